Source: an optimization exercise on an open RTL-to-GDS flow (aim: a short achievable clock period and few clock cycles per item). Production flows keep margins and buffers that such runs may drop.
Function was checked by simulation only, so behaviour that the tests miss may differ from the original.
Runs are listed by start time; runs that overlapped did not see each other's results, and the first one shown may already differ from the original design.
Some runs may be left out. An edit can pass the tests and still lose a function that they never use.
Power figures rest on the tool's default switching activity, not on a simulated workload.

<file path="design/flow/run.sh">
#!/bin/bash
# synth_recipe.tcl (not shown) runs the flow's synth.tcl, then flattens the netlist and writes it again
# the make line also repeats each setting of config.mk as NAME=value (left out here)
make -C /OpenROAD-flow-scripts/flow DESIGN_CONFIG=/design/flow/config.mk WORK_HOME=/design/flow/orfs CLKGATE_MAP_FILE= SYNTH_SCRIPT=/design/flow/synth_recipe.tcl finish
</file>
<file path="design/flow/config.mk">
export PLATFORM = sky130hd
export DESIGN_NAME = systolic_top
export DESIGN_NICKNAME = systolic_top
export VERILOG_FILES = /design/flow/design.v
export SDC_FILE = /design/flow/constraint.sdc
export NUM_CORES = 4
export LEC_CHECK = 0
export CAP_MARGIN = 20
export CORE_MARGIN = 2
export CORE_UTILIZATION = 40
export SLEW_MARGIN = 20
</file>
<file path="design/flow/constraint.sdc">
create_clock -name core_clock -period 5.0 [get_ports {clk}]
set_input_delay 1.0000 -clock core_clock [delete_from_list [all_inputs] [get_ports {clk}]]
set_output_delay 1.0000 -clock core_clock [all_outputs]
set_load 0.01 [all_outputs]
</file>
<file path="design/flow/design.v">
`default_nettype none
package systolic_pkg;
	localparam int ELEM_W = 8;  
	localparam int DIM = 8;  
	localparam int WORD_W = DIM * ELEM_W;
	localparam int IDX_W = 8;
	localparam int K_W = 4;
	localparam int ROW_W = $clog2(DIM);  
	typedef logic [ELEM_W-1:0] elem_t;
	typedef elem_t lane_vec_t [DIM];  
	typedef logic [WORD_W-1:0] word_t;
	typedef logic [IDX_W-1:0] idx_t;
	typedef enum logic [2:0] {
		SEQ_IDLE,
		SEQ_FEED,
		SEQ_DRAIN,
		SEQ_WRITE,
		SEQ_DONE
	} seq_state_t;
endpackage
`default_nettype wire
`timescale 1ns/1ns
`default_nettype none
module pe (
	input wire clk,
	input wire rst,
	input logic clear_i,
	input systolic_pkg::elem_t data_i,
	input systolic_pkg::elem_t weight_i,
	output systolic_pkg::elem_t data_o,
	output systolic_pkg::elem_t weight_o,
	output systolic_pkg::elem_t acc_o
);
	systolic_pkg::elem_t acc_q;
	systolic_pkg::elem_t prod;
	assign prod = data_i * weight_i;  
	assign acc_o = acc_q;
	always_ff @(posedge clk or posedge rst) begin
		if (rst) begin
			data_o <= '0;
			weight_o <= '0;
			acc_q <= '0;
		end else begin
			data_o <= data_i;  
			weight_o <= weight_i;  
			if (clear_i) begin
				acc_q <= '0;
			end else begin
				acc_q <= acc_q + prod;
			end
		end
	end
endmodule
`default_nettype wire
`timescale 1ns/1ns
`default_nettype none
module skew_feeder (
	input wire clk,
	input wire rst,
	input logic feed_en_i,
	input systolic_pkg::word_t a_word_i,
	input systolic_pkg::word_t b_word_i,
	output logic [systolic_pkg::WORD_W-1:0] a_lane_o,
	output logic [systolic_pkg::WORD_W-1:0] b_lane_o
);
	localparam int DIM = systolic_pkg::DIM;
	localparam int ELEM_W = systolic_pkg::ELEM_W;
	localparam int WORD_W = systolic_pkg::WORD_W;
	logic [WORD_W-1:0] a_in;
	logic [WORD_W-1:0] b_in;
	always_comb begin
		for (int r = 0; r < DIM; r++) begin
			a_in[r*ELEM_W +: ELEM_W] = feed_en_i ? a_word_i[WORD_W-1-r*ELEM_W -: ELEM_W] : '0;
			b_in[r*ELEM_W +: ELEM_W] = feed_en_i ? b_word_i[WORD_W-1-r*ELEM_W -: ELEM_W] : '0;
		end
	end
	for (genvar r = 0; r < DIM; r++) begin : g_lane
		if (r == 0) begin : g_direct
			assign a_lane_o[r*ELEM_W +: ELEM_W] = a_in[r*ELEM_W +: ELEM_W];  
			assign b_lane_o[r*ELEM_W +: ELEM_W] = b_in[r*ELEM_W +: ELEM_W];
		end else begin : g_delay
			logic [r*ELEM_W-1:0] a_sr;  
			logic [r*ELEM_W-1:0] b_sr;
			always_ff @(posedge clk or posedge rst) begin
				if (rst) begin
					a_sr <= '0;
					b_sr <= '0;
				end else begin
					a_sr[0 +: ELEM_W] <= a_in[r*ELEM_W +: ELEM_W];
					b_sr[0 +: ELEM_W] <= b_in[r*ELEM_W +: ELEM_W];
					for (int i = 1; i < r; i++) begin
						a_sr[i*ELEM_W +: ELEM_W] <= a_sr[(i-1)*ELEM_W +: ELEM_W];
						b_sr[i*ELEM_W +: ELEM_W] <= b_sr[(i-1)*ELEM_W +: ELEM_W];
					end
				end
			end
			assign a_lane_o[r*ELEM_W +: ELEM_W] = a_sr[(r-1)*ELEM_W +: ELEM_W];  
			assign b_lane_o[r*ELEM_W +: ELEM_W] = b_sr[(r-1)*ELEM_W +: ELEM_W];
		end
	end
endmodule
`default_nettype wire
`timescale 1ns/1ns
`default_nettype none
module pe_array (
	input wire clk,
	input wire rst,
	input logic [systolic_pkg::WORD_W-1:0] a_lane_i,  
	input logic [systolic_pkg::WORD_W-1:0] b_lane_i,  
	input logic acc_clear_i,
	input logic [systolic_pkg::ROW_W-1:0] row_sel_i,
	output systolic_pkg::word_t row_data_o  
);
	localparam int DIM = systolic_pkg::DIM;
	localparam int ELEM_W = systolic_pkg::ELEM_W;
	logic [DIM-1:0][DIM:0][ELEM_W-1:0] d_net;
	logic [DIM:0][DIM-1:0][ELEM_W-1:0] w_net;
	logic [DIM-1:0][DIM-1:0][ELEM_W-1:0] acc;
	for (genvar r = 0; r < DIM; r++) begin : g_edge_a
		assign d_net[r][0] = a_lane_i[r*ELEM_W +: ELEM_W];
	end
	for (genvar c = 0; c < DIM; c++) begin : g_edge_b
		assign w_net[0][c] = b_lane_i[c*ELEM_W +: ELEM_W];
	end
	for (genvar r = 0; r < DIM; r++) begin : g_row
		for (genvar c = 0; c < DIM; c++) begin : g_col
			pe pe_inst (
				.clk(clk),
				.rst(rst),
				.clear_i(acc_clear_i),
				.data_i(d_net[r][c]),
				.weight_i(w_net[r][c]),
				.data_o(d_net[r][c+1]),
				.weight_o(w_net[r+1][c]),
				.acc_o(acc[r][c])
			);
		end
	end
	always_comb begin
		row_data_o = '0;
		for (int c = 0; c < DIM; c++) begin
			row_data_o[c*ELEM_W +: ELEM_W] = acc[row_sel_i][c];
		end
	end
endmodule
`default_nettype wire
`timescale 1ns/1ns
`default_nettype none
module array_sequencer #(
	parameter int MAX_K = 9
) (
	input wire clk,
	input wire rst,
	input logic start_i,
	input logic [systolic_pkg::K_W-1:0] k_i,
	output logic acc_clear_o,
	output logic [systolic_pkg::ROW_W-1:0] row_sel_o,
	input systolic_pkg::word_t row_data_i,
	output logic feed_en_o,
	output systolic_pkg::idx_t rd_index_o,
	output logic out_we_o,
	output systolic_pkg::idx_t out_index_o,
	output systolic_pkg::word_t out_wdata_o,
	output logic done_o
);
	localparam int K_W = systolic_pkg::K_W;
	localparam int ROW_W = systolic_pkg::ROW_W;
	localparam int DIM = systolic_pkg::DIM;
	typedef systolic_pkg::idx_t idx_t;
	typedef systolic_pkg::seq_state_t seq_state_t;
	localparam seq_state_t SEQ_IDLE = systolic_pkg::SEQ_IDLE;
	localparam seq_state_t SEQ_FEED = systolic_pkg::SEQ_FEED;
	localparam seq_state_t SEQ_DRAIN = systolic_pkg::SEQ_DRAIN;
	localparam seq_state_t SEQ_WRITE = systolic_pkg::SEQ_WRITE;
	localparam seq_state_t SEQ_DONE = systolic_pkg::SEQ_DONE;
	localparam logic [K_W-1:0] K_MAX = K_W'(MAX_K);
	localparam logic [K_W-1:0] DRAIN_LAST = K_W'(2 * (DIM - 1));
	localparam logic [K_W-1:0] WRITE_LAST = K_W'(DIM - 1);
	seq_state_t state_q;
	seq_state_t state_d;
	logic [K_W-1:0] cnt_q;  
	logic [K_W-1:0] k_q;
	logic [K_W-1:0] k_clamp;
	logic phase_last;
	always_comb begin
		if (k_i > K_MAX) begin
			k_clamp = K_MAX;
		end else if (k_i == '0) begin
			k_clamp = K_W'(1);  
		end else begin
			k_clamp = k_i;
		end
	end
	always_comb begin
		case (state_q)
			SEQ_FEED: phase_last = (cnt_q == k_q - K_W'(1));
			SEQ_DRAIN: phase_last = (cnt_q == DRAIN_LAST);
			SEQ_WRITE: phase_last = (cnt_q == WRITE_LAST);
			default: phase_last = 1'b1;
		endcase
	end
	always_comb begin
		state_d = state_q;
		case (state_q)
			SEQ_IDLE: begin
				if (start_i) begin
					state_d = SEQ_FEED;
				end
			end
			SEQ_FEED: begin
				if (phase_last) begin
					state_d = SEQ_DRAIN;
				end
			end
			SEQ_DRAIN: begin
				if (phase_last) begin
					state_d = SEQ_WRITE;
				end
			end
			SEQ_WRITE: begin
				if (phase_last) begin
					state_d = SEQ_DONE;
				end
			end
			default: state_d = SEQ_IDLE;  
		endcase
	end
	always_ff @(posedge clk or posedge rst) begin
		if (rst) begin
			state_q <= SEQ_IDLE;
			cnt_q <= '0;
			k_q <= '0;
		end else begin
			state_q <= state_d;
			if (state_q == SEQ_IDLE || state_d != state_q) begin
				cnt_q <= '0;
			end else begin
				cnt_q <= cnt_q + K_W'(1);
			end
			if (state_q == SEQ_IDLE && start_i) begin
				k_q <= k_clamp;  
			end
		end
	end
	assign feed_en_o = (state_q == SEQ_FEED);
	assign rd_index_o = feed_en_o ? idx_t'(cnt_q) : '0;
	assign row_sel_o = cnt_q[ROW_W-1:0];
	assign out_we_o = (state_q == SEQ_WRITE);
	assign out_index_o = out_we_o ? idx_t'(cnt_q) : '0;
	assign out_wdata_o = out_we_o ? row_data_i : '0;
	assign done_o = (state_q == SEQ_DONE);
	assign acc_clear_o = done_o;  
endmodule
`default_nettype wire
`timescale 1ns/1ns
`default_nettype none
module systolic_top #(
	parameter int MAX_K = 9
) (
	input wire clk,
	input wire rst,
	input logic start_i,
	input logic [systolic_pkg::K_W-1:0] k_i,
	input systolic_pkg::word_t a_rdata_i,  
	input systolic_pkg::word_t b_rdata_i,  
	output systolic_pkg::idx_t rd_index_o,
	output logic out_we_o,
	output systolic_pkg::idx_t out_index_o,
	output systolic_pkg::word_t out_wdata_o,
	output logic done_o
);
	logic [systolic_pkg::WORD_W-1:0] a_lane;
	logic [systolic_pkg::WORD_W-1:0] b_lane;
	logic acc_clear;
	logic [systolic_pkg::ROW_W-1:0] row_sel;
	systolic_pkg::word_t row_data;
	logic feed_en;
	skew_feeder skew_feeder_inst (
		.clk(clk),
		.rst(rst),
		.feed_en_i(feed_en),
		.a_word_i(a_rdata_i),
		.b_word_i(b_rdata_i),
		.a_lane_o(a_lane),
		.b_lane_o(b_lane)
	);
	pe_array pe_array_inst (
		.clk(clk),
		.rst(rst),
		.a_lane_i(a_lane),
		.b_lane_i(b_lane),
		.acc_clear_i(acc_clear),
		.row_sel_i(row_sel),
		.row_data_o(row_data)
	);
	array_sequencer #(
		.MAX_K(MAX_K)
	) array_sequencer_inst (
		.clk(clk),
		.rst(rst),
		.start_i(start_i),
		.k_i(k_i),
		.acc_clear_o(acc_clear),
		.row_sel_o(row_sel),
		.row_data_i(row_data),
		.feed_en_o(feed_en),
		.rd_index_o(rd_index_o),
		.out_we_o(out_we_o),
		.out_index_o(out_index_o),
		.out_wdata_o(out_wdata_o),
		.done_o(done_o)
	);
endmodule
`default_nettype wire
</file>
==> results by group, run 1 <==
Outcome
  • Status: timing/DRC/antenna clean

Route
  • Antenna viol nets, final: 0
  • Pre-Repair DR Iteration Count: 7
  • Wirelength per Cell: approximately 18 um
  • Post-DR vias/cell: roughly 4.6
  • DRC Markers: 0
  • Total number of vias: between 70000 and 80000
  • WL final: between 200000 and 300000 um
  • Iter 0 DRT Violations: between 3000 and 4000

Yosys
  • Yosys reg bits: ~1900
  • Syn Inst Count: ~11000
  • Post-synthesis sequential area ratio: 38.18%
  • Netlist cell types: 47
  • Mean Syn Cell Area: ~11 sq um
  • Post-synth EDFFs: 0
  • Most used DFF post-synth: dfrtp_1
  • Synth Cell Area: roughly 0.12 sq mm
  • Asr flop ratio synth: 100.0%
  • Synth warn: 4

Power
  • Power Density: roughly 530 mW/mm^2
  • Pleak: around 0.070 uW
  • Maximum VDD drop: ~0.35 mV

Layout
  • Share of layout cells above drive strength 1: under 10%
  • Design area: roughly 0.14 sq mm
  • Leading cell types in the layout, fill and taps excluded: inv_1, dfrtp_1, nand2_1, fa_1, ha_1
  • Final #Nets: between 10000 and 15000
  • Commonest non-fill, non-tap cell in the layout: inv_1
  • Area added between synthesis and finish: 12.30%
  • Multi-input logic area: about 0.066 sq mm
  • Fillers: 28550
  • Reg area: 0.04673 sq mm

Floorplanning
  • # rows: about 200
  • DIE WIDTH: ~560 um
  • Die Footprint: between 0.3 and 0.4 sq mm
  • Starting Density: around 40%
  • CORE AREA: 0.3050 sq mm
  • Die Y: roughly 560 um
  • IO Pins: roughly 220

Place
  • Placer Congestion: 0.8666
  • Hpwl dp: around 220000 um
  • I/O Buffers: roughly 210
  • Pre-CTS setup slack: -0.3403 ns
  • Area post-placement: 0.1300 sq mm

Critical path
  • Max Fanout on Critical Path: 17
  • Critical path arrival: between 5 and 6 ns
  • CP Class: reg2reg
  • Worst EP required: approximately 5.7 ns
  • Crit start category: flip-flop
  • CP endpoint kind: flip-flop

STA
  • Slew @ Worst Pin: between 0.9 and 1 ns
  • Final worst slack: roughly 0.19 ns
  • Final-report hold violation count: 0
  • TNS Setup: 0 ns
  • Max Fclk: between 0.2 and 0.25 GHz
  • Final worst path period need: 4.806 ns
  • Max Slew Vio Count: 0
  • Setup violators final: 0
  • Slew headroom: approximately a third
  • Worst hold slack: just over 0.3 ns
  • Final period util: a little over nine tenths
  • Setup Skew: roughly 0.083 ns

Clocking
  • Clock slew at reported path FFs: 0.06 ns
  • H-tree Lvls: 4
  • Total CTS buffers: 212
  • Clk sinks: between 1500 and 2000
  • Root Driver: clkbuf_16
  • Clock Path Buffers: 4
  • Clock latency on the worst-skew pair: between 0.8 and 0.9 ns
  • CTS tree: built

Job
  • Max_cap viols: 0

Global routing
  • Initial antenna violation count: 23
  • Largest net degree at the start of global routing: about 150
  • First-pass GRT wire length: 460000 um
  • GRT overflow: 0
  • GRT Total Usage: 19.06%
  • Number of global-route vias before repair: around 79000

Hold path
  • Hold Crit Class: reg2reg
-- registers in the layout, summed over array words and instances, names as in the netlist --
signal / cells
pe_array_inst.g_row.g_col.pe_inst.acc_q: 512
pe_array_inst.g_row.g_col.pe_inst.data_o: 448
pe_array_inst.g_row.g_col.pe_inst.weight_o: 448
skew_feeder_inst.g_lane.g_delay.a_sr: 224
skew_feeder_inst.g_lane.g_delay.b_sr: 224
array_sequencer_inst.cnt_q: 4
array_sequencer_inst.k_q: 4
array_sequencer_inst.state_q: 3
-- stage by stage --
step	util, %	instances	power, uW
after floorplan	-	11280	46120
after global placement	42.60	15500	56450
after detailed placement	42.60	15500	57020
after CTS	45.00	15880	73730
after global routing	45.05	15890	79180
final	45.05	15890	72580
-- layout make-up --
type	instances	share of cell area (%)
clock inverters	103	0.9396
flip-flops and latches	1867	34.01
multi-input cells	6914	48.20
inverters	2309	6.310
well taps	4100	3.733
repair buffers	313	2.418
diodes	2	0.003642
clock buffers	282	4.389
-- power breakdown --
group          total [uW]  internal, uW  switching (uW)  leakage (uW)
clock               16200          9720            6450       0.00359
combinational       29000         13300           15700        0.0416
sequential          27400         20400            7010        0.0244
total               72600         43400           29200        0.0696
-- cells in the mapped netlist, types with 2 or more instances --
cell type | instances | area [sq um]
nor3_1 | 6 | 30.03
and2_0 | 2 | 12.51
dfrtp_1 | 1867 | 46720
and2_1 | 763 | 4773
ha_1 | 1090 | 13640
clkbuf_1 | 141 | 529.3
o31ai_1 | 2 | 15.01
buf_4 | 9 | 67.56
nor2_1 | 321 | 1205
buf_1 | 15 | 56.30
a21oi_1 | 130 | 650.6
nor2b_1 | 256 | 1602
fa_1 | 1152 | 23060
a21o_1 | 128 | 960.9
mux2i_1 | 65 | 650.6
and3_1 | 12 | 75.07
o21ai_0 | 3 | 15.01
xor2_1 | 258 | 2260
inv_1 | 2308 | 8663
mux4_2 | 128 | 2883
nand2_1 | 1668 | 6261
buf_2 | 26 | 130.1
nand2b_1 | 3 | 18.77
xnor2_1 | 899 | 7874
-- cells by family (layout without fill, tap and decap cells) --
kind of cell / after synthesis / count (layout) / share of synthesized area, %
AOI/OAI and AO/OA: 266 / 266 / 1.357
xor gates and xnor gates: 1158 / 1158 / 8.300
muxes: 195 / 195 / 2.906
other: 1 / 10 / 0.003065
DFF: 1867 / 1867 / 38.18
adders and majority gates: 2242 / 2242 / 29.99
buffers and inverters: 2501 / 3007 / 7.732
and+or+nand+nor: 3045 / 3045 / 11.53
-- path summary, 6_finish.rpt --
path | start | endpoint | slack (ns) | depth (start not counted)
min | skew_feeder_inst.g_lane[3].g_delay.a_sr[12]$_DFF_PP0_ | skew_feeder_inst.g_lane[3].g_delay.a_sr[20]$_DFF_PP0_ | 0.31 | 0
min in group asynchronous | rst | async pin | 0.74 | 2
max reg2reg | array_sequencer_inst.state_q[1]$_DFF_PP0_ | pe_array_inst.g_row[0].g_col[0].pe_inst.acc_q[7]$_DFF_PP0_ | 0.19 | 17
max in group asynchronous | rst | skew_feeder_inst.g_lane[7].g_delay.a_sr[46]$_DFF_PP0_ | 2.95 | 4
min reg2reg | skew_feeder_inst.g_lane[3].g_delay.a_sr[12]$_DFF_PP0_ | skew_feeder_inst.g_lane[3].g_delay.a_sr[20]$_DFF_PP0_ | 0.31 | 0
max | array_sequencer_inst.state_q[1]$_DFF_PP0_ | pe_array_inst.g_row[0].g_col[0].pe_inst.acc_q[7]$_DFF_PP0_ | 0.19 | 17
-- repair_timing --
action	CTS	global route
endpoints found under the setup margin	0	1
hold buffers	0	0
resized for setup	0	9
setup buffers	0	4
-- critical path, cell delays in order (launching register included) --
cell     delay [ns]
dfrtp_1        0.40
nor3b_4        0.31
buf_12         0.20
buf_12         0.16
and2_1         0.14
nand2_1        0.08
fa_1           0.44
fa_1           0.49
inv_1          0.05
fa_1           0.53
inv_1          0.05
fa_1           0.47
inv_1          0.04
ha_1           0.29
a21oi_2        0.14
xnor3_1        0.32
or3_1          0.37
a21oi_2        0.11
-- metal layers --
metal	wire length, um	global-route usage [%]	up-vias
li1	-	-	34260
met1	125600	25.73	37170
met2	135400	31.38	1175
met3	12610	2.772	466
met4	10750	6.555	34
met5	218	0	-
Testbench counts, summed over its fixed seeds: cycles 36,142, items 1,200.
==> run 2, diff against run 1 <==
==> design/flow/design.v (replaced) <==
`default_nettype none
package systolic_pkg;
	localparam int ELEM_W = 8;  
	localparam int DIM = 8;  
	localparam int WORD_W = DIM * ELEM_W;
	localparam int IDX_W = 8;
	localparam int K_W = 4;
	localparam int ROW_W = $clog2(DIM);  
	localparam int PROD_W = 26;  
	localparam int ACC_W = 2 * ELEM_W;  
	typedef logic [ELEM_W-1:0] elem_t;
	typedef logic [WORD_W-1:0] word_t;
	typedef logic [IDX_W-1:0] idx_t;
endpackage
`default_nettype wire
`timescale 1ns/1ns
`default_nettype none
module pe_mul (
	input logic [7:0] a,
	input logic [7:0] b,
	output logic [25:0] v
);
	logic n1, n2, n3, n4, n5, n6, n7, n8, n9, n10, n11, n12, n13, n14, n15, n16, n17, n18, n19, n20;
	assign n1 = (a[0] & b[6]) ^ (a[1] & b[5]);
	assign n2 = (a[0] & b[6]) & (a[1] & b[5]);
	assign n3 = (a[0] & b[7]) ^ (a[1] & b[6]) ^ (a[2] & b[5]);
	assign n4 = ((a[0] & b[7]) & (a[1] & b[6])) | ((a[0] & b[7]) & (a[2] & b[5])) | ((a[1] & b[6]) & (a[2] & b[5]));
	assign n5 = (a[3] & b[4]) ^ (a[4] & b[3]);
	assign n6 = (a[3] & b[4]) & (a[4] & b[3]);
	assign n7 = (a[0] & b[4]) ^ (a[1] & b[3]);
	assign n8 = (a[0] & b[4]) & (a[1] & b[3]);
	assign n9 = (a[0] & b[5]) ^ (a[1] & b[4]) ^ (a[2] & b[3]);
	assign n10 = ((a[0] & b[5]) & (a[1] & b[4])) | ((a[0] & b[5]) & (a[2] & b[3])) | ((a[1] & b[4]) & (a[2] & b[3]));
	assign n11 = (a[3] & b[2]) ^ (a[4] & b[1]);
	assign n12 = (a[3] & b[2]) & (a[4] & b[1]);
	assign n13 = n1 ^ (a[2] & b[4]) ^ (a[3] & b[3]);
	assign n14 = (n1 & (a[2] & b[4])) | (n1 & (a[3] & b[3])) | ((a[2] & b[4]) & (a[3] & b[3]));
	assign n15 = (a[4] & b[2]) ^ (a[5] & b[1]) ^ (a[6] & b[0]);
	assign n16 = ((a[4] & b[2]) & (a[5] & b[1])) | ((a[4] & b[2]) & (a[6] & b[0])) | ((a[5] & b[1]) & (a[6] & b[0]));
	assign n17 = n3 ^ n5 ^ (a[5] & b[2]);
	assign n18 = (n3 & n5) | (n3 & (a[5] & b[2])) | (n5 & (a[5] & b[2]));
	assign n19 = (a[6] & b[1]) ^ (a[7] & b[0]) ^ n2;
	assign n20 = ((a[6] & b[1]) & (a[7] & b[0])) | ((a[6] & b[1]) & n2) | ((a[7] & b[0]) & n2);
	assign v[0] = (a[0] & b[0]);
	assign v[1] = (a[0] & b[1]);
	assign v[2] = (a[1] & b[0]);
	assign v[3] = (a[0] & b[2]);
	assign v[4] = (a[1] & b[1]);
	assign v[5] = (a[2] & b[0]);
	assign v[6] = (a[0] & b[3]);
	assign v[7] = (a[1] & b[2]);
	assign v[8] = (a[2] & b[1]);
	assign v[9] = (a[3] & b[0]);
	assign v[10] = n7;
	assign v[11] = (a[2] & b[2]);
	assign v[12] = (a[3] & b[1]);
	assign v[13] = (a[4] & b[0]);
	assign v[14] = n9;
	assign v[15] = n11;
	assign v[16] = (a[5] & b[0]);
	assign v[17] = n8;
	assign v[18] = n13;
	assign v[19] = n15;
	assign v[20] = n10;
	assign v[21] = n12;
	assign v[22] = n17;
	assign v[23] = n19;
	assign v[24] = n14;
	assign v[25] = n16;
endmodule
module pe_acc (
	input logic [25:0] v,
	input logic [15:0] acc,
	output logic [15:0] acc_n
);
	logic n1, n2, n3, n4, n5, n6, n7, n8, n9, n10, n11, n12, n13, n14, n15, n16, n17, n18, n19, n20, n21, n22, n23, n24, n25, n26, n27, n28, n29, n30, n31, n32, n33, n34, n35, n36, n37, n38, n39, n40, n41, n42, n43, n44, n45, n46, n47, n48, n49, n50, n51, n52;
	assign n1 = v[3] ^ v[4];
	assign n2 = v[3] & v[4];
	assign n3 = v[6] ^ v[7] ^ v[8];
	assign n4 = (v[6] & v[7]) | (v[6] & v[8]) | (v[7] & v[8]);
	assign n5 = v[9] ^ acc[6];
	assign n6 = v[9] & acc[6];
	assign n7 = v[10] ^ v[11] ^ v[12];
	assign n8 = (v[10] & v[11]) | (v[10] & v[12]) | (v[11] & v[12]);
	assign n9 = v[13] ^ acc[8] ^ acc[9];
	assign n10 = (v[13] & acc[8]) | (v[13] & acc[9]) | (acc[8] & acc[9]);
	assign n11 = v[14] ^ v[15] ^ v[16];
	assign n12 = (v[14] & v[15]) | (v[14] & v[16]) | (v[15] & v[16]);
	assign n13 = v[17] ^ acc[10] ^ acc[11];
	assign n14 = (v[17] & acc[10]) | (v[17] & acc[11]) | (acc[10] & acc[11]);
	assign n15 = v[18] ^ v[19] ^ v[20];
	assign n16 = (v[18] & v[19]) | (v[18] & v[20]) | (v[19] & v[20]);
	assign n17 = v[21] ^ acc[12] ^ acc[13];
	assign n18 = (v[21] & acc[12]) | (v[21] & acc[13]) | (acc[12] & acc[13]);
	assign n19 = v[22] ^ v[23] ^ v[24];
	assign n20 = (v[22] & v[23]) | (v[22] & v[24]) | (v[23] & v[24]);
	assign n21 = v[25] ^ acc[14] ^ acc[15];
	assign n22 = (v[25] & acc[14]) | (v[25] & acc[15]) | (acc[14] & acc[15]);
	assign n23 = v[1] ^ v[2];
	assign n24 = v[1] & v[2];
	assign n25 = n1 ^ v[5] ^ acc[4];
	assign n26 = (n1 & v[5]) | (n1 & acc[4]) | (v[5] & acc[4]);
	assign n27 = n3 ^ n5 ^ acc[7];
	assign n28 = (n3 & n5) | (n3 & acc[7]) | (n5 & acc[7]);
	assign n29 = n7 ^ n9 ^ n4;
	assign n30 = (n7 & n9) | (n7 & n4) | (n9 & n4);
	assign n31 = n11 ^ n13 ^ n8;
	assign n32 = (n11 & n13) | (n11 & n8) | (n13 & n8);
	assign n33 = n15 ^ n17 ^ n12;
	assign n34 = (n15 & n17) | (n15 & n12) | (n17 & n12);
	assign n35 = n19 ^ n21 ^ n16;
	assign n36 = (n19 & n21) | (n19 & n16) | (n21 & n16);
	assign n37 = v[0] ^ acc[0];
	assign n38 = v[0] & acc[0];
	assign n39 = n23 ^ acc[2] ^ acc[3];
	assign n40 = (n23 & acc[2]) | (n23 & acc[3]) | (acc[2] & acc[3]);
	assign n41 = n25 ^ acc[5] ^ n24;
	assign n42 = (n25 & acc[5]) | (n25 & n24) | (acc[5] & n24);
	assign n43 = n27 ^ n2 ^ n26;
	assign n44 = (n27 & n2) | (n27 & n26) | (n2 & n26);
	assign n45 = n29 ^ n6 ^ n28;
	assign n46 = (n29 & n6) | (n29 & n28) | (n6 & n28);
	assign n47 = n31 ^ n10 ^ n30;
	assign n48 = (n31 & n10) | (n31 & n30) | (n10 & n30);
	assign n49 = n33 ^ n14 ^ n32;
	assign n50 = (n33 & n14) | (n33 & n32) | (n14 & n32);
	assign n51 = n35 ^ n18 ^ n34;
	assign n52 = (n35 & n18) | (n35 & n34) | (n18 & n34);
	assign acc_n[0] = n37;
	assign acc_n[1] = acc[1];
	assign acc_n[2] = n39;
	assign acc_n[3] = n38;
	assign acc_n[4] = n41;
	assign acc_n[5] = n40;
	assign acc_n[6] = n43;
	assign acc_n[7] = n42;
	assign acc_n[8] = n45;
	assign acc_n[9] = n44;
	assign acc_n[10] = n47;
	assign acc_n[11] = n46;
	assign acc_n[12] = n49;
	assign acc_n[13] = n48;
	assign acc_n[14] = n51;
	assign acc_n[15] = n50;
endmodule
module pe_res (
	input logic [15:0] acc,
	output logic [7:0] sum
);
	logic [1:0][7:0] x;
	assign x[0] = {acc[14], acc[12], acc[10], acc[8], acc[6], acc[4], acc[2], acc[0]};
	assign x[1] = {acc[15], acc[13], acc[11], acc[9], acc[7], acc[5], acc[3], acc[1]};
	assign sum = x[0] + x[1];
endmodule
`default_nettype wire
`timescale 1ns/1ns
`default_nettype none
module skew_feeder (
	input wire clk,
	input wire rst,
	input logic feed_en_i,
	input systolic_pkg::word_t a_word_i,  
	input systolic_pkg::word_t b_word_i,
	output logic [systolic_pkg::DIM*systolic_pkg::DIM*systolic_pkg::PROD_W-1:0] prod_o  
);
	localparam int DIM = systolic_pkg::DIM;
	localparam int ELEM_W = systolic_pkg::ELEM_W;
	localparam int WORD_W = systolic_pkg::WORD_W;
	localparam int PROD_W = systolic_pkg::PROD_W;
	logic [DIM*DIM*PROD_W-1:0] prod_d;
	for (genvar r = 0; r < DIM; r++) begin : g_row
		for (genvar c = 0; c < DIM; c++) begin : g_col
			pe_mul mul_inst (
				.a(a_word_i[WORD_W-1-r*ELEM_W -: ELEM_W]),
				.b(b_word_i[WORD_W-1-c*ELEM_W -: ELEM_W]),
				.v(prod_d[(r*DIM+c)*PROD_W +: PROD_W])
			);
		end
	end
	always_ff @(posedge clk or posedge rst) begin
		if (rst) begin
			prod_o <= '0;
		end else begin
			prod_o <= feed_en_i ? prod_d : '0;
		end
	end
endmodule
`default_nettype wire
`timescale 1ns/1ns
`default_nettype none
module pe_array (
	input wire clk,
	input wire rst,
	input logic [systolic_pkg::DIM*systolic_pkg::DIM*systolic_pkg::PROD_W-1:0] prod_i,
	input logic clear_i,
	output logic [systolic_pkg::DIM*systolic_pkg::WORD_W-1:0] sum_o  
);
	localparam int DIM = systolic_pkg::DIM;
	localparam int ELEM_W = systolic_pkg::ELEM_W;
	localparam int PROD_W = systolic_pkg::PROD_W;
	localparam int ACC_W = systolic_pkg::ACC_W;
	for (genvar e = 0; e < DIM*DIM; e++) begin : g_pe
		logic [ACC_W-1:0] acc_q;
		logic [ACC_W-1:0] acc_d;
		pe_acc acc_inst (
			.v(prod_i[e*PROD_W +: PROD_W]),
			.acc(clear_i ? '0 : acc_q),
			.acc_n(acc_d)
		);
		always_ff @(posedge clk or posedge rst) begin
			if (rst) begin
				acc_q <= '0;
			end else begin
				acc_q <= acc_d;
			end
		end
		pe_res res_inst (
			.acc(acc_q),
			.sum(sum_o[e*ELEM_W +: ELEM_W])
		);
	end
endmodule
`default_nettype wire
`timescale 1ns/1ns
`default_nettype none
module array_sequencer #(
	parameter int MAX_K = 9
) (
	input wire clk,
	input wire rst,
	input logic start_i,
	input logic [systolic_pkg::K_W-1:0] k_i,
	input logic [systolic_pkg::DIM*systolic_pkg::WORD_W-1:0] sum_i,
	output logic feed_en_o,
	output logic clear_o,
	output systolic_pkg::idx_t rd_index_o,
	output logic out_we_o,
	output systolic_pkg::idx_t out_index_o,
	output systolic_pkg::word_t out_wdata_o,
	output logic done_o
);
	localparam int K_W = systolic_pkg::K_W;
	localparam int ROW_W = systolic_pkg::ROW_W;
	localparam int DIM = systolic_pkg::DIM;
	localparam int WORD_W = systolic_pkg::WORD_W;
	localparam int IDX_W = systolic_pkg::IDX_W;
	localparam logic [K_W-1:0] K_MAX = K_W'(MAX_K);
	logic busy_q;  
	logic feed_q;  
	logic [K_W-1:0] rd_q;  
	logic [K_W-1:0] klast_q;  
	logic [K_W-1:0] k_clamp;
	logic start;
	logic first_q;  
	logic last1_q;  
	logic last2_q;  
	logic drain_q;  
	logic [ROW_W-1:0] row_q;  
	logic we_q;
	logic [ROW_W-1:0] idx_q;
	logic done_q;
	logic [DIM-1:1][WORD_W-1:0] bank_q;  
	logic [WORD_W-1:0] out_q;
	always_comb begin
		if (k_i > K_MAX) begin
			k_clamp = K_MAX;
		end else if (k_i == '0) begin
			k_clamp = K_W'(1);
		end else begin
			k_clamp = k_i;
		end
	end
	assign start = !busy_q && start_i;
	assign feed_en_o = start || feed_q;
	assign clear_o = first_q;
	always_ff @(posedge clk or posedge rst) begin
		if (rst) begin
			busy_q <= 1'b0;
			feed_q <= 1'b0;
			rd_q <= '0;
			klast_q <= '0;
			first_q <= 1'b0;
			last1_q <= 1'b0;
			last2_q <= 1'b0;
			drain_q <= 1'b0;
			row_q <= '0;
			we_q <= 1'b0;
			idx_q <= '0;
			done_q <= 1'b0;
		end else begin
			first_q <= start;
			last2_q <= last1_q;
			if (start) begin
				busy_q <= 1'b1;
				feed_q <= (k_clamp != K_W'(1));
				rd_q <= (k_clamp != K_W'(1)) ? K_W'(1) : '0;  
				klast_q <= k_clamp - K_W'(1);
				last1_q <= (k_clamp == K_W'(1));
				row_q <= '0;
			end else begin
				if (done_q) begin
					busy_q <= 1'b0;
				end
				last1_q <= feed_q && (rd_q == klast_q);
				if (feed_q) begin
					if (rd_q == klast_q) begin
						feed_q <= 1'b0;
						rd_q <= '0;
					end else begin
						rd_q <= rd_q + K_W'(1);
					end
				end
			end
			if (last2_q || drain_q) begin
				we_q <= 1'b1;
				idx_q <= row_q;
				row_q <= row_q + ROW_W'(1);
				drain_q <= (row_q != ROW_W'(DIM - 1));
				done_q <= (row_q == ROW_W'(DIM - 1));
			end else begin
				we_q <= 1'b0;
				done_q <= 1'b0;
			end
		end
	end
	always_ff @(posedge clk or posedge rst) begin
		if (rst) begin
			out_q <= '0;
			bank_q <= '0;
		end else if (last2_q) begin
			out_q <= sum_i[0 +: WORD_W];
			for (int r = 1; r < DIM; r++) begin
				bank_q[r] <= sum_i[r*WORD_W +: WORD_W];
			end
		end else if (drain_q) begin
			out_q <= bank_q[1];
			for (int r = 1; r < DIM - 1; r++) begin
				bank_q[r] <= bank_q[r+1];
			end
		end
	end
	assign rd_index_o = IDX_W'(rd_q);
	assign out_we_o = we_q;
	assign out_index_o = IDX_W'(idx_q);
	assign out_wdata_o = out_q;
	assign done_o = done_q;
endmodule
`default_nettype wire
`timescale 1ns/1ns
`default_nettype none
module systolic_top #(
	parameter int MAX_K = 9
) (
	input wire clk,
	input wire rst,
	input logic start_i,
	input logic [systolic_pkg::K_W-1:0] k_i,
	input systolic_pkg::word_t a_rdata_i,  
	input systolic_pkg::word_t b_rdata_i,  
	output systolic_pkg::idx_t rd_index_o,
	output logic out_we_o,
	output systolic_pkg::idx_t out_index_o,
	output systolic_pkg::word_t out_wdata_o,
	output logic done_o
);
	localparam int DIM = systolic_pkg::DIM;
	localparam int WORD_W = systolic_pkg::WORD_W;
	localparam int PROD_W = systolic_pkg::PROD_W;
	logic feed_en;
	logic clear;
	logic [DIM*DIM*PROD_W-1:0] prod;
	logic [DIM*WORD_W-1:0] sum;
	skew_feeder skew_feeder_inst (
		.clk(clk),
		.rst(rst),
		.feed_en_i(feed_en),
		.a_word_i(a_rdata_i),
		.b_word_i(b_rdata_i),
		.prod_o(prod)
	);
	pe_array pe_array_inst (
		.clk(clk),
		.rst(rst),
		.prod_i(prod),
		.clear_i(clear),
		.sum_o(sum)
	);
	array_sequencer #(
		.MAX_K(MAX_K)
	) array_sequencer_inst (
		.clk(clk),
		.rst(rst),
		.start_i(start_i),
		.k_i(k_i),
		.sum_i(sum),
		.feed_en_o(feed_en),
		.clear_o(clear),
		.rd_index_o(rd_index_o),
		.out_we_o(out_we_o),
		.out_index_o(out_index_o),
		.out_wdata_o(out_wdata_o),
		.done_o(done_o)
	);
endmodule
`default_nettype wire
==> run 2 against run 1 <==
- sequential share of layout area up 6.5 points
- routed wire length grew 70%
- setup slack improved by 1.2 ns
- non-clock buffer count grew 235
- maximum frequency up 33%
- global-route usage increased by 3.2 points
- still clean on timing, DRC and antenna
==> results by group, run 2 <==
Outcome
  • Status: timing/DRC/antenna clean (unchanged)

Yosys
  • Leading area contributor after synthesis: dfrtp_1 (unchanged)
  • Cell with the most instances after synthesis: dfrtp_1 (was inv_1)
  • Synth warn: 3 (was 4)
  • Yosys reg bits: 3158 (was 1867)
  • Post-synth top cells: dfrtp_1, inv_1, nand2_1 (was inv_1, dfrtp_1, nand2_1)
  • Mean Syn Cell Area: 11.30 sq um (was 10.85 sq um)
  • Post-synthesis sequential area ratio: 45.32% (was 38.18%)
  • Post-synth EDFFs: 0 (unchanged)
  • Synth Cell Area: 0.1744 sq mm (was 0.1224 sq mm)
  • Most used DFF post-synth: dfrtp_1 (unchanged)
  • Netlist cell types: 46 (was 47)
  • Synth top area cells: dfrtp_1, fa_1, ha_1 (unchanged)
  • Asr flop ratio synth: 100.0% (unchanged)
  • Syn Inst Count: 15430 (was 11280)
  • Yosys top cell area share: 45.32% (was 38.18%)

Layout
  • Commonest non-fill, non-tap cell in the layout: dfrtp_1 (was inv_1)
  • Share of layout cells above drive strength 1: 7.469% (was 5.166%)
  • Area added between synthesis and finish: 11.80% (was 12.30%)
  • Largest reg by FF count: skew_feeder_inst.prod_o (was pe_array_inst.g_row.g_col.pe_inst.acc_q)
  • Design area: 0.1949 sq mm (was 0.1374 sq mm)
  • Leading cell types in the layout, fill and taps excluded: dfrtp_1, inv_1, nand2_1, fa_1, and3_1 (was inv_1, dfrtp_1, nand2_1, fa_1, ha_1)
  • Max reg flops: 1664 (was 512)
  • Biggest regs: skew_feeder_inst.prod_o: 1664 flops, pe_array_inst.g_pe.acc_q: 960 flops, array_sequencer_inst.bank_q: 448 flops (was pe_array_inst.g_row.g_col.pe_inst.acc_q: 512 flops, pe_array_inst.g_row.g_col.pe_inst.data_o: 448 flops, pe_array_inst.g_row.g_col.pe_inst.weight_o: 448 flops)
  • Final #Nets: 17770 (was 13990)

STA
  • Final worst path period need: 3.622 ns (was 4.806 ns)
  • Slew @ Worst Pin: 1.201 ns (was 0.9843 ns)
  • Slew headroom: 19.67% (was 34.38%)
  • RSZ-0062 raised after global routing: false
  • Setup Skew: 0.03838 ns (was 0.08334 ns)
  • Final-report hold violation count: 0 (unchanged)
  • Setup violators final: 0 (unchanged)
  • Max Slew Vio Count: 0 (unchanged)
  • TNS Setup: 0 ns (unchanged)
  • Final period util: 72.44% (was 96.11%)
  • Max Fclk: 0.2761 GHz (was 0.2081 GHz)

Place
  • Placer Congestion: 0.8179 (was 0.8666)
  • Hpwl dp: 324400 um (was 221700 um)
  • Area post-placement: 0.1829 sq mm (was 0.1300 sq mm)
  • I/O Buffers: 207 (was 208)

Power
  • Maximum VDD drop: 0.4378 mV (was 0.3515 mV)
  • Sw Share: 37.78% (was 40.20%)
  • Register share of total power: 34.6% (was 37.8%)
  • Int Pwr: 70820 uW (was 43400 uW)
  • Pleak: 0.09612 uW (was 0.06956 uW)
  • Logic pwr share: 41.7% (was 39.9%)
  • Power Density: 583.9 mW/mm^2 (was 528.1 mW/mm^2)
  • Psw: 43000 uW (was 29180 uW)
  • Clk pwr share: 23.7% (was 22.3%)

Route
  • WL final: 484100 um (was 284600 um)
  • Post-DR vias/cell: 5.017 (was 4.601)
  • DRC Markers: 0 (unchanged)
  • Antenna viol nets, final: 0 (unchanged)
  • Wirelength per Cell: 22.58 um (was 17.91 um)
  • Iter 0 DRT Violations: 7026 (was 3530)
  • Total number of vias: 107500 (was 73100)
  • Pre-Repair DR Iteration Count: 6 (was 7)

Clocking
  • H-tree Lvls: 5 (was 4)
  • Root Driver: clkbuf_16 (unchanged)
  • CTS tree: built (unchanged)
  • Post-cts repair resize count: 0 (unchanged)
  • Clock latency on the worst-skew pair: 0.97 ns (was 0.89 ns)
  • Hold_buf cts: 0 (unchanged)
  • Total CTS buffers: 352 (was 212)
  • Clk sinks: 3158 (was 1867)
  • Post-CTS setup buffers: 0 (unchanged)
  • Clock Path Buffers: 4 (unchanged)
  • Clock slew at reported path FFs: 0.06 ns (about the same)

Hold path
  • Hold Crit Depth: 0 (unchanged)
  • Startpoint of the worst hold path: array_sequencer_inst.last1_q$_DFF_PP0_ (was skew_feeder_inst.g_lane[3].g_delay.a_sr[12]$_DFF_PP0_)
  • Hold Crit Class: reg2reg (unchanged)
  • Hold endpoint: array_sequencer_inst.last2_q$_DFF_PP0_ (was skew_feeder_inst.g_lane[3].g_delay.a_sr[20]$_DFF_PP0_)

Critical path
  • RR Endpoint: pe_array_inst.g_pe[28].acc_q[8]$_DFF_PP0_ (was pe_array_inst.g_row[0].g_col[0].pe_inst.acc_q[7]$_DFF_PP0_)
  • CP Class: reg2reg (unchanged)
  • Max Fanout on Critical Path: 61 (was 17)
  • CP top delay family: adder cells (unchanged)
  • Stages on worst setup path: 7 (was 17)
  • Worst Path Buf+Inv: 3 (was 5)
  • Slowest Stage Delay on Critical Path: 1.06 ns (was 0.53 ns)
  • Critical path arrival: 4.44 ns (was 5.55 ns)
  • CP max-delay cell: dfrtp_4 (was fa_1)
  • Worst Reg-to-Reg Cells: 7 (was 17)
  • RR Startpoint: array_sequencer_inst.first_q$_DFF_PP0_ (was array_sequencer_inst.state_q[1]$_DFF_PP0_)
  • Worst EP required: 5.82 ns (was 5.74 ns)
  • Worst path cell trace: buf_12 -> buf_4 -> nand2b_1 -> fa_1 -> fa_1 -> fa_1 -> inv_1 (was nor3b_4 -> buf_12 -> buf_12 -> and2_1 -> nand2_1 -> fa_1 -> fa_1 -> inv_1 -> fa_1 -> inv_1 -> fa_1 -> inv_1 -> ha_1 -> a21oi_2 -> xnor3_1 -> or3_1 -> a21oi_2)
  • Crit start category: flip-flop (unchanged)
  • Critical path's most frequent cell: fa_1 (unchanged)
  • Reg2reg setup slack: 1.38 ns (was 0.19 ns)
  • CP endpoint kind: flip-flop (unchanged)

Floorplanning
  • # rows: 242 (was 203)
  • IO Pins: 217 (unchanged)
  • Starting Density: 40.16% (was 40.11%)
  • CORE AREA: 0.4342 sq mm (was 0.3050 sq mm)
  • Die Y: 664.3 um (was 557.1 um)
  • DIE WIDTH: 664.3 um (was 557.1 um)
  • Die Footprint: 0.4412 sq mm (was 0.3104 sq mm)

Global routing
  • Initial antenna violation count: 83 (was 23)
  • GRT Total Usage: 22.22% (was 19.06%)
  • Number of global-route vias before repair: 114200 (was 78950)
  • First-pass GRT wire length: 741000 um (was 460000 um)
  • Largest net degree at the start of global routing: 155 (was 152)
  • GRT overflow: 0 (unchanged)

Job
  • Max_cap viols: 0 (unchanged)
[run 2: cell types whose count changed in the layout (fill, tap and decap cells not counted), sizes merged, moves of 366 or more]
cell | before | now
dfrtp | 1867 | 3158
and3 | 12 | 904
inv | 2320 | 1601
nor2b | 257 | 781
o21ai | 4 | 470
nor2 | 321 | 708
and2 | 766 | 386
nand2b | 3 | 369
[run 2: cell type report]
type / instances / area, sq um
Sequential cell: 3158 / 79040
Timing Repair Buffer: 548 / 5290
Tap cell: 5734 / 7174
Multi-Input combinational cell: 9742 / 85460
Inverter: 1589 / 5976
Fill cell: 40120 / 239300
Clock inverter: 109 / 1478
Clock buffer: 519 / 10440
Antenna cell: 38 / 95.09
[run 2: cell families (layout without fill, tap and decap cells)]
group,Yosys count,count (layout),share of synthesized area (%)
DFF,3158,3158,45.32
adders and majority gates,2245,2245,22.17
and+or+nand+nor,4690,4690,13.78
xor gates and xnor gates,1124,1124,6.024
AOI/OAI and AO/OA,1230,1230,4.390
other,1,47,0.002150
muxes,444,444,2.618
buffers and inverters,2535,2765,5.701
[run 2: worst max-delay path by stage]
| stage | from | endpoint | slack [ns] |
|---|---|---|---|
| global placement | b_rdata_i[5] | skew_feeder_inst.prod_o[824]$_DFF_PP0_ | 1.39 |
| detailed placement | array_sequencer_inst.first_q$_DFF_PP0_ | pe_array_inst.g_pe[28].acc_q[8]$_DFF_PP0_ | 1.41 |
| floorplan | rst | array_sequencer_inst.bank_q[0]$_DFFE_PP0N_ | -39.96 |
| finish | array_sequencer_inst.first_q$_DFF_PP0_ | pe_array_inst.g_pe[28].acc_q[8]$_DFF_PP0_ | 1.38 |
| global route | array_sequencer_inst.first_q$_DFF_PP0_ | pe_array_inst.g_pe[28].acc_q[8]$_DFF_PP0_ | 1.29 |
| CTS | array_sequencer_inst.first_q$_DFF_PP0_ | pe_array_inst.g_pe[28].acc_q[8]$_DFF_PP0_ | 1.35 |
[run 2: power groups by stage]
stage | clock, uW | combinational (uW) | sequential (uW)
floorplan | 0 | 37000 | 37800
global placement | 0 | 46300 | 39900
detailed placement | 0 | 48100 | 40000
CTS | 27500 | 48400 | 39600
global route | 28500 | 54800 | 40200
finish | 26900 | 47500 | 39400
[run 2: metrics by stage]
stage,util [%],total power [uW],setup slack [ns],std cells,hold WS [ns]
floorplan,-,74740,-39.96,15440,0.3312
global placement,42.13,86270,1.392,20770,0.3334
detailed placement,42.13,88070,1.409,20770,0.3491
CTS,44.88,115500,1.345,21400,0.3482
global route,44.88,123500,1.295,21410,0.3698
finish,44.90,113800,1.378,21440,0.3477
[run 2: metal layers]
metal | vias to the layer above | wire [um] | share of wire (%) | track usage (%)
li1 | 48290 | - | - | -
met1 | 56190 | 210900 | 44 | 30.23
met2 | 2258 | 232400 | 48 | 36.70
met3 | 737 | 26920 | 5.6 | 3.985
met4 | 66 | 13490 | 2.8 | 5.872
met5 | - | 395 | 0.082 | 0
Testbench counts for the RTL of run 2, summed over its fixed seeds: cycles 18,142, items 1,200.
==> run 3, diff against run 2 <==
--- a/design/flow/design.v
+++ b/design/flow/design.v
@@ -6,8 +6,8 @@
 	localparam int IDX_W = 8;
 	localparam int K_W = 4;
 	localparam int ROW_W = $clog2(DIM);  
-	localparam int PROD_W = 26;  
-	localparam int ACC_W = 2 * ELEM_W;  
+	localparam int PROD_W = 21;  
+	localparam int ACC_W = 8;  
 	typedef logic [ELEM_W-1:0] elem_t;
 	typedef logic [WORD_W-1:0] word_t;
 	typedef logic [IDX_W-1:0] idx_t;
@@ -18,9 +18,9 @@
 module pe_mul (
 	input logic [7:0] a,
 	input logic [7:0] b,
-	output logic [25:0] v
+	output logic [20:0] v
 );
-	logic n1, n2, n3, n4, n5, n6, n7, n8, n9, n10, n11, n12, n13, n14, n15, n16, n17, n18, n19, n20;
+	logic n1, n2, n3, n4, n5, n6, n7, n8, n9, n10, n11, n12, n13, n14, n15, n16, n17, n18, n19, n20, n21, n22, n23, n24, n25, n26, n27, n28, n29, n30;
 	assign n1 = (a[0] & b[6]) ^ (a[1] & b[5]);
 	assign n2 = (a[0] & b[6]) & (a[1] & b[5]);
 	assign n3 = (a[0] & b[7]) ^ (a[1] & b[6]) ^ (a[2] & b[5]);
@@ -41,116 +41,82 @@
 	assign n18 = (n3 & n5) | (n3 & (a[5] & b[2])) | (n5 & (a[5] & b[2]));
 	assign n19 = (a[6] & b[1]) ^ (a[7] & b[0]) ^ n2;
 	assign n20 = ((a[6] & b[1]) & (a[7] & b[0])) | ((a[6] & b[1]) & n2) | ((a[7] & b[0]) & n2);
+	assign n21 = (a[0] & b[3]) ^ (a[1] & b[2]);
+	assign n22 = (a[0] & b[3]) & (a[1] & b[2]);
+	assign n23 = n7 ^ (a[2] & b[2]) ^ (a[3] & b[1]);
+	assign n24 = (n7 & (a[2] & b[2])) | (n7 & (a[3] & b[1])) | ((a[2] & b[2]) & (a[3] & b[1]));
+	assign n25 = n9 ^ n11 ^ (a[5] & b[0]);
+	assign n26 = (n9 & n11) | (n9 & (a[5] & b[0])) | (n11 & (a[5] & b[0]));
+	assign n27 = n13 ^ n15 ^ n10;
+	assign n28 = (n13 & n15) | (n13 & n10) | (n15 & n10);
+	assign n29 = n17 ^ n19 ^ n14;
+	assign n30 = (n17 & n19) | (n17 & n14) | (n19 & n14);
 	assign v[0] = (a[0] & b[0]);
 	assign v[1] = (a[0] & b[1]);
 	assign v[2] = (a[1] & b[0]);
 	assign v[3] = (a[0] & b[2]);
 	assign v[4] = (a[1] & b[1]);
 	assign v[5] = (a[2] & b[0]);
-	assign v[6] = (a[0] & b[3]);
-	assign v[7] = (a[1] & b[2]);
-	assign v[8] = (a[2] & b[1]);
-	assign v[9] = (a[3] & b[0]);
-	assign v[10] = n7;
-	assign v[11] = (a[2] & b[2]);
-	assign v[12] = (a[3] & b[1]);
-	assign v[13] = (a[4] & b[0]);
-	assign v[14] = n9;
-	assign v[15] = n11;
-	assign v[16] = (a[5] & b[0]);
-	assign v[17] = n8;
-	assign v[18] = n13;
-	assign v[19] = n15;
-	assign v[20] = n10;
-	assign v[21] = n12;
-	assign v[22] = n17;
-	assign v[23] = n19;
-	assign v[24] = n14;
-	assign v[25] = n16;
+	assign v[6] = n21;
+	assign v[7] = (a[2] & b[1]);
+	assign v[8] = (a[3] & b[0]);
+	assign v[9] = n23;
+	assign v[10] = (a[4] & b[0]);
+	assign v[11] = n22;
+	assign v[12] = n25;
+	assign v[13] = n8;
+	assign v[14] = n24;
+	assign v[15] = n27;
+	assign v[16] = n12;
+	assign v[17] = n26;
+	assign v[18] = n29;
+	assign v[19] = n16;
+	assign v[20] = n28;
 endmodule
 module pe_acc (
-	input logic [25:0] v,
-	input logic [15:0] acc,
-	output logic [15:0] acc_n
+	input logic [20:0] v,
+	input logic [7:0] acc,
+	output logic [7:0] acc_n
 );
-	logic n1, n2, n3, n4, n5, n6, n7, n8, n9, n10, n11, n12, n13, n14, n15, n16, n17, n18, n19, n20, n21, n22, n23, n24, n25, n26, n27, n28, n29, n30, n31, n32, n33, n34, n35, n36, n37, n38, n39, n40, n41, n42, n43, n44, n45, n46, n47, n48, n49, n50, n51, n52;
+	logic n1, n2, n3, n4, n5, n6, n7, n8, n9, n10, n11, n12, n13, n14, n15, n16, n17, n18, n19, n20, n21, n22, n23, n24, n25, n26;
 	assign n1 = v[3] ^ v[4];
 	assign n2 = v[3] & v[4];
 	assign n3 = v[6] ^ v[7] ^ v[8];
 	assign n4 = (v[6] & v[7]) | (v[6] & v[8]) | (v[7] & v[8]);
-	assign n5 = v[9] ^ acc[6];
-	assign n6 = v[9] & acc[6];
-	assign n7 = v[10] ^ v[11] ^ v[12];
-	assign n8 = (v[10] & v[11]) | (v[10] & v[12]) | (v[11] & v[12]);
-	assign n9 = v[13] ^ acc[8] ^ acc[9];
-	assign n10 = (v[13] & acc[8]) | (v[13] & acc[9]) | (acc[8] & acc[9]);
-	assign n11 = v[14] ^ v[15] ^ v[16];
-	assign n12 = (v[14] & v[15]) | (v[14] & v[16]) | (v[15] & v[16]);
-	assign n13 = v[17] ^ acc[10] ^ acc[11];
-	assign n14 = (v[17] & acc[10]) | (v[17] & acc[11]) | (acc[10] & acc[11]);
-	assign n15 = v[18] ^ v[19] ^ v[20];
-	assign n16 = (v[18] & v[19]) | (v[18] & v[20]) | (v[19] & v[20]);
-	assign n17 = v[21] ^ acc[12] ^ acc[13];
-	assign n18 = (v[21] & acc[12]) | (v[21] & acc[13]) | (acc[12] & acc[13]);
-	assign n19 = v[22] ^ v[23] ^ v[24];
-	assign n20 = (v[22] & v[23]) | (v[22] & v[24]) | (v[23] & v[24]);
-	assign n21 = v[25] ^ acc[14] ^ acc[15];
-	assign n22 = (v[25] & acc[14]) | (v[25] & acc[15]) | (acc[14] & acc[15]);
-	assign n23 = v[1] ^ v[2];
-	assign n24 = v[1] & v[2];
-	assign n25 = n1 ^ v[5] ^ acc[4];
-	assign n26 = (n1 & v[5]) | (n1 & acc[4]) | (v[5] & acc[4]);
-	assign n27 = n3 ^ n5 ^ acc[7];
-	assign n28 = (n3 & n5) | (n3 & acc[7]) | (n5 & acc[7]);
-	assign n29 = n7 ^ n9 ^ n4;
-	assign n30 = (n7 & n9) | (n7 & n4) | (n9 & n4);
-	assign n31 = n11 ^ n13 ^ n8;
-	assign n32 = (n11 & n13) | (n11 & n8) | (n13 & n8);
-	assign n33 = n15 ^ n17 ^ n12;
-	assign n34 = (n15 & n17) | (n15 & n12) | (n17 & n12);
-	assign n35 = n19 ^ n21 ^ n16;
-	assign n36 = (n19 & n21) | (n19 & n16) | (n21 & n16);
-	assign n37 = v[0] ^ acc[0];
-	assign n38 = v[0] & acc[0];
-	assign n39 = n23 ^ acc[2] ^ acc[3];
-	assign n40 = (n23 & acc[2]) | (n23 & acc[3]) | (acc[2] & acc[3]);
-	assign n41 = n25 ^ acc[5] ^ n24;
-	assign n42 = (n25 & acc[5]) | (n25 & n24) | (acc[5] & n24);
-	assign n43 = n27 ^ n2 ^ n26;
-	assign n44 = (n27 & n2) | (n27 & n26) | (n2 & n26);
-	assign n45 = n29 ^ n6 ^ n28;
-	assign n46 = (n29 & n6) | (n29 & n28) | (n6 & n28);
-	assign n47 = n31 ^ n10 ^ n30;
-	assign n48 = (n31 & n10) | (n31 & n30) | (n10 & n30);
-	assign n49 = n33 ^ n14 ^ n32;
-	assign n50 = (n33 & n14) | (n33 & n32) | (n14 & n32);
-	assign n51 = n35 ^ n18 ^ n34;
-	assign n52 = (n35 & n18) | (n35 & n34) | (n18 & n34);
-	assign acc_n[0] = n37;
-	assign acc_n[1] = acc[1];
-	assign acc_n[2] = n39;
-	assign acc_n[3] = n38;
-	assign acc_n[4] = n41;
-	assign acc_n[5] = n40;
-	assign acc_n[6] = n43;
-	assign acc_n[7] = n42;
-	assign acc_n[8] = n45;
-	assign acc_n[9] = n44;
-	assign acc_n[10] = n47;
-	assign acc_n[11] = n46;
-	assign acc_n[12] = n49;
-	assign acc_n[13] = n48;
-	assign acc_n[14] = n51;
-	assign acc_n[15] = n50;
+	assign n5 = v[9] ^ v[10] ^ v[11];
+	assign n6 = (v[9] & v[10]) | (v[9] & v[11]) | (v[10] & v[11]);
+	assign n7 = v[12] ^ v[13] ^ v[14];
+	assign n8 = (v[12] & v[13]) | (v[12] & v[14]) | (v[13] & v[14]);
+	assign n9 = v[15] ^ v[16] ^ v[17];
+	assign n10 = (v[15] & v[16]) | (v[15] & v[17]) | (v[16] & v[17]);
+	assign n11 = v[18] ^ v[19] ^ v[20];
+	assign n12 = (v[18] & v[19]) | (v[18] & v[20]) | (v[19] & v[20]);
+	assign n13 = v[1] ^ v[2];
+	assign n14 = v[1] & v[2];
+	assign n15 = n1 ^ v[5] ^ acc[2];
+	assign n16 = (n1 & v[5]) | (n1 & acc[2]) | (v[5] & acc[2]);
+	assign n17 = n3 ^ acc[3] ^ n2;
+	assign n18 = (n3 & acc[3]) | (n3 & n2) | (acc[3] & n2);
+	assign n19 = n5 ^ acc[4] ^ n4;
+	assign n20 = (n5 & acc[4]) | (n5 & n4) | (acc[4] & n4);
+	assign n21 = n7 ^ acc[5] ^ n6;
+	assign n22 = (n7 & acc[5]) | (n7 & n6) | (acc[5] & n6);
+	assign n23 = n9 ^ acc[6] ^ n8;
+	assign n24 = (n9 & acc[6]) | (n9 & n8) | (acc[6] & n8);
+	assign n25 = n11 ^ acc[7] ^ n10;
+	assign n26 = (n11 & acc[7]) | (n11 & n10) | (acc[7] & n10);
+	logic [1:0][7:0] x;
+	assign x[0] = {n25, n23, n21, n19, n17, n15, n13, v[0]};
+	assign x[1] = {n24, n22, n20, n18, n16, n14, acc[1], acc[0]};
+	assign acc_n = x[0] + x[1];
 endmodule
 module pe_res (
-	input logic [15:0] acc,
+	input logic [7:0] acc,
 	output logic [7:0] sum
 );
-	logic [1:0][7:0] x;
-	assign x[0] = {acc[14], acc[12], acc[10], acc[8], acc[6], acc[4], acc[2], acc[0]};
-	assign x[1] = {acc[15], acc[13], acc[11], acc[9], acc[7], acc[5], acc[3], acc[1]};
-	assign sum = x[0] + x[1];
+	logic [0:0][7:0] x;
+	assign x[0] = {acc[7], acc[6], acc[5], acc[4], acc[3], acc[2], acc[1], acc[0]};
+	assign sum = x[0];
 endmodule
 `default_nettype wire
 `timescale 1ns/1ns
@@ -177,12 +143,8 @@
 			);
 		end
 	end
-	always_ff @(posedge clk or posedge rst) begin
-		if (rst) begin
-			prod_o <= '0;
-		end else begin
-			prod_o <= feed_en_i ? prod_d : '0;
-		end
+	always_ff @(posedge clk) begin
+		prod_o <= feed_en_i ? prod_d : '0;
 	end
 endmodule
 `default_nettype wire
@@ -204,18 +166,14 @@
 		logic [ACC_W-1:0] acc_d;
 		pe_acc acc_inst (
 			.v(prod_i[e*PROD_W +: PROD_W]),
-			.acc(clear_i ? '0 : acc_q),
+			.acc(acc_q),
 			.acc_n(acc_d)
 		);
-		always_ff @(posedge clk or posedge rst) begin
-			if (rst) begin
-				acc_q <= '0;
-			end else begin
-				acc_q <= acc_d;
-			end
+		always_ff @(posedge clk) begin
+			acc_q <= clear_i ? '0 : acc_d;
 		end
 		pe_res res_inst (
-			.acc(acc_q),
+			.acc(acc_d),
 			.sum(sum_o[e*ELEM_W +: ELEM_W])
 		);
 	end
@@ -251,9 +209,7 @@
 	logic [K_W-1:0] klast_q;  
 	logic [K_W-1:0] k_clamp;
 	logic start;
-	logic first_q;  
 	logic last1_q;  
-	logic last2_q;  
 	logic drain_q;  
 	logic [ROW_W-1:0] row_q;  
 	logic we_q;
@@ -272,24 +228,20 @@
 	end
 	assign start = !busy_q && start_i;
 	assign feed_en_o = start || feed_q;
-	assign clear_o = first_q;
+	assign clear_o = !busy_q;  
 	always_ff @(posedge clk or posedge rst) begin
 		if (rst) begin
 			busy_q <= 1'b0;
 			feed_q <= 1'b0;
 			rd_q <= '0;
 			klast_q <= '0;
-			first_q <= 1'b0;
 			last1_q <= 1'b0;
-			last2_q <= 1'b0;
 			drain_q <= 1'b0;
 			row_q <= '0;
 			we_q <= 1'b0;
 			idx_q <= '0;
 			done_q <= 1'b0;
 		end else begin
-			first_q <= start;
-			last2_q <= last1_q;
 			if (start) begin
 				busy_q <= 1'b1;
 				feed_q <= (k_clamp != K_W'(1));
@@ -311,7 +263,7 @@
 					end
 				end
 			end
-			if (last2_q || drain_q) begin
+			if (last1_q || drain_q) begin
 				we_q <= 1'b1;
 				idx_q <= row_q;
 				row_q <= row_q + ROW_W'(1);
@@ -323,11 +275,8 @@
 			end
 		end
 	end
-	always_ff @(posedge clk or posedge rst) begin
-		if (rst) begin
-			out_q <= '0;
-			bank_q <= '0;
-		end else if (last2_q) begin
+	always_ff @(posedge clk) begin
+		if (last1_q) begin
 			out_q <= sum_i[0 +: WORD_W];
 			for (int r = 1; r < DIM; r++) begin
 				bank_q[r] <= sum_i[r*WORD_W +: WORD_W];
--- a/design/flow/config.mk
+++ b/design/flow/config.mk
@@ -7,5 +7,6 @@
 export LEC_CHECK = 0
 export CAP_MARGIN = 20
 export CORE_MARGIN = 2
-export CORE_UTILIZATION = 40
+export CORE_UTILIZATION = 55
+export SETUP_SLACK_MARGIN = 2.7
 export SLEW_MARGIN = 20
==> run 3 against run 2 <==
- via count shrank 16%
- clock-buffer cell count shrank 93
- area after synthesis shrank 23%
- setup slack gained 0.76 ns
- design area shrank 17%
- clock skew grew 0.0091 ns
- sequential share of layout area shrank 7.8 points
- non-clock buffer count grew 388
- critical path type unchanged
- critical endpoint is now array_sequencer_inst.bank_q[215]$_DFFE_PN_
- largest cell class unchanged
- highest routed layer is now met4
==> results by group, run 3 <==
Clocking
  • Clock slew at reported path FFs: 0.06 ns (about the same)
  • Hold_buf cts: 0 (unchanged)
  • Clock Path Buffers: 4 (unchanged)
  • CTS tree: built (unchanged)
  • Clock latency on the worst-skew pair: 0.92 ns (was 0.97 ns)
  • Total CTS buffers: 286 (was 352)
  • Clk sinks: 2388 (was 3158)
  • H-tree Lvls: 5 (unchanged)
  • Root Driver: clkbuf_16 (unchanged)

Yosys
  • Cell with the most instances after synthesis: dfxtp_1 (was dfrtp_1)
  • Yosys reg bits: 2388 (was 3158)
  • Netlist cell types: 65 (was 46)
  • Leading area contributor after synthesis: dfxtp_1 (was dfrtp_1)
  • Synth top area cells: dfxtp_1, fa_1, edfxtp_1 (was dfrtp_1, fa_1, ha_1)
  • Mean Syn Cell Area: 10.95 sq um (was 11.30 sq um)
  • Most used DFF post-synth: dfxtp_1 (was dfrtp_1)
  • Synth Cell Area: 0.1334 sq mm (was 0.1744 sq mm)
  • Syn Inst Count: 12190 (was 15430)
  • Yosys top cell area share: 27.84% (was 45.32%)
  • Synth warn: 3 (unchanged)
  • Post-synth top cells: dfxtp_1, and2_1, nand2_1 (was dfrtp_1, inv_1, nand2_1)
  • Post-synthesis sequential area ratio: 39.74% (was 45.32%)
  • Asr flop ratio synth: 0.8375% (was 100.0%)
  • Post-synth EDFFs: 512 (was 0)

Floorplanning
  • Die Y: 496.6 um (was 664.3 um)
  • Die Footprint: 0.2466 sq mm (was 0.4412 sq mm)
  • Starting Density: 55.37% (was 40.16%)
  • DIE WIDTH: 496.6 um (was 664.3 um)
  • # rows: 180 (was 242)
  • CORE AREA: 0.2410 sq mm (was 0.4342 sq mm)
  • IO Pins: 217 (unchanged)

Critical path
  • Slowest Stage Delay on Critical Path: 0.58 ns (was 1.06 ns)
  • CP top delay family: adder cells (unchanged)
  • Critical path arrival: 3.51 ns (was 4.44 ns)
  • Worst Path Buf+Inv: 0 (was 3)
  • Worst EP required: 5.65 ns (was 5.82 ns)
  • Critical path's most frequent cell: fa_1 (unchanged)
  • Reg2reg setup slack: 2.14 ns (was 1.38 ns)
  • Max Fanout on Critical Path: 4 (was 61)
  • Worst path cell trace: fa_1 -> fa_1 -> ha_4 -> o211ai_1 -> o21ai_2 -> o31ai_4 -> xnor2_1 -> mux2_4 (was buf_12 -> buf_4 -> nand2b_1 -> fa_1 -> fa_1 -> fa_1 -> inv_1)
  • Crit start category: flip-flop (unchanged)
  • CP endpoint kind: flip-flop (unchanged)
  • CP max-delay cell: fa_1 (was dfrtp_4)
  • CP Class: reg2reg (unchanged)

Power
  • Maximum VDD drop: 0.5624 mV (was 0.4378 mV)
  • Pleak: 0.07182 uW (was 0.09612 uW)
  • Power Density: 748.7 mW/mm^2 (was 583.9 mW/mm^2)

Layout
  • Fillers: 17850 (was 40120)
  • Util after Layout: 67.50% (was 44.90%)
  • Max reg flops: 1344 (was 1664)
  • Final #Nets: 14600 (was 17770)
  • Leading cell types in the layout, fill and taps excluded: dfxtp_1, and2_1, nand2_1, fa_1, xnor2_1 (was dfrtp_1, inv_1, nand2_1, fa_1, and3_1)
  • Commonest non-fill, non-tap cell in the layout: dfxtp_1 (was dfrtp_1)
  • Share of layout cells above drive strength 1: 22.76% (was 7.469%)
  • Biggest regs: skew_feeder_inst.prod_o: 1344 flops, pe_array_inst.g_pe.acc_q: 512 flops, array_sequencer_inst.bank_q: 448 flops (was skew_feeder_inst.prod_o: 1664 flops, pe_array_inst.g_pe.acc_q: 960 flops, array_sequencer_inst.bank_q: 448 flops)
  • Largest reg by FF count: skew_feeder_inst.prod_o (unchanged)
  • Area added between synthesis and finish: 21.90% (was 11.80%)
  • Reg area: 0.05321 sq mm (was 0.07904 sq mm)
  • Multi-input logic area: 0.08575 sq mm (was 0.08546 sq mm)

Global routing
  • Number of global-route vias before repair: 94720 (was 114200)
  • First-pass GRT wire length: 581700 um (was 741000 um)
  • GRT overflow: 0 (unchanged)
  • Largest net degree at the start of global routing: 135 (was 155)
  • Initial antenna violation count: 43 (was 83)
  • GRT Total Usage: 30.93% (was 22.22%)

Route
  • WL final: 392400 um (was 484100 um)
  • Post-DR vias/cell: 5.659 (was 5.017)
  • Antenna viol nets, final: 0 (unchanged)
  • Total number of vias: 90730 (was 107500)
  • Iter 0 DRT Violations: 6220 (was 7026)
  • DRC Markers: 0 (unchanged)
  • Wirelength per Cell: 24.48 um (was 22.58 um)
  • Pre-Repair DR Iteration Count: 5 (was 6)

Job
  • Max_cap viols: 0 (unchanged)

STA
  • Slew headroom: 27.00% (was 19.67%)
  • Max Fclk: 0.3493 GHz (was 0.2761 GHz)
  • RSZ-0062 raised after global routing: true (was false)
  • Max Slew Vio Count: 0 (unchanged)
  • Setup Skew: 0.04749 ns (was 0.03838 ns)
  • Final worst path period need: 2.863 ns (was 3.622 ns)
  • Final-report hold violation count: 0 (unchanged)
  • Setup violators final: 0 (unchanged)
  • TNS Setup: 0 ns (unchanged)
  • Final period util: 57.25% (was 72.44%)
  • Slew @ Worst Pin: 1.095 ns (was 1.201 ns)

Place
  • I/O Buffers: 207 (unchanged)
  • Hpwl dp: 238300 um (was 324400 um)
  • Placer Congestion: 0.8386 (was 0.8179)

Outcome
  • Status: timing/DRC/antenna clean (unchanged)

Hold path
  • Hold Crit Class: in2reg (was reg2reg)
## run 3: path summary, 6_finish.rpt
kind                                                              from                                     endpoint  depth (start not counted)
setup / recovery               skew_feeder_inst.prod_o[723]$_SDFF_PN0_   array_sequencer_inst.bank_q[215]$_DFFE_PN_                          8
hold / removal                                           a_rdata_i[48]      skew_feeder_inst.prod_o[213]$_SDFF_PN0_                          2
setup reg to reg               skew_feeder_inst.prod_o[723]$_SDFF_PN0_   array_sequencer_inst.bank_q[215]$_DFFE_PN_                          8
hold reg to reg            array_sequencer_inst.klast_q[3]$_DFFE_PP0P_  array_sequencer_inst.klast_q[3]$_DFFE_PP0P_                          2
max in group asynchronous                                          rst       array_sequencer_inst.last1_q$_DFF_PP0_                          2
min in group asynchronous                                          rst        array_sequencer_inst.done_q$_DFF_PP0_                          2
## run 3: timing repair
| action | 4_1_cts | 5_1_grt |
|---|---|---|
| pin swaps | 922 | 432 |
| hold endpoints to repair | 0 | 0 |
| gates cloned | 12 | 14 |
| resized for setup | 1737 | 610 |
| endpoints found under the setup margin | 2383 | 844 |
| setup buffers | 300 | 107 |
## run 3: worst reg2reg max path, stage by stage, from the launching register on
cell      delay, ns
dfxtp_2        0.34
fa_1           0.58
fa_1           0.48
ha_4           0.32
o211ai_1       0.12
o21ai_2        0.23
o31ai_4        0.09
xnor2_1        0.14
mux2_4         0.30
## run 3: where the power goes
group          leakage, uW  switching (uW)  internal, uW
sequential          0.0205            3460         28300
clock              0.00446            8270         12200
combinational       0.0469           34500         35000
## run 3: per-layer routing
metal  vias up  global-route usage, %  part of all wire (%)
met5         -                      0                     0
met2      2810                  49.24                    46
met3       728                  3.860                   5.8
met1     46280                  43.94                    44
met4         0                  10.11                   3.5
li1      40920                      -                     -
## run 3: logic make-up after synthesis
kind of cell / share of synthesized area, %
adders and majority gates: 23.21
other: 0.002810
muxes: 3.224
buffers and inverters: 3.451
AOI/OAI and AO/OA: 4.850
xor gates and xnor gates: 8.247
and+or+nand+nor: 17.27
DFF: 39.74
## run 3: area by class of cell
| class | instances | share of cell area (%) |
|---|---|---|
| clock buffer | 426 | 5.092 |
| multi-input combinational | 8654 | 52.72 |
| sequential | 2388 | 32.71 |
| timing repair buffer | 936 | 5.681 |
| inverter | 338 | 0.8130 |
| clock inverter | 77 | 0.4953 |
| antenna | 28 | 0.04307 |
| tap | 3185 | 2.450 |
## run 3: through the flow
step / worst slack [ns] / total power, uW / instances / cell area, sq um / hold WS [ns]
floorplan: -3.426 / 64950 / 12200 / 135400 / 0.4596
global placement: 1.022 / 77920 / 15070 / 139600 / 0.4799
detailed placement: 1.036 / 79360 / 15070 / 139600 / 0.4832
CTS: 2.128 / 114600 / 15880 / 158600 / 0.4523
global route: 2.081 / 129300 / 16030 / 162700 / 0.4541
finish: 2.137 / 121800 / 16030 / 162700 / 0.4833
Testbench counts for the RTL of run 3, summed over its fixed seeds: cycles 16,942, items 1,200.
==> run 4, diff against run 3 <==
--- a/design/flow/design.v
+++ b/design/flow/design.v
@@ -143,8 +143,12 @@
 			);
 		end
 	end
-	always_ff @(posedge clk) begin
-		prod_o <= feed_en_i ? prod_d : '0;
+	always_ff @(posedge clk or posedge rst) begin
+		if (rst) begin
+			prod_o <= '0;
+		end else begin
+			prod_o <= feed_en_i ? prod_d : '0;
+		end
 	end
 endmodule
 `default_nettype wire
@@ -154,29 +158,31 @@
 	input wire clk,
 	input wire rst,
 	input logic [systolic_pkg::DIM*systolic_pkg::DIM*systolic_pkg::PROD_W-1:0] prod_i,
-	input logic clear_i,
-	output logic [systolic_pkg::DIM*systolic_pkg::WORD_W-1:0] sum_o  
+	input logic shift_i,
+	output systolic_pkg::word_t row0_o  
 );
 	localparam int DIM = systolic_pkg::DIM;
 	localparam int ELEM_W = systolic_pkg::ELEM_W;
 	localparam int PROD_W = systolic_pkg::PROD_W;
-	localparam int ACC_W = systolic_pkg::ACC_W;
+	logic [DIM*DIM*ELEM_W-1:0] acc_q;  
+	logic [DIM*DIM*ELEM_W-1:0] acc_d;
 	for (genvar e = 0; e < DIM*DIM; e++) begin : g_pe
-		logic [ACC_W-1:0] acc_q;
-		logic [ACC_W-1:0] acc_d;
 		pe_acc acc_inst (
 			.v(prod_i[e*PROD_W +: PROD_W]),
-			.acc(acc_q),
-			.acc_n(acc_d)
+			.acc(acc_q[e*ELEM_W +: ELEM_W]),
+			.acc_n(acc_d[e*ELEM_W +: ELEM_W])
 		);
-		always_ff @(posedge clk) begin
-			acc_q <= clear_i ? '0 : acc_d;
+	end
+	always_ff @(posedge clk or posedge rst) begin
+		if (rst) begin
+			acc_q <= '0;
+		end else if (shift_i) begin
+			acc_q <= {{(DIM*ELEM_W){1'b0}}, acc_q[DIM*DIM*ELEM_W-1:DIM*ELEM_W]};
+		end else begin
+			acc_q <= acc_d;
 		end
-		pe_res res_inst (
-			.acc(acc_d),
-			.sum(sum_o[e*ELEM_W +: ELEM_W])
-		);
 	end
+	assign row0_o = acc_q[0 +: DIM*ELEM_W];
 endmodule
 `default_nettype wire
 `timescale 1ns/1ns
@@ -188,9 +194,9 @@
 	input wire rst,
 	input logic start_i,
 	input logic [systolic_pkg::K_W-1:0] k_i,
-	input logic [systolic_pkg::DIM*systolic_pkg::WORD_W-1:0] sum_i,
+	input systolic_pkg::word_t row0_i,
 	output logic feed_en_o,
-	output logic clear_o,
+	output logic shift_o,
 	output systolic_pkg::idx_t rd_index_o,
 	output logic out_we_o,
 	output systolic_pkg::idx_t out_index_o,
@@ -215,8 +221,6 @@
 	logic we_q;
 	logic [ROW_W-1:0] idx_q;
 	logic done_q;
-	logic [DIM-1:1][WORD_W-1:0] bank_q;  
-	logic [WORD_W-1:0] out_q;
 	always_comb begin
 		if (k_i > K_MAX) begin
 			k_clamp = K_MAX;
@@ -228,7 +232,7 @@
 	end
 	assign start = !busy_q && start_i;
 	assign feed_en_o = start || feed_q;
-	assign clear_o = !busy_q;  
+	assign shift_o = we_q;
 	always_ff @(posedge clk or posedge rst) begin
 		if (rst) begin
 			busy_q <= 1'b0;
@@ -275,23 +279,10 @@
 			end
 		end
 	end
-	always_ff @(posedge clk) begin
-		if (last1_q) begin
-			out_q <= sum_i[0 +: WORD_W];
-			for (int r = 1; r < DIM; r++) begin
-				bank_q[r] <= sum_i[r*WORD_W +: WORD_W];
-			end
-		end else if (drain_q) begin
-			out_q <= bank_q[1];
-			for (int r = 1; r < DIM - 1; r++) begin
-				bank_q[r] <= bank_q[r+1];
-			end
-		end
-	end
 	assign rd_index_o = IDX_W'(rd_q);
 	assign out_we_o = we_q;
 	assign out_index_o = IDX_W'(idx_q);
-	assign out_wdata_o = out_q;
+	assign out_wdata_o = row0_i;
 	assign done_o = done_q;
 endmodule
 `default_nettype wire
@@ -316,9 +307,9 @@
 	localparam int WORD_W = systolic_pkg::WORD_W;
 	localparam int PROD_W = systolic_pkg::PROD_W;
 	logic feed_en;
-	logic clear;
+	logic shift;
 	logic [DIM*DIM*PROD_W-1:0] prod;
-	logic [DIM*WORD_W-1:0] sum;
+	systolic_pkg::word_t row0;
 	skew_feeder skew_feeder_inst (
 		.clk(clk),
 		.rst(rst),
@@ -331,8 +322,8 @@
 		.clk(clk),
 		.rst(rst),
 		.prod_i(prod),
-		.clear_i(clear),
-		.sum_o(sum)
+		.shift_i(shift),
+		.row0_o(row0)
 	);
 	array_sequencer #(
 		.MAX_K(MAX_K)
@@ -341,9 +332,9 @@
 		.rst(rst),
 		.start_i(start_i),
 		.k_i(k_i),
-		.sum_i(sum),
+		.row0_i(row0),
 		.feed_en_o(feed_en),
-		.clear_o(clear),
+		.shift_o(shift),
 		.rd_index_o(rd_index_o),
 		.out_we_o(out_we_o),
 		.out_index_o(out_index_o),
==> run 4 against run 3 <==
- still clean on timing, DRC and antenna
- core utilization decreased by 1.6 points
- worst hold slack improved by 0.0025 ns
- area after synthesis decreased by 7.6%
- cell count decreased by 8.7%
- clock skew decreased by 0.021 ns
- first-iteration DRC count increased by 8.5%
- design area decreased by 9.9%
- critical path type unchanged
- critical endpoint is now pe_array_inst.acc_q[119]$_DFF_PP0_
- largest cell class unchanged
==> results by group, run 4 <==
Outcome
  • Status: timing/DRC/antenna clean (unchanged)

Layout
  • Leading cell types in the layout, fill and taps excluded: dfrtp_1, nand2_1, fa_1, and2_1, xnor2_1 (was dfxtp_1, and2_1, nand2_1, fa_1, xnor2_1)
  • Reg area: 0.04698 sq mm (was 0.05321 sq mm)
  • Share of layout cells above drive strength 1: 19.88% (was 22.76%)
  • Commonest non-fill, non-tap cell in the layout: dfrtp_1 (was dfxtp_1)
  • Multi-input logic area: 0.07871 sq mm (was 0.08575 sq mm)
  • Fillers: 17160 (was 17850)
  • Largest reg by FF count: skew_feeder_inst.prod_o (unchanged)
  • Final #Nets: 13440 (was 14600)
  • Area added between synthesis and finish: 18.92% (was 21.90%)
  • Max reg flops: 1344 (unchanged)
  • Biggest regs: skew_feeder_inst.prod_o: 1344 flops, pe_array_inst.acc_q: 512 flops (was skew_feeder_inst.prod_o: 1344 flops, pe_array_inst.g_pe.acc_q: 512 flops, array_sequencer_inst.bank_q: 448 flops)

Clocking
  • Clk sinks: 1876 (was 2388)
  • Clock latency on the worst-skew pair: 0.88 ns (was 0.92 ns)
  • Hold_buf cts: 0 (unchanged)
  • Clock Path Buffers: 3 (was 4)
  • Root Driver: clkbuf_16 (unchanged)
  • Total CTS buffers: 210 (was 286)
  • Clock slew at reported path FFs: 0.06 ns (about the same)
  • CTS tree: built (unchanged)
  • H-tree Lvls: 4 (was 5)

Route
  • Post-DR vias/cell: 5.847 (was 5.659)
  • WL final: 391200 um (was 392400 um)
  • Total number of vias: 85580 (was 90730)
  • DRC Markers: 0 (unchanged)
  • Wirelength per Cell: 26.73 um (was 24.48 um)
  • Pre-Repair DR Iteration Count: 6 (was 5)
  • Iter 0 DRT Violations: 6750 (was 6220)
  • Antenna viol nets, final: 0 (unchanged)

Yosys
  • Synth Cell Area: 0.1233 sq mm (was 0.1334 sq mm)
  • Leading area contributor after synthesis: dfrtp_1 (was dfxtp_1)
  • Synth warn: 3 (unchanged)
  • Yosys top cell area share: 38.09% (was 27.84%)
  • Mean Syn Cell Area: 11.01 sq um (was 10.95 sq um)
  • Most used DFF post-synth: dfrtp_1 (was dfxtp_1)
  • Post-synth EDFFs: 0 (was 512)
  • Post-synthesis sequential area ratio: 38.09% (was 39.74%)
  • Syn Inst Count: 11190 (was 12190)
  • Synth top area cells: dfrtp_1, fa_1, ha_1 (was dfxtp_1, fa_1, edfxtp_1)
  • Asr flop ratio synth: 100.0% (was 0.8375%)
  • Post-synth top cells: dfrtp_1, nand2_1, fa_1 (was dfxtp_1, and2_1, nand2_1)
  • Yosys reg bits: 1876 (was 2388)
  • Cell with the most instances after synthesis: dfrtp_1 (was dfxtp_1)
  • Netlist cell types: 60 (was 65)

Power
  • Maximum VDD drop: 0.4030 mV (was 0.5624 mV)
  • Power Density: 625.2 mW/mm^2 (was 748.7 mW/mm^2)
  • Pleak: 0.07063 uW (was 0.07182 uW)
  • Logic pwr share: 56.5% (was 57.1%)
  • Register share of total power: 25.5% (was 26.1%)
  • Int Pwr: 54560 uW (was 75570 uW)
  • Psw: 37070 uW (was 46230 uW)
  • Sw Share: 40.46% (was 37.96%)
  • Overall Power: 91640 uW (was 121800 uW)
  • Clk pwr share: 18.0% (was 16.8%)

Hold path
  • Hold Crit Class: in2reg (unchanged)
  • Startpoint of the worst hold path: a_rdata_i[8] (was a_rdata_i[48])

Global routing
  • Met2 usage: 54.49% (was 49.24%)
  • GRT busiest layer: met2 (unchanged)
  • M3 GR Usage: 7.020% (was 3.860%)
  • GRT overflow: 0 (unchanged)
  • Number of global-route vias before repair: 90640 (was 94720)
  • GRT Total Usage: 33.64% (was 30.93%)
  • Met1 GRT Util: 44.72% (was 43.94%)
  • Initial antenna violation count: 87 (was 43)
  • Largest net degree at the start of global routing: 194 (was 135)
  • First-pass GRT wire length: 574900 um (was 581700 um)

Critical path
  • Critical path arrival: 3.43 ns (was 3.51 ns)
  • CP endpoint kind: flip-flop (unchanged)
  • Worst EP required: 5.76 ns (was 5.65 ns)
  • RR Startpoint: skew_feeder_inst.prod_o[300]$_DFF_PP0_ (was skew_feeder_inst.prod_o[723]$_SDFF_PN0_)
  • Critical path origin: skew_feeder_inst.prod_o[300]$_DFF_PP0_ (was skew_feeder_inst.prod_o[723]$_SDFF_PN0_)
  • Worst Reg-to-Reg Cells: 8 (unchanged)
  • Max Fanout on Critical Path: 2 (was 4)
  • Reg2reg setup slack: 2.33 ns (was 2.14 ns)
  • RR Endpoint: pe_array_inst.acc_q[119]$_DFF_PP0_ (was array_sequencer_inst.bank_q[215]$_DFFE_PN_)
  • Crit start category: flip-flop (unchanged)
  • Critical Path End: pe_array_inst.acc_q[119]$_DFF_PP0_ (was array_sequencer_inst.bank_q[215]$_DFFE_PN_)
  • CP Class: reg2reg (unchanged)

STA
  • Final worst path period need: 2.671 ns (was 2.863 ns)
  • TNS Setup: 0 ns (unchanged)
  • Final-report hold violation count: 0 (unchanged)
  • Slew headroom: 17.31% (was 27.00%)
  • Slew @ Worst Pin: 1.240 ns (was 1.095 ns)
  • Final period util: 53.42% (was 57.25%)
  • Max Fclk: 0.3744 GHz (was 0.3493 GHz)
  • RSZ-0062 raised after global routing: true (unchanged)
  • Setup violators final: 0 (unchanged)
  • Setup Skew: 0.02679 ns (was 0.04749 ns)
  • Max Slew Vio Count: 0 (unchanged)

Place
  • I/O Buffers: 207 (unchanged)
  • Placer Congestion: 0.8780 (was 0.8386)
  • Hpwl dp: 244100 um (was 238300 um)

Job
  • Max_cap viols: 0 (unchanged)

Floorplanning
  • Die Y: 477.4 um (was 496.6 um)
  • Die Footprint: 0.2279 sq mm (was 0.2466 sq mm)
  • IO Pins: 217 (unchanged)
  • Starting Density: 55.39% (was 55.37%)
  • CORE AREA: 0.2225 sq mm (was 0.2410 sq mm)
  • # rows: 173 (was 180)
  • DIE WIDTH: 477.4 um (was 496.6 um)
run 4: cell type report:
type	instances	share of cell area (%)
antenna	37	0.06317
clock buffer	325	4.370
clock inverter	67	0.6231
inverter	401	1.041
multi-input combinational	8137	53.70
sequential	1876	32.05
tap	2975	2.539
timing repair buffer	819	5.616
run 4: worst min path at each step:
stage | endpoint | depth (start not counted)
finish | skew_feeder_inst.prod_o[1050]$_DFF_PP0_ | 2
detailed placement | array_sequencer_inst.klast_q[3]$_DFFE_PP0P_ | 2
CTS | skew_feeder_inst.prod_o[1050]$_DFF_PP0_ | 2
global route | skew_feeder_inst.prod_o[1050]$_DFF_PP0_ | 2
floorplan | array_sequencer_inst.klast_q[3]$_DFFE_PP0P_ | 2
global placement | array_sequencer_inst.klast_q[3]$_DFFE_PP0P_ | 2
run 4: metrics by stage:
stage	hold slack [ns]	std cells	setup WS (ns)	area, sq um	utilization (%)
2_1_floorplan	0.4596	11200	-22.03	123300	-
3_3_place_gp	0.4813	13920	1.097	127700	57.37
3_5_place_dp	0.4839	13920	1.000	127600	57.36
4_1_cts	0.4414	14500	2.336	142900	64.23
5_1_grt	0.4573	14620	2.264	146500	65.85
6_report	0.4857	14640	2.329	146600	65.87
run 4: routing by layer:
metal | vias to the layer above | share of wire [%]
met1 | 44960 | 40
met4 | 68 | 4.2
met5 | - | 0.12
met3 | 836 | 7.5
li1 | 36880 | -
met2 | 2831 | 48
run 4: cell families (layout without fill, tap and decap cells):
| family | Yosys count | in the layout | share of synthesized area, % |
|---|---|---|---|
| fa+ha+maj | 1861 | 1861 | 25.13 |
| other cells | 1 | 46 | 0.003042 |
| buf+inv | 1188 | 1612 | 4.559 |
| mux | 170 | 170 | 1.540 |
| simple gates | 3913 | 3913 | 16.60 |
| flops | 1876 | 1876 | 38.09 |
| compound gates | 1100 | 1100 | 5.602 |
| xor+xnor | 1084 | 1084 | 8.484 |
run 4: what timing repair did:
item	in CTS	in global routing
endpoints found under the setup margin	1358	829
setup buffers	173	93
pin swaps	936	546
cloned	11	12
gates resized for setup	1650	545
run 4: critical path, stage by stage (launching register included):
cell and delay [ns]:
dfrtp_1 0.39, fa_1 0.51, fa_1 0.54, ha_4 0.31, o21ai_4 0.07, o21ai_4 0.16, a31oi_4 0.16, xnor2_1 0.15
mux2_4 0.26
run 4: power by group through the flow:
stage	registers [uW]	logic [uW]	clock network (uW)
final	23300	51800	16500
after global routing	23700	56300	17300
after CTS	23300	46600	16700
after detailed placement	23600	36300	0
after global placement	23600	35500	0
after floorplan	22100	28800	0
Testbench counts for the RTL of run 4, summed over its fixed seeds: cycles 16,942, items 1,200.
==> run 5, diff against run 4 <==
==> design/flow/design.v (replaced) <==
`default_nettype none
package systolic_pkg;
	localparam int ELEM_W = 8;  
	localparam int DIM = 8;  
	localparam int WORD_W = DIM * ELEM_W;
	localparam int IDX_W = 8;
	localparam int K_W = 4;
	localparam int ROW_W = $clog2(DIM);  
	localparam int PROD_W = 14;  
	typedef logic [ELEM_W-1:0] elem_t;
	typedef logic [WORD_W-1:0] word_t;
	typedef logic [IDX_W-1:0] idx_t;
endpackage
`default_nettype wire
`timescale 1ns/1ns
`default_nettype none
module pe_mul (
	input logic [7:0] a,
	input logic [7:0] b,
	output logic [13:0] v
);
	logic n1, n2, n3, n4, n5, n6, n7, n8, n9, n10, n11, n12, n13, n14, n15, n16, n17, n18, n19, n20, n21, n22, n23, n24, n25, n26, n27, n28, n29, n30, n31, n32, n33, n34, n35, n36, n37, n38, n39, n40, n41, n42, n43, n44, n45, n46, n47, n48, n49;
	logic [5:0] n50;
	logic [5:0] n51;
	logic [5:0] n52;
	assign n1 = b[0] ^ 1'b0;
	assign n2 = (b[1] & ~b[0] & ~1'b0) | (~b[1] & b[0] & 1'b0);
	assign n3 = (n1 & a[0]) ^ b[1];
	assign n4 = ((n1 & a[1]) | (n2 & a[0])) ^ b[1];
	assign n5 = ((n1 & a[2]) | (n2 & a[1])) ^ b[1];
	assign n6 = ((n1 & a[3]) | (n2 & a[2])) ^ b[1];
	assign n7 = ((n1 & a[4]) | (n2 & a[3])) ^ b[1];
	assign n8 = ((n1 & a[5]) | (n2 & a[4])) ^ b[1];
	assign n9 = ((n1 & a[6]) | (n2 & a[5])) ^ b[1];
	assign n10 = ((n1 & a[7]) | (n2 & a[6])) ^ b[1];
	assign n11 = b[2] ^ b[1];
	assign n12 = (b[3] & ~b[2] & ~b[1]) | (~b[3] & b[2] & b[1]);
	assign n13 = (n11 & a[0]) ^ b[3];
	assign n14 = ((n11 & a[1]) | (n12 & a[0])) ^ b[3];
	assign n15 = ((n11 & a[2]) | (n12 & a[1])) ^ b[3];
	assign n16 = ((n11 & a[3]) | (n12 & a[2])) ^ b[3];
	assign n17 = ((n11 & a[4]) | (n12 & a[3])) ^ b[3];
	assign n18 = ((n11 & a[5]) | (n12 & a[4])) ^ b[3];
	assign n19 = b[4] ^ b[3];
	assign n20 = (b[5] & ~b[4] & ~b[3]) | (~b[5] & b[4] & b[3]);
	assign n21 = (n19 & a[0]) ^ b[5];
	assign n22 = ((n19 & a[1]) | (n20 & a[0])) ^ b[5];
	assign n23 = ((n19 & a[2]) | (n20 & a[1])) ^ b[5];
	assign n24 = ((n19 & a[3]) | (n20 & a[2])) ^ b[5];
	assign n25 = b[6] ^ b[5];
	assign n26 = (b[7] & ~b[6] & ~b[5]) | (~b[7] & b[6] & b[5]);
	assign n27 = (n25 & a[0]) ^ b[7];
	assign n28 = ((n25 & a[1]) | (n26 & a[0])) ^ b[7];
	assign n29 = n10 ^ n18;
	assign n30 = n24 ^ n28;
	assign n31 = n29 ^ n30;
	assign n32 = b[7] ^ n9;
	assign n33 = b[7] & n9;
	assign n34 = b[5] ^ n7;
	assign n35 = b[5] & n7;
	assign n36 = n8 ^ n16;
	assign n37 = n8 & n16;
	assign n38 = n32 ^ n17 ^ n23;
	assign n39 = (n32 & n17) | (n32 & n23) | (n17 & n23);
	assign n40 = b[3] ^ n5;
	assign n41 = b[3] & n5;
	assign n42 = n6 ^ n14;
	assign n43 = n6 & n14;
	assign n44 = n34 ^ n15 ^ n21;
	assign n45 = (n34 & n15) | (n34 & n21) | (n15 & n21);
	assign n46 = n36 ^ n22 ^ n35;
	assign n47 = (n36 & n22) | (n36 & n35) | (n22 & n35);
	assign n48 = n38 ^ n27 ^ n37;
	assign n49 = (n38 & n27) | (n38 & n37) | (n27 & n37);
	assign n50 = {1'b0, n44, n42, n40, n4, b[1]};
	assign n51 = {1'b0, n43, n41, n13, 1'b0, n3};
	assign n52 = n50 + n51;
	assign v[0] = n52[0];
	assign v[1] = n52[1];
	assign v[2] = n52[2];
	assign v[3] = n52[3];
	assign v[4] = n52[4];
	assign v[5] = n46;
	assign v[6] = n45;
	assign v[7] = n52[5];
	assign v[8] = n48;
	assign v[9] = n47;
	assign v[10] = n31;
	assign v[11] = n33;
	assign v[12] = n39;
	assign v[13] = n49;
endmodule
module pe_acc (
	input logic [13:0] v,
	input logic [7:0] acc,
	output logic [7:0] acc_n
);
	logic n1, n2, n3, n4;
	assign n1 = v[5] ^ v[6] ^ v[7];
	assign n2 = (v[5] & v[6]) | (v[5] & v[7]) | (v[6] & v[7]);
	assign n3 = v[8] ^ v[9] ^ acc[6];
	assign n4 = (v[8] & v[9]) | (v[8] & acc[6]) | (v[9] & acc[6]);
	logic [1:0][7:0] x;
	assign x[0] = {v[10], n3, n1, v[4], v[3], v[2], v[1], v[0]};
	assign x[1] = {v[11], n2, acc[5], acc[4], acc[3], acc[2], acc[1], acc[0]};
	logic top;
	assign top = v[12] ^ v[13] ^ acc[7] ^ n4;
	assign acc_n = (x[0] + x[1]) ^ {top, 7'd0};
endmodule
`default_nettype wire
`timescale 1ns/1ns
`default_nettype none
module skew_feeder (
	input wire clk,
	input wire rst,
	input systolic_pkg::word_t a_word_i,  
	input systolic_pkg::word_t b_word_i,
	output logic [systolic_pkg::DIM*systolic_pkg::DIM*systolic_pkg::PROD_W-1:0] prod_o  
);
	localparam int DIM = systolic_pkg::DIM;
	localparam int ELEM_W = systolic_pkg::ELEM_W;
	localparam int WORD_W = systolic_pkg::WORD_W;
	localparam int PROD_W = systolic_pkg::PROD_W;
	logic [DIM*DIM*PROD_W-1:0] prod_d;
	for (genvar r = 0; r < DIM; r++) begin : g_row
		for (genvar c = 0; c < DIM; c++) begin : g_col
			pe_mul mul_inst (
				.a(a_word_i[WORD_W-1-r*ELEM_W -: ELEM_W]),
				.b(b_word_i[WORD_W-1-c*ELEM_W -: ELEM_W]),
				.v(prod_d[(r*DIM+c)*PROD_W +: PROD_W])
			);
		end
	end
	always_ff @(posedge clk) begin
		prod_o <= prod_d;
	end
endmodule
`default_nettype wire
`timescale 1ns/1ns
`default_nettype none
module pe_array (
	input wire clk,
	input wire rst,
	input logic [systolic_pkg::DIM*systolic_pkg::DIM*systolic_pkg::PROD_W-1:0] prod_i,
	input logic busy_i,
	input logic shift_i,
	output systolic_pkg::word_t row0_o  
);
	localparam int DIM = systolic_pkg::DIM;
	localparam int ELEM_W = systolic_pkg::ELEM_W;
	localparam int PROD_W = systolic_pkg::PROD_W;
	logic [DIM*DIM*ELEM_W-1:0] acc_q;  
	logic [DIM*DIM*ELEM_W-1:0] acc_d;
	for (genvar e = 0; e < DIM*DIM; e++) begin : g_pe
		pe_acc acc_inst (
			.v(prod_i[e*PROD_W +: PROD_W]),
			.acc(acc_q[e*ELEM_W +: ELEM_W]),
			.acc_n(acc_d[e*ELEM_W +: ELEM_W])
		);
	end
	always_ff @(posedge clk) begin
		if (shift_i) begin
			acc_q <= {{(DIM*ELEM_W){1'b0}}, acc_q[DIM*DIM*ELEM_W-1:DIM*ELEM_W]};
		end else if (busy_i) begin
			acc_q <= acc_d;
		end else begin
			acc_q <= '0;
		end
	end
	logic [DIM*ELEM_W-1:0] out_q;
	always_ff @(posedge clk) begin
		if (shift_i) begin
			out_q <= acc_q[DIM*ELEM_W +: DIM*ELEM_W];
		end else begin
			out_q <= acc_d[0 +: DIM*ELEM_W];
		end
	end
	assign row0_o = out_q;
endmodule
`default_nettype wire
`timescale 1ns/1ns
`default_nettype none
module array_sequencer #(
	parameter int MAX_K = 9
) (
	input wire clk,
	input wire rst,
	input logic start_i,
	input logic [systolic_pkg::K_W-1:0] k_i,
	input systolic_pkg::word_t row0_i,
	output logic busy_o,
	output logic shift_o,
	output systolic_pkg::idx_t rd_index_o,
	output logic out_we_o,
	output systolic_pkg::idx_t out_index_o,
	output systolic_pkg::word_t out_wdata_o,
	output logic done_o
);
	localparam int K_W = systolic_pkg::K_W;
	localparam int ROW_W = systolic_pkg::ROW_W;
	localparam int DIM = systolic_pkg::DIM;
	localparam int WORD_W = systolic_pkg::WORD_W;
	localparam int IDX_W = systolic_pkg::IDX_W;
	localparam logic [K_W-1:0] K_MAX = K_W'(MAX_K);
	logic busy_q;  
	logic feed_q;  
	logic [K_W-1:0] rd_q;  
	logic [K_W-1:0] klast_q;  
	logic [K_W-1:0] k_clamp;
	logic start;
	logic last1_q;  
	logic drain_q;  
	logic [ROW_W-1:0] row_q;  
	logic shift_q;  
	logic done_q;
	logic [K_W-1:0] rd_d;
	logic we_o_q;
	logic done_o_q;
	logic [ROW_W-1:0] idx_o_q;
	logic [K_W-1:0] rd_o_q;
	always_comb begin
		if (k_i > K_MAX) begin
			k_clamp = K_MAX;
		end else if (k_i == '0) begin
			k_clamp = K_W'(1);
		end else begin
			k_clamp = k_i;
		end
	end
	assign start = !busy_q && start_i;
	always_comb begin
		rd_d = rd_q;
		if (start) begin
			rd_d = (k_clamp != K_W'(1)) ? K_W'(1) : '0;  
		end else if (feed_q) begin
			rd_d = (rd_q == klast_q) ? '0 : rd_q + K_W'(1);
		end
	end
	assign busy_o = busy_q;
	assign shift_o = shift_q;
	always_ff @(posedge clk or posedge rst) begin
		if (rst) begin
			busy_q <= 1'b0;
			feed_q <= 1'b0;
			rd_q <= '0;
			klast_q <= '0;
			last1_q <= 1'b0;
			drain_q <= 1'b0;
			row_q <= '0;
			shift_q <= 1'b0;
			done_q <= 1'b0;
		end else begin
			rd_q <= rd_d;
			if (start) begin
				busy_q <= 1'b1;
				feed_q <= (k_clamp != K_W'(1));
				klast_q <= k_clamp - K_W'(1);
				last1_q <= (k_clamp == K_W'(1));
				row_q <= '0;
			end else begin
				if (done_q) begin
					busy_q <= 1'b0;
				end
				last1_q <= feed_q && (rd_q == klast_q);
				if (feed_q && rd_q == klast_q) begin
					feed_q <= 1'b0;
				end
			end
			shift_q <= last1_q || (row_q != '0);  
			if (last1_q || drain_q) begin
				row_q <= row_q + ROW_W'(1);
				drain_q <= (row_q != ROW_W'(DIM - 1));
				done_q <= (row_q == ROW_W'(DIM - 1));
			end else begin
				done_q <= 1'b0;
			end
		end
	end
	always_ff @(posedge clk) begin
		we_o_q <= last1_q || drain_q;
		done_o_q <= (last1_q || drain_q) && (row_q == ROW_W'(DIM - 1));
		idx_o_q <= row_q;
		rd_o_q <= rst ? '0 : rd_d;  
	end
	assign rd_index_o = IDX_W'(rd_o_q);
	assign out_we_o = we_o_q;
	assign out_index_o = IDX_W'(idx_o_q);
	assign out_wdata_o = row0_i;
	assign done_o = done_o_q;
endmodule
`default_nettype wire
`timescale 1ns/1ns
`default_nettype none
module systolic_top #(
	parameter int MAX_K = 9
) (
	input wire clk,
	input wire rst,
	input logic start_i,
	input logic [systolic_pkg::K_W-1:0] k_i,
	input systolic_pkg::word_t a_rdata_i,  
	input systolic_pkg::word_t b_rdata_i,  
	output systolic_pkg::idx_t rd_index_o,
	output logic out_we_o,
	output systolic_pkg::idx_t out_index_o,
	output systolic_pkg::word_t out_wdata_o,
	output logic done_o
);
	localparam int DIM = systolic_pkg::DIM;
	localparam int WORD_W = systolic_pkg::WORD_W;
	localparam int PROD_W = systolic_pkg::PROD_W;
	logic busy;
	logic shift;
	logic [DIM*DIM*PROD_W-1:0] prod;
	systolic_pkg::word_t row0;
	skew_feeder skew_feeder_inst (
		.clk(clk),
		.rst(rst),
		.a_word_i(a_rdata_i),
		.b_word_i(b_rdata_i),
		.prod_o(prod)
	);
	pe_array pe_array_inst (
		.clk(clk),
		.rst(rst),
		.prod_i(prod),
		.busy_i(busy),
		.shift_i(shift),
		.row0_o(row0)
	);
	array_sequencer #(
		.MAX_K(MAX_K)
	) array_sequencer_inst (
		.clk(clk),
		.rst(rst),
		.start_i(start_i),
		.k_i(k_i),
		.row0_i(row0),
		.busy_o(busy),
		.shift_o(shift),
		.rd_index_o(rd_index_o),
		.out_we_o(out_we_o),
		.out_index_o(out_index_o),
		.out_wdata_o(out_wdata_o),
		.done_o(done_o)
	);
endmodule
`default_nettype wire
--- a/design/flow/config.mk
+++ b/design/flow/config.mk
@@ -7,6 +7,6 @@
 export LEC_CHECK = 0
 export CAP_MARGIN = 20
 export CORE_MARGIN = 2
-export CORE_UTILIZATION = 55
+export CORE_UTILIZATION = 50
 export SETUP_SLACK_MARGIN = 2.7
 export SLEW_MARGIN = 20
==> run 5 against run 4 <==
- still clean
- maximum frequency grew 10%
- routed wire length rose by 29%
- sequential power is 18% lower
- die area down 1.7%
- flip-flop and latch count shrank 378
- power is 24% lower
- critical path depth is 1 lower
==> results by group, run 5 <==
Yosys
  • Synth warn: 3 (unchanged)
  • Cell with the most instances after synthesis: a21oi_1 (was dfrtp_1)
  • Proportion of synthesized area in mux cells: 0.6678% (was 1.540%)
  • Post-synthesis xor/xnor area fraction: 12.73% (was 8.484%)
  • Synth Cell Area: 0.1102 sq mm (was 0.1233 sq mm)
  • Syn Inst Count: 12710 (was 11190)
  • Compound-Gate Fraction of Synth Area: 22.36% (was 5.602%)
  • Most used DFF post-synth: dfxtp_1 (was dfrtp_1)
  • Netlist cell types: 65 (was 60)
  • Mean Syn Cell Area: 8.671 sq um (was 11.01 sq um)
  • Post-synthesis sequential area ratio: 27.30% (was 38.09%)
  • Post-synth top cells: a21oi_1, dfxtp_1, xnor2_1 (was dfrtp_1, nand2_1, fa_1)
  • Yosys reg bits: 1498 (was 1876)
  • Leading area contributor after synthesis: dfxtp_1 (was dfrtp_1)
  • Yosys top cell area share: 26.91% (was 38.09%)
  • Simple-Gate Fraction of Synth Area: 9.632% (was 16.60%)
  • Asr flop ratio synth: 1.135% (was 100.0%)
  • Main combinational cell family by area after synthesis: compound AO/OA/AOI/OAI gates (was adder cells)
  • Adder-cell area share of the yosys netlist: 21.45% (was 25.13%)
  • Synth top area cells: dfxtp_1, ha_1, xnor2_1 (was dfrtp_1, fa_1, ha_1)
  • Post-synth EDFFs: 0 (unchanged)

Place
  • Placer Congestion: 0.9001 (was 0.8780)
  • Pre-CTS setup slack: 0.7282 ns (was 1.000 ns)
  • I/O Buffers: 207 (unchanged)
  • Hpwl dp: 268000 um (was 244100 um)

Layout
  • Reg area: 0.03015 sq mm (was 0.04698 sq mm)
  • Biggest regs: skew_feeder_inst.prod_o: 896 flops, pe_array_inst.acc_q: 512 flops, pe_array_inst.out_q: 64 flops (was skew_feeder_inst.prod_o: 1344 flops, pe_array_inst.acc_q: 512 flops)
  • Fillers: 17880 (was 17160)
  • Multi-input logic area: 0.08111 sq mm (was 0.07871 sq mm)
  • Area added between synthesis and finish: 26.49% (was 18.92%)
  • Final #Nets: 14540 (was 13440)
  • Max reg flops: 896 (was 1344)
  • Commonest non-fill, non-tap cell in the layout: dfxtp_1 (was dfrtp_1)
  • Leading cell types in the layout, fill and taps excluded: dfxtp_1, a21oi_1, xnor2_1, nand2_1, ha_1 (was dfrtp_1, nand2_1, fa_1, and2_1, xnor2_1)
  • Largest reg by FF count: skew_feeder_inst.prod_o (unchanged)
  • Share of layout cells above drive strength 1: 20.58% (was 19.88%)

Floorplanning
  • Starting Density: 50.24% (was 55.39%)
  • IO Pins: 217 (unchanged)
  • DIE WIDTH: 473.4 um (was 477.4 um)
  • CORE AREA: 0.2193 sq mm (was 0.2225 sq mm)
  • Die Footprint: 0.2241 sq mm (was 0.2279 sq mm)
  • Die Y: 473.4 um (was 477.4 um)
  • # rows: 172 (was 173)

Route
  • Total number of vias: 105000 (was 85580)
  • Wirelength per Cell: 31.72 um (was 26.73 um)
  • Post-DR vias/cell: 6.599 (was 5.847)
  • WL final: 504800 um (was 391200 um)
  • Iter 0 DRT Violations: 15470 (was 6750)
  • Pre-Repair DR Iteration Count: 11 (was 6)
  • DRC Markers: 0 (unchanged)
  • Antenna viol nets, final: 0 (unchanged)

Hold path
  • Hold Crit Depth: 0 (was 2)
  • Hold Crit Class: reg2reg (was in2reg)
  • Hold endpoint: array_sequencer_inst.idx_o_q[1]$_DFF_P_ (was skew_feeder_inst.prod_o[1050]$_DFF_PP0_)
  • Startpoint of the worst hold path: array_sequencer_inst.row_q[1]$_DFFE_PP0P_ (was a_rdata_i[8])

STA
  • Final-report hold violation count: 0 (unchanged)
  • Slew headroom: 14.73% (was 17.31%)
  • Final worst path period need: 2.428 ns (was 2.671 ns)
  • Setup violators final: 0 (unchanged)
  • TNS Setup: 0 ns (unchanged)
  • Setup Skew: 0.04015 ns (was 0.02679 ns)
  • Max Slew Vio Count: 0 (unchanged)
  • Final worst slack: 2.572 ns (was 2.329 ns)
  • Max Fclk: 0.4118 GHz (was 0.3744 GHz)
  • Final period util: 48.56% (was 53.42%)
  • Slew @ Worst Pin: 1.279 ns (was 1.240 ns)
  • RSZ-0062 raised after global routing: true (unchanged)

Critical path
  • RR Endpoint: pe_array_inst.out_q[63]$_DFF_P_ (was pe_array_inst.acc_q[119]$_DFF_PP0_)
  • CP Class: in2reg (was reg2reg)
  • Critical path's most frequent cell: fa_1
  • Crit start category: primary input (was flip-flop)
  • Max Fanout on Critical Path: 16 (was 2)
  • Worst EP required: 5.73 ns (was 5.76 ns)
  • Worst path cell trace: buf_16 -> nand2_1 -> o211ai_1 -> o21ai_4 -> ha_4 -> fa_1 -> fa_1 (was fa_1 -> fa_1 -> ha_4 -> o21ai_4 -> o21ai_4 -> a31oi_4 -> xnor2_1 -> mux2_4)
  • Reg2reg setup slack: 2.63 ns (was 2.33 ns)
  • RR Startpoint: skew_feeder_inst.prod_o[99]$_DFF_P_ (was skew_feeder_inst.prod_o[300]$_DFF_PP0_)
  • Worst Reg-to-Reg Cells: 8 (unchanged)
  • CP max-delay cell: fa_1 (unchanged)
  • CP endpoint kind: flip-flop (unchanged)
  • Critical path arrival: 3.16 ns (was 3.43 ns)
  • Slowest Stage Delay on Critical Path: 0.55 ns (was 0.54 ns)

Global routing
  • GRT Total Usage: 40.11% (was 33.64%)
  • Largest net degree at the start of global routing: 105 (was 194)
  • Number of global-route vias before repair: 96650 (was 90640)
  • Initial antenna violation count: 45 (was 87)
  • Met2 usage: 56.34% (was 54.49%)
  • GRT overflow: 0 (unchanged)
  • Met1 GRT Util: 51.35% (was 44.72%)
  • First-pass GRT wire length: 663800 um (was 574900 um)
  • M3 GR Usage: 13.32% (was 7.020%)
  • GRT busiest layer: met2 (unchanged)

Clocking
  • Root Driver: clkbuf_16 (unchanged)
  • Clock latency on the worst-skew pair: 0.88 ns (about the same)
  • Clock Path Buffers: 3 (unchanged)
  • CTS tree: built (unchanged)
  • H-tree Lvls: 4 (unchanged)
  • Total CTS buffers: 181 (was 210)
  • Hold_buf cts: 0 (unchanged)
  • Clock slew at reported path FFs: 0.06 ns (about the same)
  • Clk sinks: 1498 (was 1876)

Power
  • Pleak: 0.05673 uW (was 0.07063 uW)
  • Power Density: 498.1 mW/mm^2 (was 625.2 mW/mm^2)
  • Maximum VDD drop: 0.3939 mV (was 0.4030 mV)

Outcome
  • Status: timing/DRC/antenna clean (unchanged)

Job
  • Max_cap viols: 0 (unchanged)
[run 5: cell types whose count changed in the layout (fill, tap and decap cells not counted), moves of 408 or more]
cell	delta
and2_1	-934
xnor2_1	+408
fa_1	-730
a21oi_1	+1148
dfrtp_1	-1836
dfxtp_1	+1428
and3_1	-532
[run 5: critical path: cells and delay by family]
| kind | cells | cell delay [ns] |
|---|---|---|
| fa+ha+maj | 3 | 1.25 |
| simple gates | 1 | 0.19 |
| compound gates | 2 | 0.43 |
| buf+inv | 1 | 0.22 |
[run 5: routing by layer]
metal	wire length [um]	share of wire, %
met1	185600	37
met3	75450	15
met2	195100	39
met5	571	0.11
met4	48120	9.5
[run 5: what timing repair did]
action	in CTS	in global routing
cloned	98	92
setup buffers	110	241
pin swaps	52	233
endpoints found under the hold margin	0	0
endpoints found under the setup margin	971	414
gates resized for setup	1309	941
[run 5: cell families after synthesis]
family	after synthesis
muxes	68
adders and majority gates	1639
DFF	1498
other	1
buffers and inverters	1536
xor gates and xnor gates	1577
AOI/OAI and AO/OA	4031
and+or+nand+nor	2355
[run 5: final cells by class]
cell class | instances | share of cell area (%)
repair buffers | 1053 | 11.70
clock buffers | 267 | 3.883
clock inverters | 66 | 0.5405
repair inverters | 4 | 0.02245
well taps | 2871 | 2.578
inverters | 431 | 1.375
multi-input cells | 9689 | 58.21
flip-flops and latches | 1498 | 21.64
diodes | 32 | 0.05746
[run 5: per-stage QoR]
stage | hold WS [ns] | instances | utilization, % | area (sq um) | power (uW)
floorplan | 0.3919 | 12710 | - | 115900 | 42730
global placement | 0.4129 | 15010 | 53.63 | 117600 | 50550
detailed placement | 0.4241 | 15010 | 53.63 | 117600 | 51350
CTS | 0.4356 | 15550 | 59.66 | 130800 | 66780
global route | 0.4565 | 15880 | 63.51 | 139300 | 73490
finish | 0.4344 | 15910 | 63.54 | 139300 | 69410
[run 5: worst max-delay path by stage]
| stage | start | cells past startpoint | slack [ns] | to |
|---|---|---|---|---|
| after floorplan | b_rdata_i[48] | 11 | 1.72 | skew_feeder_inst.prod_o[22]$_DFF_P_ |
| after global placement | a_rdata_i[54] | 6 | 0.75 | skew_feeder_inst.prod_o[134]$_DFF_P_ |
| after detailed placement | a_rdata_i[54] | 6 | 0.73 | skew_feeder_inst.prod_o[134]$_DFF_P_ |
| after CTS | a_rdata_i[49] | 8 | 2.60 | skew_feeder_inst.prod_o[218]$_DFF_P_ |
| after global routing | a_rdata_i[18] | 10 | 2.54 | skew_feeder_inst.prod_o[582]$_DFF_P_ |
| final | a_rdata_i[22] | 7 | 2.57 | skew_feeder_inst.prod_o[582]$_DFF_P_ |
[run 5: power breakdown]
| group | switching, uW | internal (uW) | leakage [uW] |
|---|---|---|---|
| clock | 5840 | 8150 | 0.00305 |
| combinational | 20100 | 16400 | 0.0411 |
| sequential | 2640 | 16300 | 0.0126 |
Testbench counts for the RTL of run 5, summed over its fixed seeds: cycles 16,942, items 1,200.
==> run 6, diff against run 5 <==
--- a/design/flow/config.mk
+++ b/design/flow/config.mk
@@ -7,6 +7,6 @@
 export LEC_CHECK = 0
 export CAP_MARGIN = 20
 export CORE_MARGIN = 2
-export CORE_UTILIZATION = 50
+export CORE_UTILIZATION = 55
 export SETUP_SLACK_MARGIN = 2.7
 export SLEW_MARGIN = 20
==> run 6 against run 5 <==
- still clean
- clock-buffer cell count fell by 10
- critical path depth is 5 higher
- setup slack worse by 0.023 ns
==> results by group, run 6 <==
Outcome
  • Status: timing/DRC/antenna clean (unchanged)

STA
  • Final worst path period need: 2.452 ns (was 2.428 ns)
  • TNS Setup: 0 ns (unchanged)
  • Setup Skew: 0.04123 ns (was 0.04015 ns)
  • Worst hold slack: 0.4309 ns (was 0.4344 ns)
  • Max Fclk: 0.4079 GHz (was 0.4118 GHz)
  • Slew headroom: 19.33% (was 14.73%)
  • Setup violators final: 0 (unchanged)
  • RSZ-0062 raised after global routing: true (unchanged)
  • Final period util: 49.03% (was 48.56%)
  • Final-report hold violation count: 0 (unchanged)
  • Max Slew Vio Count: 0 (unchanged)
  • Slew @ Worst Pin: 1.210 ns (was 1.279 ns)

Global routing
  • GRT overflow: 0 (unchanged)
  • First-pass GRT wire length: 668200 um (was 663800 um)
  • GRT Total Usage: 44.45% (was 40.11%)
  • Number of global-route vias before repair: 95850 (was 96650)
  • Initial antenna violation count: 47 (was 45)
  • Largest net degree at the start of global routing: 109 (was 105)

Route
  • WL final: 500300 um (was 504800 um)
  • Pre-Repair DR Iteration Count: 9 (was 11)
  • DRC Markers: 0 (unchanged)
  • Iter 0 DRT Violations: 14940 (was 15470)
  • Wirelength per Cell: 31.84 um (was 31.72 um)
  • Total number of vias: 104900 (was 105000)
  • Antenna viol nets, final: 0 (unchanged)
  • Post-DR vias/cell: 6.677 (was 6.599)

Layout
  • Share of layout cells above drive strength 1: 20.76% (was 20.58%)
  • Post-Layout Cell Count: 15710 (was 15910)
  • Area added between synthesis and finish: 26.15% (was 26.49%)
  • Final #Nets: 14530 (was 14540)
  • Max reg flops: 896 (unchanged)
  • Biggest regs: skew_feeder_inst.prod_o: 896 flops, pe_array_inst.acc_q: 512 flops, pe_array_inst.out_q: 64 flops (unchanged)
  • Leading cell types in the layout, fill and taps excluded: dfxtp_1, a21oi_1, xnor2_1, nand2_1, ha_1 (unchanged)
  • Largest reg by FF count: skew_feeder_inst.prod_o (unchanged)
  • Commonest non-fill, non-tap cell in the layout: dfxtp_1 (unchanged)

Place
  • Post-Place Cells: 14830 (was 15010)
  • Hpwl dp: 273300 um (was 268000 um)
  • Placer Congestion: 0.9417 (was 0.9001)
  • I/O Buffers: 207 (unchanged)

Critical path
  • Max Fanout on Critical Path: 7 (was 16)
  • Worst EP required: 5.74 ns (was 5.73 ns)
  • Crit start category: primary input (unchanged)
  • CP Class: in2reg (unchanged)
  • CP endpoint kind: flip-flop (unchanged)
  • Worst Reg-to-Reg Cells: 4 (was 8)
  • Critical path arrival: 3.19 ns (was 3.16 ns)

Clocking
  • Clock slew at reported path FFs: 0.06 ns (about the same)
  • Clock latency on the worst-skew pair: 0.87 ns (was 0.88 ns)
  • Total CTS buffers: 177 (was 181)
  • CTS tree: built (unchanged)
  • Clock Path Buffers: 3 (unchanged)
  • Clk sinks: 1498 (unchanged)
  • H-tree Lvls: 4 (unchanged)
  • Root Driver: clkbuf_16 (unchanged)

Yosys
  • Netlist cell types: 65 (unchanged)
  • Asr flop ratio synth: 1.135% (unchanged)
  • Synth Cell Area: 0.1102 sq mm (unchanged)
  • Synth top area cells: dfxtp_1, ha_1, xnor2_1 (unchanged)
  • Cell with the most instances after synthesis: a21oi_1 (unchanged)
  • Mean Syn Cell Area: 8.671 sq um (unchanged)
  • Post-synthesis sequential area ratio: 27.30% (unchanged)
  • Syn Inst Count: 12710 (unchanged)
  • Most used DFF post-synth: dfxtp_1 (unchanged)
  • Yosys reg bits: 1498 (unchanged)
  • Synth warn: 3 (unchanged)
  • Post-synth top cells: a21oi_1, dfxtp_1, xnor2_1 (unchanged)
  • Yosys top cell area share: 26.91% (unchanged)
  • Leading area contributor after synthesis: dfxtp_1 (unchanged)
  • Post-synth EDFFs: 0 (unchanged)

Power
  • Power Density: 505.1 mW/mm^2 (was 498.1 mW/mm^2)
  • Pleak: 0.05651 uW (was 0.05673 uW)
  • Maximum VDD drop: 0.5005 mV (was 0.3939 mV)

Floorplanning
  • CORE AREA: 0.1995 sq mm (was 0.2193 sq mm)
  • Die Y: 451.5 um (was 473.4 um)
  • # rows: 164 (was 172)
  • Die Footprint: 0.2039 sq mm (was 0.2241 sq mm)
  • IO Pins: 217 (unchanged)
  • DIE WIDTH: 451.5 um (was 473.4 um)
  • Starting Density: 55.23% (was 50.24%)

Hold path
  • Hold Crit Class: reg2reg (unchanged)
  • Hold Crit Depth: 0 (unchanged)

Job
  • Max_cap viols: 0 (unchanged)
## run 6: area by class of cell
class                      count  area [sq um]
sequential                  1498         30130
fill                       15420         60480
clock inverter                70         998.5
clock buffer                 257          5268
timing repair buffer        1054         15630
multi-input combinational   9692         81500
inverter                     431          1973
tap                         2656          3323
antenna                       52         130.1
timing repair inverter         2         15.01
## run 6: report_power, final
group	total (uW)	switching, uW	internal [uW]
combinational	36900	20400	16500
sequential	19000	2720	16300
clock	14300	5870	8410
## run 6: logic make-up (layout without fill, tap and decap cells)
kind of cell | after synthesis | count (layout) | synth area share [%]
adder cells (fa/ha/maj) | 1639 | 1639 | 21.45
flip-flops | 1498 | 1498 | 27.30
AO/OA/AOI/OAI | 4031 | 4031 | 22.36
XOR/XNOR | 1577 | 1578 | 12.73
other | 1 | 61 | 0.003404
AND/OR/NAND/NOR | 2355 | 2367 | 9.632
buffers and inverters | 1536 | 1814 | 5.857
multiplexers | 68 | 68 | 0.6678
## run 6: timing repair
action	in CTS	in global routing
resized for setup	1358	906
hold buffers	0	0
endpoints found under the setup margin	1104	423
setup buffers	148	193
gates cloned	89	77
pin swaps	88	278
## run 6: metrics by stage
step                      setup WS (ns)  instance area (sq um)  total power [uW]  util, %
after floorplan                   1.717                 115900             42730        -
after detailed placement         0.8198                 117500             51740    58.93
after global routing              2.523                 138900             74170    69.63
after global placement           0.8349                 117500             50910    58.93
final                             2.548                 139000             70190    69.68
after CTS                         2.601                 131200             67420    65.76
## run 6: worst paths after layout
check                                                               start                                           to  slack (ns)
worst max-delay path                                         a_rdata_i[9]         skew_feeder_inst.prod_o[693]$_DFF_P_        2.55
worst min-delay path            array_sequencer_inst.row_q[2]$_DFFE_PP0P_      array_sequencer_inst.idx_o_q[2]$_DFF_P_        0.43
worst max register to register     array_sequencer_inst.shift_q$_DFF_PP0_          pe_array_inst.acc_q[494]$_SDFF_PP0_        2.65
worst min register to register  array_sequencer_inst.row_q[2]$_DFFE_PP0P_      array_sequencer_inst.idx_o_q[2]$_DFF_P_        0.43
max in group asynchronous                                             rst       array_sequencer_inst.shift_q$_DFF_PP0_        3.85
min in group asynchronous                                             rst  array_sequencer_inst.klast_q[1]$_DFFE_PP0P_        0.64
## run 6: routing by layer
metal  GRT usage [%]  part of all wire, %  vias up
met5          0.3265                0.094        -
met2           61.77                   39     7770
li1                -                    -    45030
met3           13.13                   14     2289
met1           57.84                   37    49790
met4           33.53                  9.6       34
## run 6: critical path, stage by stage
cell	delay, ns
buf_12	0.09
clkinvlp_4	0.23
buf_12	0.25
buf_12	0.14
a211oi_2	0.19
nor2_1	0.08
a221oi_2	0.27
ha_1	0.33
ha_4	0.27
nor2b_1	0.13
o21ai_1	0.13
nand2b_1	0.07
==> run 7, diff against run 6 <==
--- a/design/flow/config.mk
+++ b/design/flow/config.mk
@@ -7,6 +7,6 @@
 export LEC_CHECK = 0
 export CAP_MARGIN = 20
 export CORE_MARGIN = 2
-export CORE_UTILIZATION = 55
-export SETUP_SLACK_MARGIN = 2.7
+export CORE_UTILIZATION = 50
+export SETUP_SLACK_MARGIN = 2.85
 export SLEW_MARGIN = 20
==> run 7 against run 6 <==
- sequential share of layout area decreased by 2.1 points
- routed wire length increased by 14%
- cell count increased by 5.3%
- setup slack got worse by 0.0028 ns
- clock power about the same
- synthesized cell count unchanged
- non-clock buffer count increased by 591
- first-iteration DRC count increased by 20%
- die area increased by 9.9%
- largest cell class unchanged
- highest routed layer unchanged
- critical path depth decreased by 4
==> results by group, run 7 <==
Outcome
  • Status: timing/DRC/antenna clean (unchanged)

Yosys
  • Post-synth EDFFs: 0 (unchanged)
  • Mean Syn Cell Area: 8.671 sq um (unchanged)
  • Netlist cell types: 65 (unchanged)
  • Leading area contributor after synthesis: dfxtp_1 (unchanged)
  • Cell with the most instances after synthesis: a21oi_1 (unchanged)
  • Synth top area cells: dfxtp_1, ha_1, xnor2_1 (unchanged)
  • Yosys reg bits: 1498 (unchanged)
  • Synth Cell Area: 0.1102 sq mm (unchanged)
  • Most used DFF post-synth: dfxtp_1 (unchanged)
  • Post-synth top cells: a21oi_1, dfxtp_1, xnor2_1 (unchanged)
  • Yosys top cell area share: 26.91% (unchanged)
  • Syn Inst Count: 12710 (unchanged)
  • Asr flop ratio synth: 1.135% (unchanged)
  • Post-synthesis sequential area ratio: 27.30% (unchanged)
  • Synth warn: 3 (unchanged)

Critical path
  • Crit start category: primary input (unchanged)
  • Critical path arrival: 3.27 ns (was 3.19 ns)
  • CP endpoint kind: flip-flop (unchanged)
  • CP Class: in2reg (unchanged)
  • Max Fanout on Critical Path: 20 (was 7)
  • Worst EP required: 5.81 ns (was 5.74 ns)

Floorplanning
  • # rows: 172 (was 164)
  • Die Y: 473.4 um (was 451.5 um)
  • Die Footprint: 0.2241 sq mm (was 0.2039 sq mm)
  • Starting Density: 50.24% (was 55.23%)
  • CORE AREA: 0.2193 sq mm (was 0.1995 sq mm)
  • IO Pins: 217 (unchanged)
  • DIE WIDTH: 473.4 um (was 451.5 um)

Place
  • Hpwl dp: 269800 um (was 273300 um)
  • Pre-CTS setup slack: 0.8053 ns (was 0.8198 ns)
  • Placer Congestion: 0.9042 (was 0.9417)
  • I/O Buffers: 207 (unchanged)

Clocking
  • Root Driver: clkbuf_16 (unchanged)
  • Total CTS buffers: 179 (was 177)
  • Clk sinks: 1498 (unchanged)
  • H-tree Lvls: 4 (unchanged)
  • Clock slew at reported path FFs: 0.07 ns (was 0.06 ns)
  • Clock latency on the worst-skew pair: 0.87 ns (about the same)
  • CTS tree: built (unchanged)
  • Hold_buf cts: 0 (unchanged)
  • Clock Path Buffers: 3 (unchanged)

Route
  • Wirelength per Cell: 34.39 um (was 31.84 um)
  • Post-DR vias/cell: 6.853 (was 6.677)
  • Iter 0 DRT Violations: 17920 (was 14940)
  • DRC Markers: 0 (unchanged)
  • Pre-Repair DR Iteration Count: 14 (was 9)
  • WL final: 569100 um (was 500300 um)
  • Antenna viol nets, final: 0 (unchanged)
  • Total number of vias: 113400 (was 104900)

Global routing
  • GRT Total Usage: 45.42% (was 44.45%)
  • Largest net degree at the start of global routing: 147 (was 109)
  • Initial antenna violation count: 73 (was 47)
  • GRT overflow: 0 (unchanged)
  • Number of global-route vias before repair: 103000 (was 95850)
  • First-pass GRT wire length: 738600 um (was 668200 um)

Power
  • Register share of total power: 25.7% (was 27.1%)
  • Int Pwr: 43380 uW (was 41220 uW)
  • Clk pwr share: 19.0% (was 20.3%)
  • Power Density: 481.7 mW/mm^2 (was 505.1 mW/mm^2)
  • Pleak: 0.06252 uW (was 0.05651 uW)
  • Sw Share: 41.77% (was 41.27%)
  • Psw: 31130 uW (was 28970 uW)
  • Logic pwr share: 55.3% (was 52.6%)
  • Maximum VDD drop: 0.3855 mV (was 0.5005 mV)

STA
  • Final-report hold violation count: 0 (unchanged)
  • RSZ-0062 raised after global routing: true (unchanged)
  • Max Fclk: 0.4074 GHz (was 0.4079 GHz)
  • Slew @ Worst Pin: 1.055 ns (was 1.210 ns)
  • Max Slew Vio Count: 0 (unchanged)
  • Setup violators final: 0 (unchanged)
  • Final worst path period need: 2.454 ns (was 2.452 ns)
  • Setup Skew: 0.03339 ns (was 0.04123 ns)
  • Final worst slack: 2.546 ns (was 2.548 ns)
  • TNS Setup: 0 ns (unchanged)
  • Final period util: 49.09% (was 49.03%)
  • Slew headroom: 28.90% (was 19.33%)

Layout
  • Final #Nets: 15130 (was 14530)
  • Biggest regs: skew_feeder_inst.prod_o: 896 flops, pe_array_inst.acc_q: 512 flops, pe_array_inst.out_q: 64 flops (unchanged)
  • Largest reg by FF count: skew_feeder_inst.prod_o (unchanged)
  • Leading cell types in the layout, fill and taps excluded: dfxtp_1, xnor2_1, a21oi_1, nand2_1, ha_1 (was dfxtp_1, a21oi_1, xnor2_1, nand2_1, ha_1)
  • Area added between synthesis and finish: 40.41% (was 26.15%)
  • Max reg flops: 896 (unchanged)
  • Share of layout cells above drive strength 1: 31.26% (was 20.76%)
  • Commonest non-fill, non-tap cell in the layout: dfxtp_1 (unchanged)

Hold path
  • Hold Crit Class: reg2reg (unchanged)

Job
  • Max_cap viols: 0 (unchanged)
## run 7: cell counts after synthesis
No cell type changed its count.
## run 7: stage by stage
stage | instances | util (%) | area [sq um] | power [uW] | hold WS [ns]
2_1_floorplan | 12710 | - | 117300 | 42850 | 0.3919
3_3_place_gp | 15010 | 54.14 | 118700 | 50830 | 0.4157
3_5_place_dp | 15010 | 54.15 | 118700 | 51660 | 0.4169
4_1_cts | 16070 | 65.43 | 143500 | 69710 | 0.4286
5_1_grt | 16490 | 70.47 | 154500 | 78120 | 0.4402
6_report | 16550 | 70.54 | 154700 | 74510 | 0.4230
## run 7: area by class of cell
cell class | instances | area [sq um]
fillers | 15760 | 64610
multi-input cells | 9696 | 87650
flip-flops and latches | 1498 | 30240
repair buffers | 1645 | 24800
clock buffers | 257 | 5240
repair inverters | 4 | 28.78
clock inverters | 74 | 905.9
well taps | 2871 | 3592
inverters | 431 | 2049
diodes | 74 | 185.2
## run 7: final timing paths
path,startpoint,to,slack (ns),cells after the start
setup / recovery,a_rdata_i[60],skew_feeder_inst.prod_o[106]$_DFF_P_,2.55,8
min in group asynchronous,rst,array_sequencer_inst.rd_q[0]$_DFF_PP0_,0.63,2
max in group asynchronous,rst,array_sequencer_inst.shift_q$_DFF_PP0_,3.87,2
hold reg to reg,array_sequencer_inst.done_q$_DFF_PP0_,array_sequencer_inst.busy_q$_DFFE_PP0P_,0.42,1
setup reg to reg,skew_feeder_inst.prod_o[99]$_DFF_P_,pe_array_inst.out_q[61]$_DFF_P_,2.67,7
hold / removal,array_sequencer_inst.done_q$_DFF_PP0_,array_sequencer_inst.busy_q$_DFFE_PP0P_,0.42,1
## run 7: per-layer routing
metal  part of all wire (%)  vias to the layer above  wire length [um]  track usage [%]
met5                   0.22                        -              1245                0
met4                     11                       52             61030            34.95
met3                     17                     3496             94160            20.49
met2                     38                     9674            214400            61.74
met1                     35                    53860            198300            55.40
li1                       -                    46340                 -                -
## run 7: power by group through the flow
stage | combinational, uW | sequential [uW] | clock (uW)
floorplan | 24600 | 18200 | 0
finish | 41200 | 19200 | 14100
CTS | 36700 | 18900 | 14100
global route | 44100 | 19400 | 14500
detailed placement | 32600 | 19100 | 0
global placement | 31800 | 19100 | 0
## run 7: cells by family (layout without fill, tap and decap cells)
kind of cell	Yosys count	in the layout	synth area share, %
other	1	83	0.003404
AOI/OAI and AO/OA	4031	4031	22.36
xor gates and xnor gates	1577	1578	12.73
adders and majority gates	1639	1639	21.45
buffers and inverters	1536	2411	5.857
and+or+nand+nor	2355	2371	9.632
muxes	68	68	0.6678
DFF	1498	1498	27.30
## run 7: what timing repair did
action,CTS,global route
setup endpoints to repair,1236,596
pin swaps,440,675
setup buffers,498,338
cloned,226,72
gates resized for setup,2354,1424
## run 7: critical path, stage by stage
cell and delay [ns]:
buf_6 0.18, buf_16 0.25, inv_16 0.12, a21oi_1 0.19
o22ai_1 0.13, a21oi_1 0.23, fa_1 0.50, fa_2 0.60

==> port drivers added, routing unchanged <==
In the flow no input, the clock included, has a driving cell. The finished layouts below were timed again as built, in two steps.
Step 1 sets driving cells, clkbuf_16 on the clock port and buf_2 on the other inputs (assumed; they add their load-dependent delay and slew).
Step 2 moves the port delays by t, midway between the first and last clock arrival at a register: inputs arrive t later, outputs are due t later. That takes back most of the time a late clock gives input paths.
a / b / c = ideal ports / drivers / drivers and shift; a / b = the first two.
run | t (ns) | setup slack, ns | hold WS [ns]
run 1 | 0.950 | 0.194 / 0.152 / -0.261 | 0.311 / 0.311 / 0.311
run 2 | 1.048 | 1.378 / 1.378 / 1.356 | 0.348 / 0.348 / 0.348
run 3 | 0.998 | 2.137 / 2.137 / 1.669 | 0.483 / 0.421 / 0.496
run 4 | 0.966 | 2.329 / 2.306 / 1.544 | 0.486 / 0.422 / 0.489
run 5 | 0.957 | 2.572 / 2.285 / 1.328 | 0.434 / 0.434 / 0.434
run 6 | 0.956 | 2.548 / 2.416 / 1.461 | 0.431 / 0.431 / 0.431
run 7 | 0.964 | 2.546 / 2.344 / 1.380 | 0.423 / 0.423 / 0.423
Met with ideal ports but missed after step 2: setup timing in run 1. The setup slack of run 5, which loses most, moves by -0.287 ns with the drivers and by -1.244 ns with both steps.
